Context: an optimization exercise on an open-source flow, tuned for a short achievable clock period and few clock cycles per item. The choices shown serve that exercise and are no tape-out recipe.
Function was checked by simulation only, so behaviour that the tests miss may differ from the original.
Order is by start time. A run may have started before the one above it ended, and the first run may already hold edits.
Some runs may be left out. An edit can pass the tests and still lose a function that they never use.
Power figures rest on the tool's default switching activity, not on a simulated workload.

===== design/flow/config.mk =====
export PLATFORM = sky130hd
export DESIGN_NAME = des_top
export DESIGN_NICKNAME = des_top
export VERILOG_FILES = /design/flow/design.v
export SDC_FILE = /design/flow/constraint.sdc
export NUM_CORES = 4
export LEC_CHECK = 0
export CAP_MARGIN = 20
export CORE_MARGIN = 2
export CORE_UTILIZATION = 40
export SLEW_MARGIN = 20

===== design/flow/constraint.sdc =====
create_clock -name core_clock -period 6.0 [get_ports {clk}]
set_input_delay 1.2000 -clock core_clock [delete_from_list [all_inputs] [get_ports {clk}]]
set_output_delay 1.2000 -clock core_clock [all_outputs]
set_load 0.01 [all_outputs]

===== design/flow/design.v =====
package des_pkg;
    typedef logic [63:0] des_block_t;
    typedef logic [31:0] des_half_t;
    typedef logic [63:0] des_key_t;
    typedef logic [55:0] des_cd_t;
    typedef logic [47:0] des_round_key_t;
    typedef logic [3:0]  des_round_t;
    localparam int NUM_ROUNDS = 16;
    typedef enum logic [1:0] {
        IDLE,
        LOAD,
        ROUND,
        DONE
    } des_state_e;
    typedef enum logic [7:0] {
        KEY_HI    = 8'h00,
        KEY_LO    = 8'h04,
        DATA_HI   = 8'h08,
        DATA_LO   = 8'h0C,
        CTRL      = 8'h10,
        STATUS    = 8'h14,
        RESULT_HI = 8'h18,
        RESULT_LO = 8'h1C
    } apb_reg_e;
    localparam logic [511:0] IP_TBL = {
        8'd58, 8'd50, 8'd42, 8'd34, 8'd26, 8'd18, 8'd10, 8'd2, 8'd60, 8'd52, 8'd44, 8'd36, 8'd28, 8'd20, 8'd12, 8'd4,
        8'd62, 8'd54, 8'd46, 8'd38, 8'd30, 8'd22, 8'd14, 8'd6, 8'd64, 8'd56, 8'd48, 8'd40, 8'd32, 8'd24, 8'd16, 8'd8,
        8'd57, 8'd49, 8'd41, 8'd33, 8'd25, 8'd17, 8'd9, 8'd1, 8'd59, 8'd51, 8'd43, 8'd35, 8'd27, 8'd19, 8'd11, 8'd3,
        8'd61, 8'd53, 8'd45, 8'd37, 8'd29, 8'd21, 8'd13, 8'd5, 8'd63, 8'd55, 8'd47, 8'd39, 8'd31, 8'd23, 8'd15, 8'd7
    };
    localparam logic [511:0] FP_TBL = {
        8'd40, 8'd8, 8'd48, 8'd16, 8'd56, 8'd24, 8'd64, 8'd32, 8'd39, 8'd7, 8'd47, 8'd15, 8'd55, 8'd23, 8'd63, 8'd31,
        8'd38, 8'd6, 8'd46, 8'd14, 8'd54, 8'd22, 8'd62, 8'd30, 8'd37, 8'd5, 8'd45, 8'd13, 8'd53, 8'd21, 8'd61, 8'd29,
        8'd36, 8'd4, 8'd44, 8'd12, 8'd52, 8'd20, 8'd60, 8'd28, 8'd35, 8'd3, 8'd43, 8'd11, 8'd51, 8'd19, 8'd59, 8'd27,
        8'd34, 8'd2, 8'd42, 8'd10, 8'd50, 8'd18, 8'd58, 8'd26, 8'd33, 8'd1, 8'd41, 8'd9, 8'd49, 8'd17, 8'd57, 8'd25
    };
    localparam logic [447:0] PC1_TBL = {
        8'd57, 8'd49, 8'd41, 8'd33, 8'd25, 8'd17, 8'd9, 8'd1, 8'd58, 8'd50, 8'd42, 8'd34, 8'd26, 8'd18, 8'd10, 8'd2,
        8'd59, 8'd51, 8'd43, 8'd35, 8'd27, 8'd19, 8'd11, 8'd3, 8'd60, 8'd52, 8'd44, 8'd36, 8'd63, 8'd55, 8'd47, 8'd39,
        8'd31, 8'd23, 8'd15, 8'd7, 8'd62, 8'd54, 8'd46, 8'd38, 8'd30, 8'd22, 8'd14, 8'd6, 8'd61, 8'd53, 8'd45, 8'd37,
        8'd29, 8'd21, 8'd13, 8'd5, 8'd28, 8'd20, 8'd12, 8'd4
    };
    localparam logic [383:0] PC2_TBL = {
        8'd14, 8'd17, 8'd11, 8'd24, 8'd1, 8'd5, 8'd3, 8'd28, 8'd15, 8'd6, 8'd21, 8'd10, 8'd23, 8'd19, 8'd12, 8'd4,
        8'd26, 8'd8, 8'd16, 8'd7, 8'd27, 8'd20, 8'd13, 8'd2, 8'd41, 8'd52, 8'd31, 8'd37, 8'd47, 8'd55, 8'd30, 8'd40,
        8'd51, 8'd45, 8'd33, 8'd48, 8'd44, 8'd49, 8'd39, 8'd56, 8'd34, 8'd53, 8'd46, 8'd42, 8'd50, 8'd36, 8'd29, 8'd32
    };
    localparam logic [383:0] E_TBL = {
        8'd32, 8'd1, 8'd2, 8'd3, 8'd4, 8'd5, 8'd4, 8'd5, 8'd6, 8'd7, 8'd8, 8'd9, 8'd8, 8'd9, 8'd10, 8'd11,
        8'd12, 8'd13, 8'd12, 8'd13, 8'd14, 8'd15, 8'd16, 8'd17, 8'd16, 8'd17, 8'd18, 8'd19, 8'd20, 8'd21, 8'd20, 8'd21,
        8'd22, 8'd23, 8'd24, 8'd25, 8'd24, 8'd25, 8'd26, 8'd27, 8'd28, 8'd29, 8'd28, 8'd29, 8'd30, 8'd31, 8'd32, 8'd1
    };
    localparam logic [255:0] P_TBL = {
        8'd16, 8'd7, 8'd20, 8'd21, 8'd29, 8'd12, 8'd28, 8'd17, 8'd1, 8'd15, 8'd23, 8'd26, 8'd5, 8'd18, 8'd31, 8'd10,
        8'd2, 8'd8, 8'd24, 8'd14, 8'd32, 8'd27, 8'd3, 8'd9, 8'd19, 8'd13, 8'd30, 8'd6, 8'd22, 8'd11, 8'd4, 8'd25
    };
    localparam logic [127:0] SHIFT_TBL = {
        8'd1, 8'd1, 8'd2, 8'd2, 8'd2, 8'd2, 8'd2, 8'd2, 8'd1, 8'd2, 8'd2, 8'd2, 8'd2, 8'd2, 8'd2, 8'd1
    };
    localparam logic [2047:0] SBOX = {
        4'd14, 4'd4, 4'd13, 4'd1, 4'd2, 4'd15, 4'd11, 4'd8, 4'd3, 4'd10, 4'd6, 4'd12, 4'd5, 4'd9, 4'd0, 4'd7,
        4'd0, 4'd15, 4'd7, 4'd4, 4'd14, 4'd2, 4'd13, 4'd1, 4'd10, 4'd6, 4'd12, 4'd11, 4'd9, 4'd5, 4'd3, 4'd8,
        4'd4, 4'd1, 4'd14, 4'd8, 4'd13, 4'd6, 4'd2, 4'd11, 4'd15, 4'd12, 4'd9, 4'd7, 4'd3, 4'd10, 4'd5, 4'd0,
        4'd15, 4'd12, 4'd8, 4'd2, 4'd4, 4'd9, 4'd1, 4'd7, 4'd5, 4'd11, 4'd3, 4'd14, 4'd10, 4'd0, 4'd6, 4'd13,
        4'd15, 4'd1, 4'd8, 4'd14, 4'd6, 4'd11, 4'd3, 4'd4, 4'd9, 4'd7, 4'd2, 4'd13, 4'd12, 4'd0, 4'd5, 4'd10,
        4'd3, 4'd13, 4'd4, 4'd7, 4'd15, 4'd2, 4'd8, 4'd14, 4'd12, 4'd0, 4'd1, 4'd10, 4'd6, 4'd9, 4'd11, 4'd5,
        4'd0, 4'd14, 4'd7, 4'd11, 4'd10, 4'd4, 4'd13, 4'd1, 4'd5, 4'd8, 4'd12, 4'd6, 4'd9, 4'd3, 4'd2, 4'd15,
        4'd13, 4'd8, 4'd10, 4'd1, 4'd3, 4'd15, 4'd4, 4'd2, 4'd11, 4'd6, 4'd7, 4'd12, 4'd0, 4'd5, 4'd14, 4'd9,
        4'd10, 4'd0, 4'd9, 4'd14, 4'd6, 4'd3, 4'd15, 4'd5, 4'd1, 4'd13, 4'd12, 4'd7, 4'd11, 4'd4, 4'd2, 4'd8,
        4'd13, 4'd7, 4'd0, 4'd9, 4'd3, 4'd4, 4'd6, 4'd10, 4'd2, 4'd8, 4'd5, 4'd14, 4'd12, 4'd11, 4'd15, 4'd1,
        4'd13, 4'd6, 4'd4, 4'd9, 4'd8, 4'd15, 4'd3, 4'd0, 4'd11, 4'd1, 4'd2, 4'd12, 4'd5, 4'd10, 4'd14, 4'd7,
        4'd1, 4'd10, 4'd13, 4'd0, 4'd6, 4'd9, 4'd8, 4'd7, 4'd4, 4'd15, 4'd14, 4'd3, 4'd11, 4'd5, 4'd2, 4'd12,
        4'd7, 4'd13, 4'd14, 4'd3, 4'd0, 4'd6, 4'd9, 4'd10, 4'd1, 4'd2, 4'd8, 4'd5, 4'd11, 4'd12, 4'd4, 4'd15,
        4'd13, 4'd8, 4'd11, 4'd5, 4'd6, 4'd15, 4'd0, 4'd3, 4'd4, 4'd7, 4'd2, 4'd12, 4'd1, 4'd10, 4'd14, 4'd9,
        4'd10, 4'd6, 4'd9, 4'd0, 4'd12, 4'd11, 4'd7, 4'd13, 4'd15, 4'd1, 4'd3, 4'd14, 4'd5, 4'd2, 4'd8, 4'd4,
        4'd3, 4'd15, 4'd0, 4'd6, 4'd10, 4'd1, 4'd13, 4'd8, 4'd9, 4'd4, 4'd5, 4'd11, 4'd12, 4'd7, 4'd2, 4'd14,
        4'd2, 4'd12, 4'd4, 4'd1, 4'd7, 4'd10, 4'd11, 4'd6, 4'd8, 4'd5, 4'd3, 4'd15, 4'd13, 4'd0, 4'd14, 4'd9,
        4'd14, 4'd11, 4'd2, 4'd12, 4'd4, 4'd7, 4'd13, 4'd1, 4'd5, 4'd0, 4'd15, 4'd10, 4'd3, 4'd9, 4'd8, 4'd6,
        4'd4, 4'd2, 4'd1, 4'd11, 4'd10, 4'd13, 4'd7, 4'd8, 4'd15, 4'd9, 4'd12, 4'd5, 4'd6, 4'd3, 4'd0, 4'd14,
        4'd11, 4'd8, 4'd12, 4'd7, 4'd1, 4'd14, 4'd2, 4'd13, 4'd6, 4'd15, 4'd0, 4'd9, 4'd10, 4'd4, 4'd5, 4'd3,
        4'd12, 4'd1, 4'd10, 4'd15, 4'd9, 4'd2, 4'd6, 4'd8, 4'd0, 4'd13, 4'd3, 4'd4, 4'd14, 4'd7, 4'd5, 4'd11,
        4'd10, 4'd15, 4'd4, 4'd2, 4'd7, 4'd12, 4'd9, 4'd5, 4'd6, 4'd1, 4'd13, 4'd14, 4'd0, 4'd11, 4'd3, 4'd8,
        4'd9, 4'd14, 4'd15, 4'd5, 4'd2, 4'd8, 4'd12, 4'd3, 4'd7, 4'd0, 4'd4, 4'd10, 4'd1, 4'd13, 4'd11, 4'd6,
        4'd4, 4'd3, 4'd2, 4'd12, 4'd9, 4'd5, 4'd15, 4'd10, 4'd11, 4'd14, 4'd1, 4'd7, 4'd6, 4'd0, 4'd8, 4'd13,
        4'd4, 4'd11, 4'd2, 4'd14, 4'd15, 4'd0, 4'd8, 4'd13, 4'd3, 4'd12, 4'd9, 4'd7, 4'd5, 4'd10, 4'd6, 4'd1,
        4'd13, 4'd0, 4'd11, 4'd7, 4'd4, 4'd9, 4'd1, 4'd10, 4'd14, 4'd3, 4'd5, 4'd12, 4'd2, 4'd15, 4'd8, 4'd6,
        4'd1, 4'd4, 4'd11, 4'd13, 4'd12, 4'd3, 4'd7, 4'd14, 4'd10, 4'd15, 4'd6, 4'd8, 4'd0, 4'd5, 4'd9, 4'd2,
        4'd6, 4'd11, 4'd13, 4'd8, 4'd1, 4'd4, 4'd10, 4'd7, 4'd9, 4'd5, 4'd0, 4'd15, 4'd14, 4'd2, 4'd3, 4'd12,
        4'd13, 4'd2, 4'd8, 4'd4, 4'd6, 4'd15, 4'd11, 4'd1, 4'd10, 4'd9, 4'd3, 4'd14, 4'd5, 4'd0, 4'd12, 4'd7,
        4'd1, 4'd15, 4'd13, 4'd8, 4'd10, 4'd3, 4'd7, 4'd4, 4'd12, 4'd5, 4'd6, 4'd11, 4'd0, 4'd14, 4'd9, 4'd2,
        4'd7, 4'd11, 4'd4, 4'd1, 4'd9, 4'd12, 4'd14, 4'd2, 4'd0, 4'd6, 4'd10, 4'd13, 4'd15, 4'd3, 4'd5, 4'd8,
        4'd2, 4'd1, 4'd14, 4'd7, 4'd4, 4'd10, 4'd8, 4'd13, 4'd15, 4'd12, 4'd9, 4'd0, 4'd3, 4'd5, 4'd6, 4'd11
    };
    function automatic des_block_t ip_perm(input des_block_t din);
        des_block_t dout;
        for (int i = 0; i < 64; i++)
        begin
            dout[63 - i] = din[64 - IP_TBL[(63 - i) * 8 +: 8]];
        end
        ip_perm = dout;
    endfunction
    function automatic des_block_t fp_perm(input des_block_t din);
        des_block_t dout;
        for (int i = 0; i < 64; i++)
        begin
            dout[63 - i] = din[64 - FP_TBL[(63 - i) * 8 +: 8]];
        end
        fp_perm = dout;
    endfunction
    function automatic des_cd_t pc1_perm(input des_key_t din);
        des_cd_t dout;
        for (int i = 0; i < 56; i++)
        begin
            dout[55 - i] = din[64 - PC1_TBL[(55 - i) * 8 +: 8]];
        end
        pc1_perm = dout;
    endfunction
    function automatic des_round_key_t pc2_perm(input des_cd_t din);
        des_round_key_t dout;
        for (int i = 0; i < 48; i++)
        begin
            dout[47 - i] = din[56 - PC2_TBL[(47 - i) * 8 +: 8]];
        end
        pc2_perm = dout;
    endfunction
    function automatic des_round_key_t expand(input des_half_t din);
        des_round_key_t dout;
        for (int i = 0; i < 48; i++)
        begin
            dout[47 - i] = din[32 - E_TBL[(47 - i) * 8 +: 8]];
        end
        expand = dout;
    endfunction
    function automatic des_half_t p_perm(input des_half_t din);
        des_half_t dout;
        for (int i = 0; i < 32; i++)
        begin
            dout[31 - i] = din[32 - P_TBL[(31 - i) * 8 +: 8]];
        end
        p_perm = dout;
    endfunction
    function automatic logic [3:0] sbox_lookup(input int box, input logic [5:0] six);
        sbox_lookup = SBOX[(511 - (box * 64 + 32'({six[5], six[0], six[4:1]}))) * 4 +: 4];
    endfunction
    function automatic logic [1:0] shift_amount(input des_round_t round);
        shift_amount = SHIFT_TBL[(15 - 32'(round)) * 8 +: 2];
    endfunction
endpackage
`timescale 1ns/1ps
module des_key_sched (
    input  logic                    clk,
    input  logic                    reset,
    input  des_pkg::des_key_t       key,
    input  logic                    load,
    input  logic                    step,
    input  des_pkg::des_round_t     round,
    output des_pkg::des_round_key_t round_key
);
    des_pkg::des_cd_t     cd_q;
    des_pkg::des_cd_t     cd_rot;
    logic [27:0] c_half, d_half;
    assign c_half = cd_q[55:28];
    assign d_half = cd_q[27:0];
    always_comb
    begin
        if (des_pkg::shift_amount(round) == 2'd2)
        begin
            cd_rot = {c_half[25:0], c_half[27:26], d_half[25:0], d_half[27:26]};
        end
        else
        begin
            cd_rot = {c_half[26:0], c_half[27], d_half[26:0], d_half[27]};
        end
    end
    assign round_key = des_pkg::pc2_perm(cd_rot);
    always_ff @(posedge clk)
    begin
        if (reset)
        begin
            cd_q <= '0;
        end
        else if (load)
        begin
            cd_q <= des_pkg::pc1_perm(key);
        end
        else if (step)
        begin
            cd_q <= cd_rot;
        end
    end
endmodule
`timescale 1ns/1ps
module des_round (
    input  des_pkg::des_half_t      right,
    input  des_pkg::des_round_key_t round_key,
    output des_pkg::des_half_t      f_out
);
    des_pkg::des_round_key_t mixed;
    des_pkg::des_half_t      sbox_out;
    assign mixed = des_pkg::expand(right) ^ round_key;
    always_comb
    begin
        for (int b = 0; b < 8; b++)
        begin
            sbox_out[31 - 4 * b -: 4] = des_pkg::sbox_lookup(b, mixed[47 - 6 * b -: 6]);
        end
    end
    assign f_out = des_pkg::p_perm(sbox_out);
endmodule
`timescale 1ns/1ps
module des_state (
    input  logic                clk,
    input  logic                reset,
    input  logic                load,
    input  logic                step,
    input  des_pkg::des_block_t block_in,
    input  des_pkg::des_half_t  f_out,
    output des_pkg::des_half_t  right,
    output des_pkg::des_block_t result
);
    des_pkg::des_half_t  l_q, r_q;
    des_pkg::des_block_t ip_blk;
    assign ip_blk = des_pkg::ip_perm(block_in);
    always_ff @(posedge clk)
    begin
        if (reset)
        begin
            l_q <= '0;
            r_q <= '0;
        end
        else if (load)
        begin
            l_q <= ip_blk[63:32];
            r_q <= ip_blk[31:0];
        end
        else if (step)
        begin
            l_q <= r_q;
            r_q <= l_q ^ f_out;
        end
    end
    assign right = r_q;
    assign result = des_pkg::fp_perm({r_q, l_q});
endmodule
`timescale 1ns/1ps
module des_apb_ctrl #(
    parameter int addr_width = 5
) (
    input  logic                    clk,
    input  logic                    reset,
    input  logic [addr_width-1:0]   paddr,
    input  logic                    psel,
    input  logic                    penable,
    input  logic                    pwrite,
    input  des_pkg::des_half_t      pwdata,
    output des_pkg::des_half_t      prdata,
    output logic                    pready,
    output logic                    pslverr,
    input  des_pkg::des_block_t     result,
    output des_pkg::des_key_t       key,
    output des_pkg::des_block_t     block_in,
    output logic                    load,
    output logic                    step,
    output des_pkg::des_round_t     round
);
    des_pkg::des_state_e state;
    des_pkg::apb_reg_e   offset;
    des_pkg::des_half_t  key_hi, key_lo, data_hi, data_lo, result_hi, result_lo;
    des_pkg::des_half_t  rdata;
    logic       wr_en, rd_en, wr_ok, reg_err, start_wr;
    logic       start_q, busy, done;
    assign offset = des_pkg::apb_reg_e'(8'(paddr));
    assign wr_en  = psel && penable && pwrite;
    assign rd_en  = psel && penable && !pwrite;
    always_comb
    begin
        rdata   = '0;
        reg_err = 1'b0;
        case (offset)
            des_pkg::KEY_HI:    begin rdata = key_hi;    reg_err = pwrite && busy; end
            des_pkg::KEY_LO:    begin rdata = key_lo;    reg_err = pwrite && busy; end
            des_pkg::DATA_HI:   begin rdata = data_hi;   reg_err = pwrite && busy; end
            des_pkg::DATA_LO:   begin rdata = data_lo;   reg_err = pwrite && busy; end
            des_pkg::CTRL:      reg_err = pwrite && busy;
            des_pkg::STATUS:    begin rdata = {30'd0, done, busy}; reg_err = pwrite; end
            des_pkg::RESULT_HI: begin rdata = result_hi; reg_err = pwrite; end
            des_pkg::RESULT_LO: begin rdata = result_lo; reg_err = pwrite; end
            default:   reg_err = 1'b1;
        endcase
    end
    assign prdata   = rd_en ? rdata : '0;
    assign pslverr  = psel && penable && reg_err;
    assign pready   = 1'b1;
    assign wr_ok    = wr_en && !reg_err;
    assign start_wr = wr_ok && (offset == des_pkg::CTRL) && pwdata[0];
    always_ff @(posedge clk)
    begin
        if (wr_ok)
        begin
            case (offset)
                des_pkg::KEY_HI:  key_hi  <= pwdata;
                des_pkg::KEY_LO:  key_lo  <= pwdata;
                des_pkg::DATA_HI: data_hi <= pwdata;
                des_pkg::DATA_LO: data_lo <= pwdata;
                default: ;
            endcase
        end
    end
    assign key      = {key_hi, key_lo};
    assign block_in = {data_hi, data_lo};
    assign load     = (state == des_pkg::LOAD);
    assign step     = (state == des_pkg::ROUND);
    always_ff @(posedge clk)
    begin
        if (reset)
        begin
            state   <= des_pkg::IDLE;
            round   <= '0;
            start_q <= 1'b0;
            busy    <= 1'b0;
            done    <= 1'b0;
        end
        else
        begin
            if (start_wr)
            begin
                start_q <= 1'b1;
                busy    <= 1'b1;
                done    <= 1'b0;
            end
            case (state)
                des_pkg::IDLE, des_pkg::DONE:
                begin
                    if (start_q)
                    begin
                        state   <= des_pkg::LOAD;
                        start_q <= 1'b0;
                    end
                end
                des_pkg::LOAD:
                begin
                    state <= des_pkg::ROUND;
                    round <= '0;
                end
                des_pkg::ROUND:
                begin
                    round <= round + 1'b1;
                    if (round == des_pkg::des_round_t'(des_pkg::NUM_ROUNDS - 1))
                    begin
                        state <= des_pkg::DONE;
                        busy  <= 1'b0;
                        done  <= 1'b1;
                    end
                end
                default: state <= des_pkg::IDLE;
            endcase
        end
    end
    always_ff @(posedge clk)
    begin
        if (reset)
        begin
            result_hi <= '0;
            result_lo <= '0;
        end
        else if (state == des_pkg::DONE)
        begin
            result_hi <= result[63:32];
            result_lo <= result[31:0];
        end
    end
endmodule
`timescale 1ns/1ps
module des_top #(
    parameter int addr_width = 5
) (
    input  logic                    clk,
    input  logic                    reset,
    input  logic [addr_width-1:0]   paddr,
    input  logic                    psel,
    input  logic                    penable,
    input  logic                    pwrite,
    input  des_pkg::des_half_t      pwdata,
    output des_pkg::des_half_t      prdata,
    output logic                    pready,
    output logic                    pslverr
);
    des_pkg::des_key_t       key;
    des_pkg::des_block_t     block_in;
    des_pkg::des_block_t     result;
    des_pkg::des_round_t     round;
    des_pkg::des_round_key_t round_key;
    des_pkg::des_half_t      right;
    des_pkg::des_half_t      f_out;
    logic           load;
    logic           step;
    des_apb_ctrl #(
        .addr_width (addr_width)
    ) u_ctrl (
        .clk      (clk),
        .reset    (reset),
        .paddr    (paddr),
        .psel     (psel),
        .penable  (penable),
        .pwrite   (pwrite),
        .pwdata   (pwdata),
        .prdata   (prdata),
        .pready   (pready),
        .pslverr  (pslverr),
        .result   (result),
        .key      (key),
        .block_in (block_in),
        .load     (load),
        .step     (step),
        .round    (round)
    );
    des_key_sched u_key_sched (
        .clk       (clk),
        .reset     (reset),
        .key       (key),
        .load      (load),
        .step      (step),
        .round     (round),
        .round_key (round_key)
    );
    des_round u_round (
        .right     (right),
        .round_key (round_key),
        .f_out     (f_out)
    );
    des_state u_state (
        .clk      (clk),
        .reset    (reset),
        .load     (load),
        .step     (step),
        .block_in (block_in),
        .f_out    (f_out),
        .right    (right),
        .result   (result)
    );
endmodule

===== design/flow/run.sh =====
#!/bin/bash
# synth_recipe.tcl (not shown) runs the flow's synth.tcl, then flattens the netlist and writes it again
# the make line also repeats each setting of config.mk as NAME=value (left out here)
make -C /OpenROAD-flow-scripts/flow DESIGN_CONFIG=/design/flow/config.mk WORK_HOME=/design/flow/orfs CLKGATE_MAP_FILE= SYNTH_SCRIPT=/design/flow/synth_recipe.tcl finish

==> flow_metrics.env, run 1 <==
export IMPL_cp_max_fo=22
export IMPL_postRouteAntennaNets=0
export IMPL_drt_initial_drc_count=1699
export IMPL_multi_input_area_mm2=0.0112
export IMPL_ctsHtreeMaxLevel=2
export IMPL_final_cell_mix="nor2_1 (372), mux2i_1 (205), a21oi_1 (198), dfxtp_1 (193), edfxtp_1 (128)"
export IMPL_r2r_start="u_ctrl.round[0]"
export IMPL_viasPerCell=6.00
export IMPL_fmax_mhz=185
export IMPL_min_from="u_ctrl.result_hi[12]"
export IMPL_min_path_cells=2
export IMPL_finClkSkew_ns=0.0256
export IMPL_worst_pin_slew_ns=1.11
export IMPL_met1_usage=0.350
export IMPL_fin_crit_sh=0.900
export IMPL_maxSlewHeadroom=0.260
export IMPL_period_needed_ns=5.40
export IMPL_hpwl_um=42800
export IMPL_whs_ns=0.504
export IMPL_cts_clk_slew_worst_paths_ns=0.06
export IMPL_tns_ns=0
export IMPL_remaining_drc_errors=0
export IMPL_wirelength_um=62200
export IMPL_synthToLayoutAreaGrowth_pct=12.3
export IMPL_slowest_delay_ns=0.73
export IMPL_grt_met2_usage=0.379
export IMPL_grtUsageTotal=0.242
export IMPL_final_core_util=0.453
export IMPL_place_inst=2675
export IMPL_critPathArrivalTime_ns=4.20
export IMPL_setup_viol=0
export IMPL_grt_pass1_wl_um=94900
export IMPL_dieHeight_um=225
export IMPL_endpoint_kind="primary output"
export IMPL_path_buf_inv=3
export IMPL_fillCellCount=4617
export IMPL_synth_seq_area_share=0.393
export IMPL_finalWorstSetupSlack_ns=0.602
export IMPL_cts_max_path_buffers=3
export IMPL_synth_seq_cells=321
export IMPL_min_to="u_ctrl.result_hi[12]"
export IMPL_mappedNetlistNets=2201
export IMPL_cts_hold_repair_buffers=0
export IMPL_avgSynthCellArea_um2=9.36
export IMPL_cpLargestDelayFamily="buffers and inverters"
export IMPL_reg2reg_slack_ns=1.08
export IMPL_power_density_mw_per_mm2=511
export IMPL_antenna_found_initial=1
export IMPL_r2r_end="u_state.r_q[15]"
export IMPL_grt_met3_usage=0.0369
export IMPL_maxSlewViolCount=0
export IMPL_ys_flop_type="dfxtp_1"
export IMPL_finalHoldViolCount=0
export IMPL_grt_busiest_layer="met2"
export IMPL_cts_buffers=35
export IMPL_nets=2195
export IMPL_syn_area_mm2=0.0196
export IMPL_critical_path_startpoint_type="input pin"
export IMPL_drv_cap=0
export IMPL_worstPathCellList="clkdlybuf4s50_1 > nor2b_1 > a211o_1 > buf_4 > a31oi_1 > clkdlybuf4s50_1"
export IMPL_synth_top_cell_area_share=0.197
export IMPL_yosysTopAreaCell="dfxtp_1"
export IMPL_ios=76
export IMPL_cpMostUsedCell="clkdlybuf4s50_1"
export IMPL_wl_per_cell_um=22.7
export IMPL_synthTopCellsByArea="dfxtp_1 (20%), edfxtp_1 (20%), mux2i_1 (10%), nor2_1 (7.2%), a21oi_1 (5.0%)"
export IMPL_r2r_cells=16
export IMPL_cts_resized=0
export IMPL_design_area_mm2=0.0220
export IMPL_yosysUniqueCellTypes=80
export IMPL_peakVddDrop_mv=0.232
export IMPL_antennaDiodeCount=0
export IMPL_status="finished clean"
export IMPL_first_global_vias=15400
export IMPL_total_power_mw=11.3
export IMPL_dr_pass1_iters=6
export IMPL_cts_root_buf="clkbuf_16"
export IMPL_io_buffers=74
export IMPL_synthCells=2096
export IMPL_die_area_mm2=0.0508
export IMPL_hp_class="flop to flop"
export IMPL_num_rows=81
export IMPL_gr_total_overflow=0
export IMPL_grt_max_degree=84
export IMPL_final_common_cell="nor2_1"
export IMPL_globalplace_congestion=0.881
export IMPL_seqCellArea_mm2=0.00771
export IMPL_clock_latency_ns=0.54
export IMPL_required_ns=4.80
export IMPL_core_mm2=0.0486
export IMPL_dr_total_vias=16400
export IMPL_cts_sinks=321
export IMPL_instances_no_fill=2737
export IMPL_final_layout_size_suffix_gt1_frac=0.101
export IMPL_yosysWarnings=4
export IMPL_crit_type="input pin to primary output"
export IMPL_critical_path_slowest_cell="a211o_1"
export IMPL_dpl_cell_area_mm2=0.0209
export IMPL_synthArstFlopShare=0
export IMPL_cts_tree="built"
export IMPL_post_cts_setup_buffers=0
export IMPL_rsz0062_at_grt="no"
export IMPL_synth_edf_count=128
export IMPL_leakage_nw=7.89
export IMPL_die_w_um=225
export IMPL_pre_cts_ws_ns=0.682
export IMPL_start_util=0.403
[Yosys cell counts, drive strengths merged (22+ instances only)]
library cell,n
mux2i,227
ha,63
nor2,376
o22ai,22
o21ai,44
inv,37
edfxtp,128
dfxtp,193
a22oi,109
buf,64
xnor2,87
a21oi,198
clkbuf,97
a31oi,42
nor3,37
xor2,41
nand2,78
nand3,37
[worst reg2reg max path: cells and delay by family (launching register included)]
family,cells,cell delay [ns]
AO/OA/AOI/OAI,5,1.47
XOR/XNOR,2,0.74
adder cells (fa/ha/maj),2,0.49
buffers and inverters,3,1.00
flip-flops,1,0.33
multiplexers,1,0.28
AND/OR/NAND/NOR,3,0.45
[cell families after synthesis]
group           share of synthesized area
compound gates                      0.185
xor+xnor                           0.0780
fa+ha+maj                          0.0402
buf+inv                            0.0427
flops                               0.393
mux                                 0.137
other cells                      0.000191
simple gates                        0.124
[power by group]
group	switching (mW)	leakage (nW)	internal, mW	total [mW]
combinational	3.85	4.62	2.41	6.26
sequential	0.393	2.71	2.47	2.87
clock	0.901	0.550	1.24	2.14
[registers in the layout (all words and copies together) (netlist names)]
name	flops
u_ctrl.done	1
u_state.r_q	32
u_ctrl.data_lo	32
u_ctrl.round	4
u_ctrl.start_q	1
u_ctrl.busy	1
u_state.l_q	32
u_key_sched.cd_q	56
u_ctrl.key_lo	32
u_ctrl.result_hi	32
u_ctrl.state	2
u_ctrl.data_hi	32
u_ctrl.key_hi	32
u_ctrl.result_lo	32
[layer usage]
layer  up-vias  wire (um)
met3        82       4570
met5         -         13
met4         2       1220
li1       7639          -
met1      8061      28500
met2       644      27900
[layout make-up]
class / count / area share
well taps: 622 / 0.0353
inverters: 38 / 0.00647
repair buffers: 118 / 0.0498
flip-flops and latches: 321 / 0.350
clock buffers: 45 / 0.0443
multi-input cells: 1576 / 0.508
clock inverters: 17 / 0.00630
[how the worst max path moves through the flow]
stage / depth (start not counted) / endpoint / slack (ns) / from
after floorplan: 5 / u_ctrl.key_hi[0] / 0.29 / paddr[4]
after global placement: 6 / prdata[20] / 0.68 / paddr[3]
after detailed placement: 6 / prdata[20] / 0.68 / paddr[3]
after CTS: 6 / prdata[20] / 0.67 / paddr[3]
after global routing: 6 / prdata[20] / 0.53 / paddr[3]
final: 6 / prdata[20] / 0.60 / paddr[3]
Testbench counts, summed over its fixed seeds: cycles 8,004, items 256.
==> inputs of run 2 (changes only) <==
--- a/design/flow/design.v
+++ b/design/flow/design.v
@@ -145,106 +145,371 @@
     function automatic logic [1:0] shift_amount(input des_round_t round);
         shift_amount = SHIFT_TBL[(15 - 32'(round)) * 8 +: 2];
     endfunction
+    function automatic des_round_key_t round_key(input des_cd_t cd, input int n);
+        logic [27:0] c, d;
+        c = cd[55:28];
+        d = cd[27:0];
+        for (int i = 0; i < n; i++)
+        begin
+            c = {c[26:0], c[27]};
+            d = {d[26:0], d[27]};
+        end
+        round_key = pc2_perm({c, d});
+    endfunction
 endpackage
 `timescale 1ns/1ps
-module des_key_sched (
-    input  logic                    clk,
-    input  logic                    reset,
-    input  des_pkg::des_key_t       key,
-    input  logic                    load,
-    input  logic                    step,
-    input  des_pkg::des_round_t     round,
-    output des_pkg::des_round_key_t round_key
+`timescale 1ns/1ps
+module des_round (
+    input  des_pkg::des_round_key_t x,
+    output des_pkg::des_half_t      f
 );
-    des_pkg::des_cd_t     cd_q;
-    des_pkg::des_cd_t     cd_rot;
-    logic [27:0] c_half, d_half;
-    assign c_half = cd_q[55:28];
-    assign d_half = cd_q[27:0];
+    des_pkg::des_half_t s;
+    logic [63:0] d0;
     always_comb
     begin
-        if (des_pkg::shift_amount(round) == 2'd2)
+        for (int v = 0; v < 64; v++)
         begin
-            cd_rot = {c_half[25:0], c_half[27:26], d_half[25:0], d_half[27:26]};
+            d0[v] = (x[47:42] == 6'(v));
         end
-        else
+    end
+    assign s[31] = |(d0 & 64'h869d497a86e67619);
+    assign s[30] = |(d0 & 64'hb0c7871b497826bd);
+    assign s[29] = |(d0 & 64'h27e9d492609f1f29);
+    assign s[28] = |(d0 & 64'h917be9066f81b478);
+    logic [63:0] d1;
+    always_comb
+    begin
+        for (int v = 0; v < 64; v++)
         begin
-            cd_rot = {c_half[26:0], c_half[27], d_half[26:0], d_half[27]};
+            d1[v] = (x[41:36] == 6'(v));
         end
     end
-    assign round_key = des_pkg::pc2_perm(cd_rot);
-    always_ff @(posedge clk)
+    assign s[27] = |(d1 & 64'he196196e69c3a659);
+    assign s[26] = |(d1 & 64'h68f93c169346c3e9);
+    assign s[25] = |(d1 & 64'h746a8b7462949fc3);
+    assign s[24] = |(d1 & 64'hcd235ad2b865168f);
+    logic [63:0] d2;
+    always_comb
     begin
-        if (reset)
+        for (int v = 0; v < 64; v++)
         begin
-            cd_q <= '0;
+            d2[v] = (x[35:30] == 6'(v));
         end
-        else if (load)
+    end
+    assign s[23] = |(d2 & 64'h96692d696b9c90d3);
+    assign s[22] = |(d2 & 64'hd96a863526f4794a);
+    assign s[21] = |(d2 & 64'h76b9960c39c2b749);
+    assign s[20] = |(d2 & 64'h4b8d9c63a965569a);
+    logic [63:0] d3;
+    always_comb
+    begin
+        for (int v = 0; v < 64; v++)
         begin
-            cd_q <= des_pkg::pc1_perm(key);
+            d3[v] = (x[29:24] == 6'(v));
         end
-        else if (step)
+    end
+    assign s[19] = |(d3 & 64'h92c3e719ed90583e);
+    assign s[18] = |(d3 & 64'hcb69718c74ca0e97);
+    assign s[17] = |(d3 & 64'hacd1168f692cce71);
+    assign s[16] = |(d3 & 64'h09b77c1ac34998e7);
+    logic [63:0] d4;
+    always_comb
+    begin
+        for (int v = 0; v < 64; v++)
         begin
-            cd_q <= cd_rot;
+            d4[v] = (x[23:18] == 6'(v));
         end
     end
-endmodule
-`timescale 1ns/1ps
-module des_round (
-    input  des_pkg::des_half_t      right,
-    input  des_pkg::des_round_key_t round_key,
-    output des_pkg::des_half_t      f_out
-);
-    des_pkg::des_round_key_t mixed;
-    des_pkg::des_half_t      sbox_out;
-    assign mixed = des_pkg::expand(right) ^ round_key;
+    assign s[15] = |(d4 & 64'h429dcd6a79e1348e);
+    assign s[14] = |(d4 & 64'h695b9ca191666b96);
+    assign s[13] = |(d4 & 64'hc70b39c692f05d2b);
+    assign s[12] = |(d4 & 64'ha4cd96d24b76b948);
+    logic [63:0] d5;
     always_comb
     begin
-        for (int b = 0; b < 8; b++)
+        for (int v = 0; v < 64; v++)
         begin
-            sbox_out[31 - 4 * b -: 4] = des_pkg::sbox_lookup(b, mixed[47 - 6 * b -: 6]);
+            d5[v] = (x[17:12] == 6'(v));
         end
     end
-    assign f_out = des_pkg::p_perm(sbox_out);
+    assign s[11] = |(d5 & 64'hb44ab695c9a4695b);
+    assign s[10] = |(d5 & 64'hc69938d615e69a69);
+    assign s[9] = |(d5 & 64'h52cbe13c6d9216da);
+    assign s[8] = |(d5 & 64'h95a36a597c3ca34c);
+    logic [63:0] d6;
+    always_comb
+    begin
+        for (int v = 0; v < 64; v++)
+        begin
+            d6[v] = (x[11:6] == 6'(v));
+        end
+    end
+    assign s[7] = |(d6 & 64'h92c761f82c96d966);
+    assign s[6] = |(d6 & 64'h869cd96699e643c3);
+    assign s[5] = |(d6 & 64'h6a95f41a9e4b81f4);
+    assign s[4] = |(d6 & 64'h348e9679497969a6);
+    logic [63:0] d7;
+    always_comb
+    begin
+        for (int v = 0; v < 64; v++)
+        begin
+            d7[v] = (x[5:0] == 6'(v));
+        end
+    end
+    assign s[3] = |(d7 & 64'hc17abd2438c716b9);
+    assign s[2] = |(d7 & 64'h394e96b1596aa569);
+    assign s[1] = |(d7 & 64'ha71658a7c8f13f0c);
+    assign s[0] = |(d7 & 64'h9f6281cd619c7c2b);
+    assign f = des_pkg::p_perm(s);
 endmodule
 `timescale 1ns/1ps
-module des_state (
+module des_pipe (
     input  logic                clk,
-    input  logic                reset,
-    input  logic                load,
-    input  logic                step,
-    input  des_pkg::des_block_t block_in,
-    input  des_pkg::des_half_t  f_out,
-    output des_pkg::des_half_t  right,
-    output des_pkg::des_block_t result
+    input  des_pkg::des_key_t   key_q,
+    input  des_pkg::des_block_t data_q,
+    input  des_pkg::des_half_t  pwdata,
+    input  logic                sel_lo,
+    output des_pkg::des_block_t fc
 );
-    des_pkg::des_half_t  l_q, r_q;
-    des_pkg::des_block_t ip_blk;
-    assign ip_blk = des_pkg::ip_perm(block_in);
+    des_pkg::des_cd_t    cdk;
+    assign cdk = des_pkg::pc1_perm(key_q);
+    des_pkg::des_block_t ip0a;
+    des_pkg::des_round_key_t x0a;
+    assign ip0a = des_pkg::ip_perm({data_q[63:32], pwdata});
+    assign x0a = des_pkg::expand(ip0a[31:0]) ^ des_pkg::round_key(cdk, 1);
+    des_pkg::des_half_t s0a_f1, s0a_r1;
+    des_round u_s0a_round1 (.x(x0a), .f(s0a_f1));
+    assign s0a_r1 = ip0a[63:32] ^ s0a_f1;
+    des_pkg::des_round_key_t s0a_k2, s0a_x2;
+    assign s0a_k2 = des_pkg::round_key(cdk, 2);
+    assign s0a_x2 = (des_pkg::expand(ip0a[63:32]) ^ s0a_k2) ^ des_pkg::expand(s0a_f1);
+    des_pkg::des_block_t ip0b;
+    des_pkg::des_round_key_t x0b;
+    assign ip0b = des_pkg::ip_perm(data_q);
+    assign x0b = des_pkg::expand(ip0b[31:0]) ^ des_pkg::round_key(cdk, 1);
+    des_pkg::des_half_t s0b_f1, s0b_r1;
+    des_round u_s0b_round1 (.x(x0b), .f(s0b_f1));
+    assign s0b_r1 = ip0b[63:32] ^ s0b_f1;
+    des_pkg::des_round_key_t s0b_k2, s0b_x2;
+    assign s0b_k2 = des_pkg::round_key(cdk, 2);
+    assign s0b_x2 = (des_pkg::expand(ip0b[63:32]) ^ s0b_k2) ^ des_pkg::expand(s0b_f1);
+    des_pkg::des_half_t l1_q, r1_q;
+    des_pkg::des_round_key_t x1_q;
     always_ff @(posedge clk)
     begin
-        if (reset)
-        begin
-            l_q <= '0;
-            r_q <= '0;
-        end
-        else if (load)
-        begin
-            l_q <= ip_blk[63:32];
-            r_q <= ip_blk[31:0];
-        end
-        else if (step)
-        begin
-            l_q <= r_q;
-            r_q <= l_q ^ f_out;
-        end
+        l1_q  <= sel_lo ? ip0a[31:0] : ip0b[31:0];
+        r1_q  <= sel_lo ? s0a_r1 : s0b_r1;
+        x1_q  <= sel_lo ? s0a_x2 : s0b_x2;
+    end
+    des_pkg::des_half_t s1_f2, s1_r2;
+    des_round u_s1_round2 (.x(x1_q), .f(s1_f2));
+    assign s1_r2 = l1_q ^ s1_f2;
+    des_pkg::des_round_key_t s1_k3, s1_x3;
+    assign s1_k3 = des_pkg::round_key(cdk, 4);
+    assign s1_x3 = (des_pkg::expand(l1_q) ^ s1_k3) ^ des_pkg::expand(s1_f2);
+    des_pkg::des_half_t l2_q, r2_q;
+    des_pkg::des_round_key_t x2_q;
+    always_ff @(posedge clk)
+    begin
+        l2_q  <= r1_q;
+        r2_q  <= s1_r2;
+        x2_q  <= s1_x3;
+    end
+    des_pkg::des_half_t s2_f3, s2_r3;
+    des_round u_s2_round3 (.x(x2_q), .f(s2_f3));
+    assign s2_r3 = l2_q ^ s2_f3;
+    des_pkg::des_round_key_t s2_k4, s2_x4;
+    assign s2_k4 = des_pkg::round_key(cdk, 6);
+    assign s2_x4 = (des_pkg::expand(l2_q) ^ s2_k4) ^ des_pkg::expand(s2_f3);
+    des_pkg::des_half_t l3_q, r3_q;
+    des_pkg::des_round_key_t x3_q;
+    always_ff @(posedge clk)
+    begin
+        l3_q  <= r2_q;
+        r3_q  <= s2_r3;
+        x3_q  <= s2_x4;
+    end
+    des_pkg::des_half_t s3_f4, s3_r4;
+    des_round u_s3_round4 (.x(x3_q), .f(s3_f4));
+    assign s3_r4 = l3_q ^ s3_f4;
+    des_pkg::des_round_key_t s3_k5, s3_x5;
+    assign s3_k5 = des_pkg::round_key(cdk, 8);
+    assign s3_x5 = (des_pkg::expand(l3_q) ^ s3_k5) ^ des_pkg::expand(s3_f4);
+    des_pkg::des_half_t l4_q, r4_q;
+    des_pkg::des_round_key_t x4_q;
+    always_ff @(posedge clk)
+    begin
+        l4_q  <= r3_q;
+        r4_q  <= s3_r4;
+        x4_q  <= s3_x5;
     end
-    assign right = r_q;
-    assign result = des_pkg::fp_perm({r_q, l_q});
+    des_pkg::des_half_t s4_f5, s4_r5;
+    des_round u_s4_round5 (.x(x4_q), .f(s4_f5));
+    assign s4_r5 = l4_q ^ s4_f5;
+    des_pkg::des_round_key_t s4_k6, s4_x6;
+    assign s4_k6 = des_pkg::round_key(cdk, 10);
+    assign s4_x6 = (des_pkg::expand(l4_q) ^ s4_k6) ^ des_pkg::expand(s4_f5);
+    des_pkg::des_half_t l5_q, r5_q;
+    des_pkg::des_round_key_t x5_q;
+    always_ff @(posedge clk)
+    begin
+        l5_q  <= r4_q;
+        r5_q  <= s4_r5;
+        x5_q  <= s4_x6;
+    end
+    des_pkg::des_half_t s5_f6, s5_r6;
+    des_round u_s5_round6 (.x(x5_q), .f(s5_f6));
+    assign s5_r6 = l5_q ^ s5_f6;
+    des_pkg::des_round_key_t s5_k7, s5_x7;
+    assign s5_k7 = des_pkg::round_key(cdk, 12);
+    assign s5_x7 = (des_pkg::expand(l5_q) ^ s5_k7) ^ des_pkg::expand(s5_f6);
+    des_pkg::des_half_t l6_q, r6_q;
+    des_pkg::des_round_key_t x6_q;
+    always_ff @(posedge clk)
+    begin
+        l6_q  <= r5_q;
+        r6_q  <= s5_r6;
+        x6_q  <= s5_x7;
+    end
+    des_pkg::des_half_t s6_f7, s6_r7;
+    des_round u_s6_round7 (.x(x6_q), .f(s6_f7));
+    assign s6_r7 = l6_q ^ s6_f7;
+    des_pkg::des_round_key_t s6_k8, s6_x8;
+    assign s6_k8 = des_pkg::round_key(cdk, 14);
+    assign s6_x8 = (des_pkg::expand(l6_q) ^ s6_k8) ^ des_pkg::expand(s6_f7);
+    des_pkg::des_half_t l7_q, r7_q;
+    des_pkg::des_round_key_t x7_q;
+    always_ff @(posedge clk)
+    begin
+        l7_q  <= r6_q;
+        r7_q  <= s6_r7;
+        x7_q  <= s6_x8;
+    end
+    des_pkg::des_half_t s7_f8, s7_r8;
+    des_round u_s7_round8 (.x(x7_q), .f(s7_f8));
+    assign s7_r8 = l7_q ^ s7_f8;
+    des_pkg::des_round_key_t s7_k9, s7_x9;
+    assign s7_k9 = des_pkg::round_key(cdk, 15);
+    assign s7_x9 = (des_pkg::expand(l7_q) ^ s7_k9) ^ des_pkg::expand(s7_f8);
+    des_pkg::des_half_t l8_q, r8_q;
+    des_pkg::des_round_key_t x8_q;
+    always_ff @(posedge clk)
+    begin
+        l8_q  <= r7_q;
+        r8_q  <= s7_r8;
+        x8_q  <= s7_x9;
+    end
+    des_pkg::des_half_t s8_f9, s8_r9;
+    des_round u_s8_round9 (.x(x8_q), .f(s8_f9));
+    assign s8_r9 = l8_q ^ s8_f9;
+    des_pkg::des_round_key_t s8_k10, s8_x10;
+    assign s8_k10 = des_pkg::round_key(cdk, 17);
+    assign s8_x10 = (des_pkg::expand(l8_q) ^ s8_k10) ^ des_pkg::expand(s8_f9);
+    des_pkg::des_half_t l9_q, r9_q;
+    des_pkg::des_round_key_t x9_q;
+    always_ff @(posedge clk)
+    begin
+        l9_q  <= r8_q;
+        r9_q  <= s8_r9;
+        x9_q  <= s8_x10;
+    end
+    des_pkg::des_half_t s9_f10, s9_r10;
+    des_round u_s9_round10 (.x(x9_q), .f(s9_f10));
+    assign s9_r10 = l9_q ^ s9_f10;
+    des_pkg::des_round_key_t s9_k11, s9_x11;
+    assign s9_k11 = des_pkg::round_key(cdk, 19);
+    assign s9_x11 = (des_pkg::expand(l9_q) ^ s9_k11) ^ des_pkg::expand(s9_f10);
+    des_pkg::des_half_t l10_q, r10_q;
+    des_pkg::des_round_key_t x10_q;
+    always_ff @(posedge clk)
+    begin
+        l10_q  <= r9_q;
+        r10_q  <= s9_r10;
+        x10_q  <= s9_x11;
+    end
+    des_pkg::des_half_t s10_f11, s10_r11;
+    des_round u_s10_round11 (.x(x10_q), .f(s10_f11));
+    assign s10_r11 = l10_q ^ s10_f11;
+    des_pkg::des_round_key_t s10_k12, s10_x12;
+    assign s10_k12 = des_pkg::round_key(cdk, 21);
+    assign s10_x12 = (des_pkg::expand(l10_q) ^ s10_k12) ^ des_pkg::expand(s10_f11);
+    des_pkg::des_half_t l11_q, r11_q;
+    des_pkg::des_round_key_t x11_q;
+    always_ff @(posedge clk)
+    begin
+        l11_q  <= r10_q;
+        r11_q  <= s10_r11;
+        x11_q  <= s10_x12;
+    end
+    des_pkg::des_half_t s11_f12, s11_r12;
+    des_round u_s11_round12 (.x(x11_q), .f(s11_f12));
+    assign s11_r12 = l11_q ^ s11_f12;
+    des_pkg::des_round_key_t s11_k13, s11_x13;
+    assign s11_k13 = des_pkg::round_key(cdk, 23);
+    assign s11_x13 = (des_pkg::expand(l11_q) ^ s11_k13) ^ des_pkg::expand(s11_f12);
+    des_pkg::des_half_t l12_q, r12_q;
+    des_pkg::des_round_key_t x12_q;
+    always_ff @(posedge clk)
+    begin
+        l12_q  <= r11_q;
+        r12_q  <= s11_r12;
+        x12_q  <= s11_x13;
+    end
+    des_pkg::des_half_t s12_f13, s12_r13;
+    des_round u_s12_round13 (.x(x12_q), .f(s12_f13));
+    assign s12_r13 = l12_q ^ s12_f13;
+    des_pkg::des_round_key_t s12_k14, s12_x14;
+    assign s12_k14 = des_pkg::round_key(cdk, 25);
+    assign s12_x14 = (des_pkg::expand(l12_q) ^ s12_k14) ^ des_pkg::expand(s12_f13);
+    des_pkg::des_half_t l13_q, r13_q;
+    des_pkg::des_round_key_t x13_q;
+    always_ff @(posedge clk)
+    begin
+        l13_q  <= r12_q;
+        r13_q  <= s12_r13;
+        x13_q  <= s12_x14;
+    end
+    des_pkg::des_half_t s13_f14, s13_r14;
+    des_round u_s13_round14 (.x(x13_q), .f(s13_f14));
+    assign s13_r14 = l13_q ^ s13_f14;
+    des_pkg::des_round_key_t s13_k15, s13_x15;
+    assign s13_k15 = des_pkg::round_key(cdk, 27);
+    assign s13_x15 = (des_pkg::expand(l13_q) ^ s13_k15) ^ des_pkg::expand(s13_f14);
+    des_pkg::des_half_t l14_q, r14_q;
+    des_pkg::des_round_key_t x14_q;
+    des_pkg::des_cd_t   cd14_q;
+    always_ff @(posedge clk)
+    begin
+        l14_q  <= r13_q;
+        r14_q  <= s13_r14;
+        x14_q  <= s13_x15;
+        cd14_q <= cdk;
+    end
+    des_pkg::des_half_t s14_f15, s14_r15;
+    des_round u_s14_round15 (.x(x14_q), .f(s14_f15));
+    assign s14_r15 = l14_q ^ s14_f15;
+    des_pkg::des_round_key_t s14_k16, s14_x16;
+    assign s14_k16 = des_pkg::round_key(cd14_q, 28);
+    assign s14_x16 = (des_pkg::expand(l14_q) ^ s14_k16) ^ des_pkg::expand(s14_f15);
+    des_pkg::des_half_t l15_q, r15_q;
+    des_pkg::des_round_key_t x15_q;
+    des_pkg::des_cd_t   cd15_q;
+    always_ff @(posedge clk)
+    begin
+        l15_q  <= r14_q;
+        r15_q  <= s14_r15;
+        x15_q  <= s14_x16;
+        cd15_q <= cd14_q;
+    end
+    des_pkg::des_half_t s15_f16, s15_r16;
+    des_round u_s15_round16 (.x(x15_q), .f(s15_f16));
+    assign s15_r16 = l15_q ^ s15_f16;
+    assign fc = des_pkg::fp_perm({s15_r16, r15_q});
 endmodule
 `timescale 1ns/1ps
 module des_apb_ctrl #(
-    parameter int addr_width = 5
+    parameter int addr_width = 5,
+    parameter int DEPTH      = 6
 ) (
     input  logic                    clk,
     input  logic                    reset,
@@ -256,117 +521,117 @@
     output des_pkg::des_half_t      prdata,
     output logic                    pready,
     output logic                    pslverr,
-    input  des_pkg::des_block_t     result,
-    output des_pkg::des_key_t       key,
-    output des_pkg::des_block_t     block_in,
-    output logic                    load,
-    output logic                    step,
-    output des_pkg::des_round_t     round
+    input  des_pkg::des_block_t     fc,
+    output des_pkg::des_key_t       key_q,
+    output des_pkg::des_block_t     data_q,
+    output logic                    sel_lo
 );
-    des_pkg::des_state_e state;
-    des_pkg::apb_reg_e   offset;
+    localparam int CW = 5;
+    localparam logic [CW-1:0] LAST = CW'(DEPTH - 1);
     des_pkg::des_half_t  key_hi, key_lo, data_hi, data_lo, result_hi, result_lo;
     des_pkg::des_half_t  rdata;
-    logic       wr_en, rd_en, wr_ok, reg_err, start_wr;
-    logic       start_q, busy, done;
-    assign offset = des_pkg::apb_reg_e'(8'(paddr));
-    assign wr_en  = psel && penable && pwrite;
-    assign rd_en  = psel && penable && !pwrite;
-    always_comb
+    logic [CW-1:0] cnt_q, cnt_dec, rem_q;
+    logic       busy_q, done_q, pend_q, start_q, late_q;
+    logic       busy_nx, done_nx, fin;
+    logic       setup;
+    logic       a_key_hi, a_key_lo, a_data_hi, a_data_lo, a_ctrl, a_status, a_res_hi, a_res_lo;
+    logic       we_key_hi, we_key_lo, we_data_hi, we_data_lo, start_nx;
+    logic       reg_err, ready_nx;
+    assign setup  = psel && !penable;
+    assign a_key_hi  = (paddr == 5'h00);
+    assign a_key_lo  = (paddr == 5'h04);
+    assign a_data_hi = (paddr == 5'h08);
+    assign a_data_lo = (paddr == 5'h0C);
+    assign a_ctrl    = (paddr == 5'h10);
+    assign a_status  = (paddr == 5'h14);
+    assign a_res_hi  = (paddr == 5'h18);
+    assign a_res_lo  = (paddr == 5'h1C);
+    assign fin     = (rem_q <= CW'(2));
+    assign busy_nx = start_q || (busy_q && !fin);
+    assign done_nx = !start_q && (done_q || (busy_q && fin));
+    assign we_key_hi  = setup && pwrite && a_key_hi  && !busy_nx;
+    assign we_key_lo  = setup && pwrite && a_key_lo  && !busy_nx;
+    assign we_data_hi = setup && pwrite && a_data_hi && !busy_nx;
+    assign we_data_lo = setup && pwrite && a_data_lo && !busy_nx;
+    assign start_nx   = setup && pwrite && a_ctrl && pwdata[0] && !busy_nx;
+    assign sel_lo = we_data_lo;
+    assign key_q  = {key_hi, key_lo};
+    assign data_q = {data_hi, data_lo};
+    always_ff @(posedge clk)
     begin
-        rdata   = '0;
-        reg_err = 1'b0;
-        case (offset)
-            des_pkg::KEY_HI:    begin rdata = key_hi;    reg_err = pwrite && busy; end
-            des_pkg::KEY_LO:    begin rdata = key_lo;    reg_err = pwrite && busy; end
-            des_pkg::DATA_HI:   begin rdata = data_hi;   reg_err = pwrite && busy; end
-            des_pkg::DATA_LO:   begin rdata = data_lo;   reg_err = pwrite && busy; end
-            des_pkg::CTRL:      reg_err = pwrite && busy;
-            des_pkg::STATUS:    begin rdata = {30'd0, done, busy}; reg_err = pwrite; end
-            des_pkg::RESULT_HI: begin rdata = result_hi; reg_err = pwrite; end
-            des_pkg::RESULT_LO: begin rdata = result_lo; reg_err = pwrite; end
-            default:   reg_err = 1'b1;
-        endcase
-    end
-    assign prdata   = rd_en ? rdata : '0;
-    assign pslverr  = psel && penable && reg_err;
-    assign pready   = 1'b1;
-    assign wr_ok    = wr_en && !reg_err;
-    assign start_wr = wr_ok && (offset == des_pkg::CTRL) && pwdata[0];
-    always_ff @(posedge clk)
-    begin
-        if (wr_ok)
-        begin
-            case (offset)
-                des_pkg::KEY_HI:  key_hi  <= pwdata;
-                des_pkg::KEY_LO:  key_lo  <= pwdata;
-                des_pkg::DATA_HI: data_hi <= pwdata;
-                des_pkg::DATA_LO: data_lo <= pwdata;
-                default: ;
-            endcase
-        end
-    end
-    assign key      = {key_hi, key_lo};
-    assign block_in = {data_hi, data_lo};
-    assign load     = (state == des_pkg::LOAD);
-    assign step     = (state == des_pkg::ROUND);
+        if (we_key_hi)  key_hi  <= pwdata;
+        if (we_key_lo)  key_lo  <= pwdata;
+        if (we_data_hi) data_hi <= pwdata;
+        if (we_data_lo) data_lo <= pwdata;
+    end
+    assign cnt_dec = (cnt_q == '0) ? '0 : cnt_q - 1'b1;
     always_ff @(posedge clk)
     begin
         if (reset)
         begin
-            state   <= des_pkg::IDLE;
-            round   <= '0;
+            cnt_q   <= LAST;
+            rem_q   <= '0;
+            busy_q  <= 1'b0;
+            done_q  <= 1'b0;
+            pend_q  <= 1'b0;
             start_q <= 1'b0;
-            busy    <= 1'b0;
-            done    <= 1'b0;
+            late_q  <= 1'b0;
         end
         else
         begin
-            if (start_wr)
+            late_q  <= we_key_hi || we_key_lo || we_data_hi;
+            cnt_q   <= (we_data_lo || late_q) ? LAST : cnt_dec;
+            start_q <= start_nx;
+            busy_q  <= busy_nx;
+            done_q  <= done_nx;
+            if (start_q)
             begin
-                start_q <= 1'b1;
-                busy    <= 1'b1;
-                done    <= 1'b0;
+                rem_q  <= cnt_dec;
+                pend_q <= 1'b1;
             end
-            case (state)
-                des_pkg::IDLE, des_pkg::DONE:
-                begin
-                    if (start_q)
-                    begin
-                        state   <= des_pkg::LOAD;
-                        start_q <= 1'b0;
-                    end
-                end
-                des_pkg::LOAD:
+            else
+            begin
+                if (rem_q != '0)
                 begin
-                    state <= des_pkg::ROUND;
-                    round <= '0;
+                    rem_q <= rem_q - 1'b1;
                 end
-                des_pkg::ROUND:
+                if (pend_q && rem_q == '0)
                 begin
-                    round <= round + 1'b1;
-                    if (round == des_pkg::des_round_t'(des_pkg::NUM_ROUNDS - 1))
-                    begin
-                        state <= des_pkg::DONE;
-                        busy  <= 1'b0;
-                        done  <= 1'b1;
-                    end
+                    pend_q <= 1'b0;
                 end
-                default: state <= des_pkg::IDLE;
-            endcase
+            end
+        end
+    end
+    always_ff @(posedge clk)
+    begin
+        if (pend_q && rem_q == '0)
+        begin
+            result_hi <= fc[63:32];
+            result_lo <= fc[31:0];
         end
     end
+    assign reg_err = a_status || a_res_hi || a_res_lo ? pwrite :
+                     a_key_hi || a_key_lo || a_data_hi || a_data_lo || a_ctrl ? (pwrite && busy_nx) :
+                     1'b1;
+    assign rdata = ({32{a_key_hi}}  & key_hi)  | ({32{a_key_lo}}  & key_lo)  |
+                   ({32{a_data_hi}} & data_hi) | ({32{a_data_lo}} & data_lo) |
+                   ({32{a_status}}  & {30'd0, done_nx, busy_nx}) |
+                   ({32{a_res_hi && !pend_q}} & result_hi) | ({32{a_res_lo && !pend_q}} & result_lo) |
+                   ({32{a_res_hi && pend_q}} & fc[63:32])  | ({32{a_res_lo && pend_q}} & fc[31:0]);
+    assign ready_nx = !(psel && !pwrite && a_status && busy_nx && (setup || !pready));
     always_ff @(posedge clk)
     begin
         if (reset)
         begin
-            result_hi <= '0;
-            result_lo <= '0;
+            pready  <= 1'b1;
+            pslverr <= 1'b0;
+            prdata  <= '0;
         end
-        else if (state == des_pkg::DONE)
+        else
         begin
-            result_hi <= result[63:32];
-            result_lo <= result[31:0];
+            pready  <= ready_nx;
+            pslverr <= reg_err;
+            prdata  <= rdata;
         end
     end
 endmodule
@@ -385,17 +650,13 @@
     output logic                    pready,
     output logic                    pslverr
 );
-    des_pkg::des_key_t       key;
-    des_pkg::des_block_t     block_in;
-    des_pkg::des_block_t     result;
-    des_pkg::des_round_t     round;
-    des_pkg::des_round_key_t round_key;
-    des_pkg::des_half_t      right;
-    des_pkg::des_half_t      f_out;
-    logic           load;
-    logic           step;
+    des_pkg::des_key_t   key_q;
+    des_pkg::des_block_t data_q;
+    logic                sel_lo;
+    des_pkg::des_block_t fc;
     des_apb_ctrl #(
-        .addr_width (addr_width)
+        .addr_width (addr_width),
+        .DEPTH      (15)
     ) u_ctrl (
         .clk      (clk),
         .reset    (reset),
@@ -407,35 +668,17 @@
         .prdata   (prdata),
         .pready   (pready),
         .pslverr  (pslverr),
-        .result   (result),
-        .key      (key),
-        .block_in (block_in),
-        .load     (load),
-        .step     (step),
-        .round    (round)
-    );
-    des_key_sched u_key_sched (
-        .clk       (clk),
-        .reset     (reset),
-        .key       (key),
-        .load      (load),
-        .step      (step),
-        .round     (round),
-        .round_key (round_key)
+        .fc       (fc),
+        .key_q    (key_q),
+        .data_q   (data_q),
+        .sel_lo   (sel_lo)
     );
-    des_round u_round (
-        .right     (right),
-        .round_key (round_key),
-        .f_out     (f_out)
-    );
-    des_state u_state (
-        .clk      (clk),
-        .reset    (reset),
-        .load     (load),
-        .step     (step),
-        .block_in (block_in),
-        .f_out    (f_out),
-        .right    (right),
-        .result   (result)
+    des_pipe u_pipe (
+        .clk     (clk),
+        .key_q   (key_q),
+        .data_q  (data_q),
+        .pwdata  (pwdata),
+        .sel_lo  (sel_lo),
+        .fc      (fc)
     );
 endmodule
--- a/design/flow/config.mk
+++ b/design/flow/config.mk
@@ -7,5 +7,7 @@
 export LEC_CHECK = 0
 export CAP_MARGIN = 20
 export CORE_MARGIN = 2
-export CORE_UTILIZATION = 40
+export CORE_UTILIZATION = 30
+export PLACE_DENSITY = 0.42
+export SETUP_SLACK_MARGIN = 3.6
 export SLEW_MARGIN = 20
==> flow_metrics.env, run 2 <==
export IMPL_yosys_top_cells_count="dfxtp_1 (1777), nor2_1 (1383), clkbuf_1 (1359), nand2_1 (1359), o21ai_0 (1314)"
export IMPL_cts_max_path_buffers=4
export IMPL_final_core_util=0.379
export IMPL_remaining_drc_errors=0
export IMPL_maxSlewViolCount=0
export IMPL_dr_total_vias=130000
export IMPL_grt_max_degree=65
export IMPL_fmax_mhz=373
export IMPL_synthArstFlopShare=0
export IMPL_finalWorstSetupSlack_ns=3.32
export IMPL_design_area_mm2=0.167
export IMPL_fillCellCount=45100
export IMPL_setup_worst_path_end="u_pipe.x1_q[15]"
export IMPL_ctsHtreeMaxLevel=4
export IMPL_hp_class="flop to flop"
export IMPL_power_density_mw_per_mm2=658
export IMPL_r2r_end="u_pipe.x1_q[15]"
export IMPL_dr_pass1_iters=9
export IMPL_worstPathCellList="buf_12 > buf_8 > xor2_4 > buf_12 > clkbuf_16 > nor4_1 > a221o_1 > o21ai_2 > nand4_1 > o31ai_4 > xnor2_2 > xor2_1"
export IMPL_worst_pin_slew_ns=1.10
export IMPL_cpLargestDelayFamily="XOR/XNOR gates"
export IMPL_cts_clk_slew_worst_paths_ns=0.06
export IMPL_final_common_cell="nor2_1"
export IMPL_setup_viol=0
export IMPL_total_power_mw=110
export IMPL_antenna_found_initial=44
export IMPL_crit_cells=12
export IMPL_clock_latency_ns=0.97
export IMPL_synthCells=17200
export IMPL_first_global_vias=115000
export IMPL_wirelength_um=570000
export IMPL_yosysWarnings=3
export IMPL_yosysUniqueCellTypes=98
export IMPL_r2r_cells=12
export IMPL_drv_cap=0
export IMPL_required_ns=6.90
export IMPL_cts_tree="built"
export IMPL_mappedNetlistNets=17300
export IMPL_dieHeight_um=669
export IMPL_multi_input_area_mm2=0.0925
export IMPL_rsz0062_at_grt="yes"
export IMPL_dpl_cell_area_mm2=0.137
export IMPL_grtUsageTotal=0.239
export IMPL_crit_type="flop to flop"
export IMPL_cts_hold_repair_buffers=0
export IMPL_status="finished clean"
export IMPL_seqCellArea_mm2=0.0431
export IMPL_reg2reg_slack_ns=3.32
export IMPL_cp_max_fo=5
export IMPL_nets=17100
export IMPL_maxSlewHeadroom=0.265
export IMPL_fin_crit_sh=0.446
export IMPL_pre_cts_ws_ns=1.33
export IMPL_yosysMostFrequentCell="dfxtp_1"
export IMPL_critPathArrivalTime_ns=3.57
export IMPL_final_layout_size_suffix_gt1_frac=0.221
export IMPL_cpMostUsedCell="buf_12"
export IMPL_path_buf_inv=4
export IMPL_cts_buffers=228
export IMPL_hpwl_um=370000
export IMPL_syn_area_mm2=0.133
export IMPL_synth_seq_cells=1969
export IMPL_wl_per_cell_um=24.7
export IMPL_critPathLaunch="u_ctrl.data_hi[27]"
export IMPL_drt_initial_drc_count=15500
export IMPL_ios=76
export IMPL_period_needed_ns=2.68
export IMPL_r2r_start="u_ctrl.data_hi[27]"
export IMPL_cts_root_buf="clkbuf_16"
export IMPL_tns_ns=0
export IMPL_ys_flop_type="dfxtp_1"
export IMPL_viasPerCell=5.62
export IMPL_core_mm2=0.441
export IMPL_peakVddDrop_mv=0.380
export IMPL_cts_sinks=1969
export IMPL_start_util=0.301
export IMPL_globalplace_congestion=0.885
export IMPL_num_rows=244
export IMPL_synth_seq_area_share=0.312
export IMPL_finalHoldViolCount=0
export IMPL_endpoint_kind="flop"
export IMPL_gr_total_overflow=0
export IMPL_die_area_mm2=0.447
export IMPL_slowest_delay_ns=0.43
export IMPL_final_cell_mix="nor2_1 (1314), nand2_1 (1307), a21oi_1 (1231), o21ai_0 (1220), dfxtp_1 (1128)"
export IMPL_critical_path_startpoint_type="flop"
export IMPL_synth_top_cell_area_share=0.268
export IMPL_synth_edf_count=192
export IMPL_avgSynthCellArea_um2=7.70
export IMPL_leakage_nw=60.8
export IMPL_finClkSkew_ns=0.0877
export IMPL_io_buffers=75
export IMPL_yosysTopAreaCell="dfxtp_1"
export IMPL_critical_path_slowest_cell="edfxtp_1"
export IMPL_synthTopCellsByArea="dfxtp_1 (27%), xor2_1 (6.4%), xnor2_1 (5.8%), o21ai_0 (5.0%), a21oi_1 (4.9%)"
export IMPL_synthToLayoutAreaGrowth_pct=25.9
export IMPL_postRouteAntennaNets=0
export IMPL_grt_pass1_wl_um=808000
export IMPL_die_w_um=669
-- run 2: cell types whose count changed after synthesis, sizes merged, moves of 951 or more --
cell,change
a21oi,+1111
clkbuf,+1262
dfxtp,+1584
nand2,+1281
nor2,+1007
o21ai,+1270
xor2,+951
-- run 2: cell families after synthesis --
family          count (synthesis)  synth area share
compound gates               5704             0.283
simple gates                 5155             0.187
buf+inv                      2210            0.0652
flops                        1969             0.312
xor+xnor                     1904             0.129
mux                           268            0.0226
fa+ha+maj                      21           0.00166
-- run 2: worst min path at each step --
stage / start / cells past startpoint / to / slack (ns)
final: u_pipe.r2_q[8] / 0 / u_pipe.l3_q[8] / 0.31
after global routing: u_pipe.r14_q[30] / 0 / u_pipe.l15_q[30] / 0.32
after CTS: u_pipe.r2_q[8] / 0 / u_pipe.l3_q[8] / 0.31
after detailed placement: u_pipe.r9_q[15] / 0 / u_pipe.l10_q[15] / 0.31
after global placement: u_pipe.r9_q[17] / 0 / u_pipe.l10_q[17] / 0.31
after floorplan: u_pipe.r9_q[0] / 0 / u_pipe.l10_q[0] / 0.31
-- run 2: cell type report --
cell class / count / share of cell area
Multi-Input combinational cell: 13100 / 0.554
Sequential cell: 1969 / 0.258
Timing Repair Buffer: 1372 / 0.0868
Tap cell: 5904 / 0.0443
Clock buffer: 309 / 0.0386
Inverter: 390 / 0.00936
Clock inverter: 109 / 0.00819
Antenna cell: 14 / 0.000210
Timing Repair inverter: 2 / 0.0000824
-- run 2: report_power, final --
group | switching (mW) | leakage [nW] | internal, mW
clock | 6.12 | 3.81 | 8.55
sequential | 13.4 | 16.9 | 20.1
combinational | 34.8 | 40.2 | 26.8
-- run 2: worst register-to-register path, stage by stage, from the launching register on --
cell       delay [ns]
edfxtp_1         0.43
buf_12           0.16
buf_8            0.12
xor2_4           0.36
buf_12           0.17
clkbuf_16        0.15
nor4_1           0.05
a221o_1          0.32
o21ai_2          0.14
nand4_1          0.24
o31ai_4          0.14
xnor2_2          0.17
xor2_1           0.17
-- run 2: what timing repair did --
| action | 4_1_cts | 5_1_grt |
|---|---|---|
| endpoints found under the setup margin | 1403 | 856 |
| setup buffers | 653 | 339 |
| gates resized for setup | 2168 | 1046 |
| pin swaps | 326 | 341 |
| cloned | 54 | 27 |
| endpoints found under the hold margin | 0 | 0 |
-- run 2: layer usage --
layer	track usage	vias up	wire length, um
li1	-	61800	-
met1	0.340	62600	256000
met2	0.358	4765	247000
met3	0.0419	935	42800
met4	0.0871	20	24300
met5	0.00781	-	494
-- run 2: metrics by stage --
step / cells / hold WS [ns]
6_report: 23100 / 0.310
3_3_place_gp: 21600 / 0.310
2_1_floorplan: 17200 / 0.310
5_1_grt: 23100 / 0.320
4_1_cts: 22800 / 0.312
3_5_place_dp: 21600 / 0.312
Testbench counts for the RTL of run 2, summed over its fixed seeds: cycles 5,700, items 256.
==> inputs of run 3 (changes only) <==
--- a/design/flow/design.v
+++ b/design/flow/design.v
@@ -145,6 +145,17 @@
     function automatic logic [1:0] shift_amount(input des_round_t round);
         shift_amount = SHIFT_TBL[(15 - 32'(round)) * 8 +: 2];
     endfunction
+    function automatic des_cd_t round_key_cd(input des_cd_t cd, input int n);
+        logic [27:0] c, d;
+        c = cd[55:28];
+        d = cd[27:0];
+        for (int i = 0; i < n; i++)
+        begin
+            c = {c[26:0], c[27]};
+            d = {d[26:0], d[27]};
+        end
+        round_key_cd = {c, d};
+    endfunction
     function automatic des_round_key_t round_key(input des_cd_t cd, input int n);
         logic [27:0] c, d;
         c = cd[55:28];
@@ -263,253 +274,66 @@
     assign f = des_pkg::p_perm(s);
 endmodule
 `timescale 1ns/1ps
-module des_pipe (
+module des_state (
     input  logic                clk,
     input  des_pkg::des_key_t   key_q,
     input  des_pkg::des_block_t data_q,
     input  des_pkg::des_half_t  pwdata,
-    input  logic                sel_lo,
+    input  logic                load_a,
+    input  logic                load_b,
     output des_pkg::des_block_t fc
 );
-    des_pkg::des_cd_t    cdk;
-    assign cdk = des_pkg::pc1_perm(key_q);
-    des_pkg::des_block_t ip0a;
-    des_pkg::des_round_key_t x0a;
-    assign ip0a = des_pkg::ip_perm({data_q[63:32], pwdata});
-    assign x0a = des_pkg::expand(ip0a[31:0]) ^ des_pkg::round_key(cdk, 1);
-    des_pkg::des_half_t s0a_f1, s0a_r1;
-    des_round u_s0a_round1 (.x(x0a), .f(s0a_f1));
-    assign s0a_r1 = ip0a[63:32] ^ s0a_f1;
-    des_pkg::des_round_key_t s0a_k2, s0a_x2;
-    assign s0a_k2 = des_pkg::round_key(cdk, 2);
-    assign s0a_x2 = (des_pkg::expand(ip0a[63:32]) ^ s0a_k2) ^ des_pkg::expand(s0a_f1);
-    des_pkg::des_block_t ip0b;
-    des_pkg::des_round_key_t x0b;
-    assign ip0b = des_pkg::ip_perm(data_q);
-    assign x0b = des_pkg::expand(ip0b[31:0]) ^ des_pkg::round_key(cdk, 1);
-    des_pkg::des_half_t s0b_f1, s0b_r1;
-    des_round u_s0b_round1 (.x(x0b), .f(s0b_f1));
-    assign s0b_r1 = ip0b[63:32] ^ s0b_f1;
-    des_pkg::des_round_key_t s0b_k2, s0b_x2;
-    assign s0b_k2 = des_pkg::round_key(cdk, 2);
-    assign s0b_x2 = (des_pkg::expand(ip0b[63:32]) ^ s0b_k2) ^ des_pkg::expand(s0b_f1);
-    des_pkg::des_half_t l1_q, r1_q;
-    des_pkg::des_round_key_t x1_q;
-    always_ff @(posedge clk)
-    begin
-        l1_q  <= sel_lo ? ip0a[31:0] : ip0b[31:0];
-        r1_q  <= sel_lo ? s0a_r1 : s0b_r1;
-        x1_q  <= sel_lo ? s0a_x2 : s0b_x2;
-    end
-    des_pkg::des_half_t s1_f2, s1_r2;
-    des_round u_s1_round2 (.x(x1_q), .f(s1_f2));
-    assign s1_r2 = l1_q ^ s1_f2;
-    des_pkg::des_round_key_t s1_k3, s1_x3;
-    assign s1_k3 = des_pkg::round_key(cdk, 4);
-    assign s1_x3 = (des_pkg::expand(l1_q) ^ s1_k3) ^ des_pkg::expand(s1_f2);
-    des_pkg::des_half_t l2_q, r2_q;
-    des_pkg::des_round_key_t x2_q;
-    always_ff @(posedge clk)
-    begin
-        l2_q  <= r1_q;
-        r2_q  <= s1_r2;
-        x2_q  <= s1_x3;
-    end
-    des_pkg::des_half_t s2_f3, s2_r3;
-    des_round u_s2_round3 (.x(x2_q), .f(s2_f3));
-    assign s2_r3 = l2_q ^ s2_f3;
-    des_pkg::des_round_key_t s2_k4, s2_x4;
-    assign s2_k4 = des_pkg::round_key(cdk, 6);
-    assign s2_x4 = (des_pkg::expand(l2_q) ^ s2_k4) ^ des_pkg::expand(s2_f3);
-    des_pkg::des_half_t l3_q, r3_q;
-    des_pkg::des_round_key_t x3_q;
-    always_ff @(posedge clk)
-    begin
-        l3_q  <= r2_q;
-        r3_q  <= s2_r3;
-        x3_q  <= s2_x4;
-    end
-    des_pkg::des_half_t s3_f4, s3_r4;
-    des_round u_s3_round4 (.x(x3_q), .f(s3_f4));
-    assign s3_r4 = l3_q ^ s3_f4;
-    des_pkg::des_round_key_t s3_k5, s3_x5;
-    assign s3_k5 = des_pkg::round_key(cdk, 8);
-    assign s3_x5 = (des_pkg::expand(l3_q) ^ s3_k5) ^ des_pkg::expand(s3_f4);
-    des_pkg::des_half_t l4_q, r4_q;
-    des_pkg::des_round_key_t x4_q;
-    always_ff @(posedge clk)
-    begin
-        l4_q  <= r3_q;
-        r4_q  <= s3_r4;
-        x4_q  <= s3_x5;
-    end
-    des_pkg::des_half_t s4_f5, s4_r5;
-    des_round u_s4_round5 (.x(x4_q), .f(s4_f5));
-    assign s4_r5 = l4_q ^ s4_f5;
-    des_pkg::des_round_key_t s4_k6, s4_x6;
-    assign s4_k6 = des_pkg::round_key(cdk, 10);
-    assign s4_x6 = (des_pkg::expand(l4_q) ^ s4_k6) ^ des_pkg::expand(s4_f5);
-    des_pkg::des_half_t l5_q, r5_q;
-    des_pkg::des_round_key_t x5_q;
-    always_ff @(posedge clk)
-    begin
-        l5_q  <= r4_q;
-        r5_q  <= s4_r5;
-        x5_q  <= s4_x6;
-    end
-    des_pkg::des_half_t s5_f6, s5_r6;
-    des_round u_s5_round6 (.x(x5_q), .f(s5_f6));
-    assign s5_r6 = l5_q ^ s5_f6;
-    des_pkg::des_round_key_t s5_k7, s5_x7;
-    assign s5_k7 = des_pkg::round_key(cdk, 12);
-    assign s5_x7 = (des_pkg::expand(l5_q) ^ s5_k7) ^ des_pkg::expand(s5_f6);
-    des_pkg::des_half_t l6_q, r6_q;
-    des_pkg::des_round_key_t x6_q;
-    always_ff @(posedge clk)
-    begin
-        l6_q  <= r5_q;
-        r6_q  <= s5_r6;
-        x6_q  <= s5_x7;
-    end
-    des_pkg::des_half_t s6_f7, s6_r7;
-    des_round u_s6_round7 (.x(x6_q), .f(s6_f7));
-    assign s6_r7 = l6_q ^ s6_f7;
-    des_pkg::des_round_key_t s6_k8, s6_x8;
-    assign s6_k8 = des_pkg::round_key(cdk, 14);
-    assign s6_x8 = (des_pkg::expand(l6_q) ^ s6_k8) ^ des_pkg::expand(s6_f7);
-    des_pkg::des_half_t l7_q, r7_q;
-    des_pkg::des_round_key_t x7_q;
-    always_ff @(posedge clk)
-    begin
-        l7_q  <= r6_q;
-        r7_q  <= s6_r7;
-        x7_q  <= s6_x8;
-    end
-    des_pkg::des_half_t s7_f8, s7_r8;
-    des_round u_s7_round8 (.x(x7_q), .f(s7_f8));
-    assign s7_r8 = l7_q ^ s7_f8;
-    des_pkg::des_round_key_t s7_k9, s7_x9;
-    assign s7_k9 = des_pkg::round_key(cdk, 15);
-    assign s7_x9 = (des_pkg::expand(l7_q) ^ s7_k9) ^ des_pkg::expand(s7_f8);
-    des_pkg::des_half_t l8_q, r8_q;
-    des_pkg::des_round_key_t x8_q;
-    always_ff @(posedge clk)
-    begin
-        l8_q  <= r7_q;
-        r8_q  <= s7_r8;
-        x8_q  <= s7_x9;
-    end
-    des_pkg::des_half_t s8_f9, s8_r9;
-    des_round u_s8_round9 (.x(x8_q), .f(s8_f9));
-    assign s8_r9 = l8_q ^ s8_f9;
-    des_pkg::des_round_key_t s8_k10, s8_x10;
-    assign s8_k10 = des_pkg::round_key(cdk, 17);
-    assign s8_x10 = (des_pkg::expand(l8_q) ^ s8_k10) ^ des_pkg::expand(s8_f9);
-    des_pkg::des_half_t l9_q, r9_q;
-    des_pkg::des_round_key_t x9_q;
-    always_ff @(posedge clk)
-    begin
-        l9_q  <= r8_q;
-        r9_q  <= s8_r9;
-        x9_q  <= s8_x10;
-    end
-    des_pkg::des_half_t s9_f10, s9_r10;
-    des_round u_s9_round10 (.x(x9_q), .f(s9_f10));
-    assign s9_r10 = l9_q ^ s9_f10;
-    des_pkg::des_round_key_t s9_k11, s9_x11;
-    assign s9_k11 = des_pkg::round_key(cdk, 19);
-    assign s9_x11 = (des_pkg::expand(l9_q) ^ s9_k11) ^ des_pkg::expand(s9_f10);
-    des_pkg::des_half_t l10_q, r10_q;
-    des_pkg::des_round_key_t x10_q;
-    always_ff @(posedge clk)
-    begin
-        l10_q  <= r9_q;
-        r10_q  <= s9_r10;
-        x10_q  <= s9_x11;
-    end
-    des_pkg::des_half_t s10_f11, s10_r11;
-    des_round u_s10_round11 (.x(x10_q), .f(s10_f11));
-    assign s10_r11 = l10_q ^ s10_f11;
-    des_pkg::des_round_key_t s10_k12, s10_x12;
-    assign s10_k12 = des_pkg::round_key(cdk, 21);
-    assign s10_x12 = (des_pkg::expand(l10_q) ^ s10_k12) ^ des_pkg::expand(s10_f11);
-    des_pkg::des_half_t l11_q, r11_q;
-    des_pkg::des_round_key_t x11_q;
-    always_ff @(posedge clk)
-    begin
-        l11_q  <= r10_q;
-        r11_q  <= s10_r11;
-        x11_q  <= s10_x12;
-    end
-    des_pkg::des_half_t s11_f12, s11_r12;
-    des_round u_s11_round12 (.x(x11_q), .f(s11_f12));
-    assign s11_r12 = l11_q ^ s11_f12;
-    des_pkg::des_round_key_t s11_k13, s11_x13;
-    assign s11_k13 = des_pkg::round_key(cdk, 23);
-    assign s11_x13 = (des_pkg::expand(l11_q) ^ s11_k13) ^ des_pkg::expand(s11_f12);
-    des_pkg::des_half_t l12_q, r12_q;
-    des_pkg::des_round_key_t x12_q;
-    always_ff @(posedge clk)
-    begin
-        l12_q  <= r11_q;
-        r12_q  <= s11_r12;
-        x12_q  <= s11_x13;
-    end
-    des_pkg::des_half_t s12_f13, s12_r13;
-    des_round u_s12_round13 (.x(x12_q), .f(s12_f13));
-    assign s12_r13 = l12_q ^ s12_f13;
-    des_pkg::des_round_key_t s12_k14, s12_x14;
-    assign s12_k14 = des_pkg::round_key(cdk, 25);
-    assign s12_x14 = (des_pkg::expand(l12_q) ^ s12_k14) ^ des_pkg::expand(s12_f13);
-    des_pkg::des_half_t l13_q, r13_q;
-    des_pkg::des_round_key_t x13_q;
-    always_ff @(posedge clk)
-    begin
-        l13_q  <= r12_q;
-        r13_q  <= s12_r13;
-        x13_q  <= s12_x14;
-    end
-    des_pkg::des_half_t s13_f14, s13_r14;
-    des_round u_s13_round14 (.x(x13_q), .f(s13_f14));
-    assign s13_r14 = l13_q ^ s13_f14;
-    des_pkg::des_round_key_t s13_k15, s13_x15;
-    assign s13_k15 = des_pkg::round_key(cdk, 27);
-    assign s13_x15 = (des_pkg::expand(l13_q) ^ s13_k15) ^ des_pkg::expand(s13_f14);
-    des_pkg::des_half_t l14_q, r14_q;
-    des_pkg::des_round_key_t x14_q;
-    des_pkg::des_cd_t   cd14_q;
-    always_ff @(posedge clk)
+    des_pkg::des_half_t      l_q, r_q, f, r_nx;
+    des_pkg::des_round_key_t x_q, x_nx, x_ld;
+    des_pkg::des_cd_t        cd_q, cd_nx, cd_ld;
+    des_pkg::des_round_t     rnd_q;
+    des_pkg::des_block_t     ip_ld;
+    logic [27:0]             c_n, d_n;
+    des_round u_round (.x(x_q), .f(f));
+    assign r_nx = l_q ^ f;
+    always_comb
     begin
-        l14_q  <= r13_q;
-        r14_q  <= s13_r14;
-        x14_q  <= s13_x15;
-        cd14_q <= cdk;
-    end
-    des_pkg::des_half_t s14_f15, s14_r15;
-    des_round u_s14_round15 (.x(x14_q), .f(s14_f15));
-    assign s14_r15 = l14_q ^ s14_f15;
-    des_pkg::des_round_key_t s14_k16, s14_x16;
-    assign s14_k16 = des_pkg::round_key(cd14_q, 28);
-    assign s14_x16 = (des_pkg::expand(l14_q) ^ s14_k16) ^ des_pkg::expand(s14_f15);
-    des_pkg::des_half_t l15_q, r15_q;
-    des_pkg::des_round_key_t x15_q;
-    des_pkg::des_cd_t   cd15_q;
+        if (des_pkg::shift_amount(rnd_q + 4'd1) == 2'd2)
+        begin
+            c_n = {cd_q[53:28], cd_q[55:54]};
+            d_n = {cd_q[25:0], cd_q[27:26]};
+        end
+        else
+        begin
+            c_n = {cd_q[54:28], cd_q[55]};
+            d_n = {cd_q[26:0], cd_q[27]};
+        end
+    end
+    assign cd_nx = {c_n, d_n};
+    assign x_nx  = (des_pkg::expand(l_q) ^ des_pkg::pc2_perm(cd_nx)) ^ des_pkg::expand(f);
+    assign ip_ld = des_pkg::ip_perm(load_a ? {data_q[63:32], pwdata} : data_q);
+    assign cd_ld = des_pkg::round_key_cd(des_pkg::pc1_perm(key_q), 1);
+    assign x_ld  = des_pkg::expand(ip_ld[31:0]) ^ des_pkg::pc2_perm(cd_ld);
     always_ff @(posedge clk)
     begin
-        l15_q  <= r14_q;
-        r15_q  <= s14_r15;
-        x15_q  <= s14_x16;
-        cd15_q <= cd14_q;
-    end
-    des_pkg::des_half_t s15_f16, s15_r16;
-    des_round u_s15_round16 (.x(x15_q), .f(s15_f16));
-    assign s15_r16 = l15_q ^ s15_f16;
-    assign fc = des_pkg::fp_perm({s15_r16, r15_q});
+        if (load_a || load_b)
+        begin
+            l_q   <= ip_ld[63:32];
+            r_q   <= ip_ld[31:0];
+            x_q   <= x_ld;
+            cd_q  <= cd_ld;
+            rnd_q <= 4'd0;
+        end
+        else if (rnd_q != 4'd15)
+        begin
+            l_q   <= r_q;
+            r_q   <= r_nx;
+            x_q   <= x_nx;
+            cd_q  <= cd_nx;
+            rnd_q <= rnd_q + 4'd1;
+        end
+    end
+    assign fc = des_pkg::fp_perm({r_nx, r_q});
 endmodule
 `timescale 1ns/1ps
 module des_apb_ctrl #(
     parameter int addr_width = 5,
-    parameter int DEPTH      = 6
+    parameter int LATENCY    = 15
 ) (
     input  logic                    clk,
     input  logic                    reset,
@@ -524,14 +348,15 @@
     input  des_pkg::des_block_t     fc,
     output des_pkg::des_key_t       key_q,
     output des_pkg::des_block_t     data_q,
-    output logic                    sel_lo
+    output logic                    load_a,
+    output logic                    load_b
 );
     localparam int CW = 5;
-    localparam logic [CW-1:0] LAST = CW'(DEPTH - 1);
+    localparam logic [CW-1:0] LAST = CW'(LATENCY);
     des_pkg::des_half_t  key_hi, key_lo, data_hi, data_lo, result_hi, result_lo;
     des_pkg::des_half_t  rdata;
     logic [CW-1:0] cnt_q, cnt_dec, rem_q;
-    logic       busy_q, done_q, pend_q, start_q, late_q;
+    logic       busy_q, done_q, pend_q, start_q, defer_q, block_q, we_any;
     logic       busy_nx, done_nx, fin;
     logic       setup;
     logic       a_key_hi, a_key_lo, a_data_hi, a_data_lo, a_ctrl, a_status, a_res_hi, a_res_lo;
@@ -554,7 +379,9 @@
     assign we_data_hi = setup && pwrite && a_data_hi && !busy_nx;
     assign we_data_lo = setup && pwrite && a_data_lo && !busy_nx;
     assign start_nx   = setup && pwrite && a_ctrl && pwdata[0] && !busy_nx;
-    assign sel_lo = we_data_lo;
+    assign we_any = we_key_hi || we_key_lo || we_data_hi || we_data_lo;
+    assign load_a = we_data_lo && !block_q;
+    assign load_b = defer_q && !block_q && !load_a;
     assign key_q  = {key_hi, key_lo};
     assign data_q = {data_hi, data_lo};
     always_ff @(posedge clk)
@@ -569,21 +396,26 @@
     begin
         if (reset)
         begin
-            cnt_q   <= LAST;
+            cnt_q   <= LAST + 1'b1;
             rem_q   <= '0;
             busy_q  <= 1'b0;
             done_q  <= 1'b0;
             pend_q  <= 1'b0;
             start_q <= 1'b0;
-            late_q  <= 1'b0;
+            defer_q <= 1'b1;
+            block_q <= 1'b0;
         end
         else
         begin
-            late_q  <= we_key_hi || we_key_lo || we_data_hi;
-            cnt_q   <= (we_data_lo || late_q) ? LAST : cnt_dec;
+            defer_q <= (we_any && !load_a) || (defer_q && !load_a && !load_b);
+            cnt_q   <= load_a ? LAST :
+                       we_any ? LAST + 1'b1 :
+                       load_b ? LAST :
+                       defer_q ? LAST + 1'b1 : cnt_dec;
             start_q <= start_nx;
             busy_q  <= busy_nx;
             done_q  <= done_nx;
+            block_q <= start_q ? (cnt_dec != '0) : (pend_q && rem_q > CW'(1));
             if (start_q)
             begin
                 rem_q  <= cnt_dec;
@@ -652,11 +484,11 @@
 );
     des_pkg::des_key_t   key_q;
     des_pkg::des_block_t data_q;
-    logic                sel_lo;
     des_pkg::des_block_t fc;
+    logic                load_a, load_b;
     des_apb_ctrl #(
         .addr_width (addr_width),
-        .DEPTH      (15)
+        .LATENCY    (15)
     ) u_ctrl (
         .clk      (clk),
         .reset    (reset),
@@ -671,14 +503,16 @@
         .fc       (fc),
         .key_q    (key_q),
         .data_q   (data_q),
-        .sel_lo   (sel_lo)
+        .load_a   (load_a),
+        .load_b   (load_b)
     );
-    des_pipe u_pipe (
+    des_state u_state (
         .clk     (clk),
         .key_q   (key_q),
         .data_q  (data_q),
         .pwdata  (pwdata),
-        .sel_lo  (sel_lo),
+        .load_a  (load_a),
+        .load_b  (load_b),
         .fc      (fc)
     );
 endmodule
--- a/design/flow/config.mk
+++ b/design/flow/config.mk
@@ -7,7 +7,6 @@
 export LEC_CHECK = 0
 export CAP_MARGIN = 20
 export CORE_MARGIN = 2
-export CORE_UTILIZATION = 30
-export PLACE_DENSITY = 0.42
-export SETUP_SLACK_MARGIN = 3.6
+export CORE_UTILIZATION = 40
+export SETUP_SLACK_MARGIN = 3.7
 export SLEW_MARGIN = 20
==> flow_metrics.env, run 3 <==
export IMPL_grt_pass1_wl_um=141000
export IMPL_synth_seq_cells=414
export IMPL_syn_area_mm2=0.0236
export IMPL_rsz0062_at_grt="yes"
export IMPL_cts_sinks=414
export IMPL_synth_edf_count=360
export IMPL_gr_total_overflow=0
export IMPL_min_from="u_state.r_q[7]"
export IMPL_setup_viol=0
export IMPL_hpwl_um=46300
export IMPL_power_density_mw_per_mm2=520
export IMPL_start_util=0.402
export IMPL_final_layout_size_suffix_gt1_frac=0.417
export IMPL_final_common_cell="edfxtp_1"
export IMPL_finClkSkew_ns=0.0331
export IMPL_maxSlewHeadroom=0.290
export IMPL_finalHoldViolCount=0
export IMPL_grt_met3_usage=0.0820
export IMPL_min_to="u_ctrl.result_lo[1]"
export IMPL_grtUsageTotal=0.314
export IMPL_fin_crit_sh=0.484
export IMPL_crit_type="flop to flop"
export IMPL_required_ns=6.45
export IMPL_globalplace_congestion=0.852
export IMPL_grt_met2_usage=0.484
export IMPL_tns_ns=0
export IMPL_mappedNetlistNets=2224
export IMPL_clock_latency_ns=0.58
export IMPL_synthCells=2175
export IMPL_synthToLayoutAreaGrowth_pct=50.8
export IMPL_antenna_found_initial=2
export IMPL_cts_buffers=42
export IMPL_die_area_mm2=0.0610
export IMPL_reg2reg_slack_ns=3.10
export IMPL_synth_fa_ha_area_frac=0.00413
export IMPL_met1_usage=0.405
export IMPL_first_global_vias=21100
export IMPL_remaining_drc_errors=0
export IMPL_peakVddDrop_mv=0.344
export IMPL_postRouteAntennaNets=0
export IMPL_regMostFlops="u_state.cd_q"
export IMPL_cts_hold_repair_buffers=0
export IMPL_grt_busiest_layer="met2"
export IMPL_dieHeight_um=247
export IMPL_dr_pass1_iters=8
export IMPL_r2r_end="u_ctrl.prdata[30]"
export IMPL_die_w_um=247
export IMPL_grt_max_degree=65
export IMPL_dr_total_vias=22800
export IMPL_period_needed_ns=2.90
export IMPL_r2r_start="u_state.x_q[23]"
export IMPL_avgSynthCellArea_um2=10.9
export IMPL_final_cell_mix="edfxtp_1 (360), buf_4 (221), nand2_1 (204), buf_6 (110), xor2_1 (86)"
export IMPL_muxShareOfSynthArea=0.0822
export IMPL_synth_xor_area_share=0.0663
export IMPL_synth_comb_area_leader="compound AO/OA/AOI/OAI gates"
export IMPL_finalWorstSetupSlack_ns=3.10
export IMPL_yosysUniqueCellTypes=98
export IMPL_endpoint_kind="flop"
export IMPL_ys_flop_type="edfxtp_1"
export IMPL_synthArstFlopShare=0
export IMPL_r2r_cells=10
export IMPL_num_rows=89
export IMPL_yosysTopAreaCell="edfxtp_1"
export IMPL_top_regs="u_state.cd_q x56, u_state.x_q x48"
export IMPL_maxSlewViolCount=0
export IMPL_viasPerCell=6.62
export IMPL_worst_pin_slew_ns=1.06
export IMPL_core_mm2=0.0587
export IMPL_yosysWarnings=3
export IMPL_cts_clk_slew_worst_paths_ns=0.08
export IMPL_drt_initial_drc_count=3248
export IMPL_critPathArrivalTime_ns=3.35
export IMPL_fmax_mhz=344
export IMPL_nets=2687
export IMPL_leakage_nw=13.6
export IMPL_cts_root_buf="clkbuf_16"
export IMPL_critical_path_startpoint_type="flop"
export IMPL_pre_cts_ws_ns=1.66
export IMPL_hp_class="flop to flop"
export IMPL_ios=76
export IMPL_yosys_top_cells_count="edfxtp_1 (360), nand2_1 (304), o21ai_0 (160), xor2_1 (107), mux2i_1 (102)"
export IMPL_synthTopCellsByArea="edfxtp_1 (46%), nand2_1 (4.8%), dfxtp_1 (4.6%), mux2i_1 (4.3%), xor2_1 (4.0%)"
export IMPL_cts_tree="built"
export IMPL_largest_reg_flops=56
export IMPL_yosysMostFrequentCell="edfxtp_1"
export IMPL_ctsHtreeMaxLevel=2
export IMPL_wirelength_um=107000
export IMPL_yosys_area_share_simple=0.134
export IMPL_synth_seq_area_share=0.504
export IMPL_wl_per_cell_um=31.1
export IMPL_synth_compound_area_frac=0.165
export IMPL_status="finished clean"
export IMPL_min_path_cells=0
export IMPL_drv_cap=0
export IMPL_synth_top_cell_area_share=0.458
export IMPL_cts_max_path_buffers=3
export IMPL_cp_max_fo=4
export IMPL_io_buffers=75
run 3: changes by cell type after synthesis, moves of 322 or more:
cell	previous run	this run
nor2_1	1383	77
xnor2_1	883	51
nand2b_1	556	50
nor3_1	438	24
clkbuf_1	1359	58
nor2b_1	415	47
a21oi_1	1309	69
o22ai_1	377	13
nand3_1	366	22
nand2_1	1359	304
o21ai_0	1314	160
xor2_1	971	107
dfxtp_1	1777	54
a211oi_1	351	29
run 3: cells by family after synthesis:
group | count (synthesis)
and+or+nand+nor | 636
AOI/OAI and AO/OA | 576
DFF | 414
buffers and inverters | 223
xor gates and xnor gates | 168
muxes | 150
adders and majority gates | 8
run 3: through the flow:
step / power [mW] / cells / util / instance area (um^2) / hold WS (ns)
3_5_place_dp: 10.4 / 2871 / 0.422 / 24800 / 0.470
4_1_cts: 16.4 / 3344 / 0.562 / 33000 / 0.485
2_1_floorplan: 8.82 / 2175 / - / 23700 / 0.450
3_3_place_gp: 10.3 / 2871 / 0.422 / 24800 / 0.459
6_report: 18.5 / 3445 / 0.606 / 35600 / 0.488
5_1_grt: 19.1 / 3444 / 0.606 / 35600 / 0.500
run 3: critical path, stage by stage, from the launching register on:
cell and delay, ns:
edfxtp_1 0.55, buf_6 0.17, nand2b_4 0.16, buf_6 0.11, o22ai_4 0.05, o311ai_2 0.30, nand4b_1 0.48, xor2_2 0.37
buf_4 0.19, a22oi_2 0.09, a21oi_2 0.29
run 3: layout make-up:
class                           instances  area, um^2
Antenna cell                            1        2.50
Clock inverter                         27         280
Multi-Input combinational cell       1560       13800
Inverter                               42         163
Clock buffer                           50        1110
Timing Repair Buffer                  578        7390
Tap cell                              773         967
Sequential cell                       414       11900
Fill cell                            4139       23100
run 3: layer usage:
layer	up-vias	routed length [um]	part of all wire
li1	9162	-	-
met1	11100	35700	0.33
met2	1917	46100	0.43
met3	583	16500	0.15
met4	2	8850	0.083
met5	-	57	0.00053
run 3: power breakdown:
part	internal, mW	leakage, nW	switching [mW]	total, mW
Clock	1.58	0.687	1.21	2.79
Sequential	3.86	3.99	0.546	4.41
Combinational	5.23	8.96	6.09	11.3
run 3: worst max-delay path by stage:
| stage | start | to | cells past startpoint |
|---|---|---|---|
| floorplan | paddr[1] | u_state.cd_q[0] | 4 |
| global placement | pwrite | u_state.x_q[26] | 8 |
| detailed placement | pwrite | u_state.cd_q[23] | 8 |
| CTS | penable | u_state.x_q[19] | 11 |
| global route | penable | u_state.x_q[46] | 14 |
| finish | u_state.x_q[23] | u_ctrl.prdata[30] | 10 |
run 3: what timing repair did:
item,in CTS,in global routing
setup buffers,325,84
gates cloned,71,16
gates resized for setup,608,487
setup endpoints to repair,572,571
pin swaps,132,164
Testbench counts for the RTL of run 3, summed over its fixed seeds: cycles 5,956, items 256.
==> inputs of run 4 (changes only) <==
--- a/design/flow/design.v
+++ b/design/flow/design.v
@@ -357,6 +357,8 @@
     des_pkg::des_half_t  rdata;
     logic [CW-1:0] cnt_q, cnt_dec, rem_q;
     logic       busy_q, done_q, pend_q, start_q, defer_q, block_q, we_any;
+    logic       wok_q, laok_q, block_nx, busy_nx2;
+    logic [CW-1:0] rem_nx;
     logic       busy_nx, done_nx, fin;
     logic       setup;
     logic       a_key_hi, a_key_lo, a_data_hi, a_data_lo, a_ctrl, a_status, a_res_hi, a_res_lo;
@@ -374,13 +376,13 @@
     assign fin     = (rem_q <= CW'(2));
     assign busy_nx = start_q || (busy_q && !fin);
     assign done_nx = !start_q && (done_q || (busy_q && fin));
-    assign we_key_hi  = setup && pwrite && a_key_hi  && !busy_nx;
-    assign we_key_lo  = setup && pwrite && a_key_lo  && !busy_nx;
-    assign we_data_hi = setup && pwrite && a_data_hi && !busy_nx;
-    assign we_data_lo = setup && pwrite && a_data_lo && !busy_nx;
-    assign start_nx   = setup && pwrite && a_ctrl && pwdata[0] && !busy_nx;
+    assign we_key_hi  = setup && pwrite && a_key_hi  && wok_q;
+    assign we_key_lo  = setup && pwrite && a_key_lo  && wok_q;
+    assign we_data_hi = setup && pwrite && a_data_hi && wok_q;
+    assign we_data_lo = setup && pwrite && a_data_lo && wok_q;
+    assign start_nx   = setup && pwrite && a_ctrl && pwdata[0] && wok_q;
     assign we_any = we_key_hi || we_key_lo || we_data_hi || we_data_lo;
-    assign load_a = we_data_lo && !block_q;
+    assign load_a = setup && pwrite && a_data_lo && laok_q;
     assign load_b = defer_q && !block_q && !load_a;
     assign key_q  = {key_hi, key_lo};
     assign data_q = {data_hi, data_lo};
@@ -392,6 +394,9 @@
         if (we_data_lo) data_lo <= pwdata;
     end
     assign cnt_dec = (cnt_q == '0) ? '0 : cnt_q - 1'b1;
+    assign rem_nx   = start_q ? cnt_dec : ((rem_q == '0) ? '0 : rem_q - 1'b1);
+    assign block_nx = start_q ? (cnt_dec != '0) : (pend_q && rem_q > CW'(1));
+    assign busy_nx2 = busy_nx && !(rem_nx <= CW'(2));
     always_ff @(posedge clk)
     begin
         if (reset)
@@ -404,6 +409,8 @@
             start_q <= 1'b0;
             defer_q <= 1'b1;
             block_q <= 1'b0;
+            wok_q   <= 1'b1;
+            laok_q  <= 1'b1;
         end
         else
         begin
@@ -415,7 +422,9 @@
             start_q <= start_nx;
             busy_q  <= busy_nx;
             done_q  <= done_nx;
-            block_q <= start_q ? (cnt_dec != '0) : (pend_q && rem_q > CW'(1));
+            block_q <= block_nx;
+            wok_q   <= !busy_nx2;
+            laok_q  <= !busy_nx2 && !block_nx;
             if (start_q)
             begin
                 rem_q  <= cnt_dec;
==> flow_metrics.env, run 4 <==
export IMPL_cts_clk_slew_worst_paths_ns=0.07
export IMPL_synth_seq_area_share=0.511
export IMPL_ys_flop_type="edfxtp_1"
export IMPL_syn_area_mm2=0.0233
export IMPL_drt_initial_drc_count=2898
export IMPL_antennaDiodeCount=0
export IMPL_dr_pass1_iters=6
export IMPL_num_rows=88
export IMPL_start_util=0.404
export IMPL_drv_cap=0
export IMPL_synthToLayoutAreaGrowth_pct=41.3
export IMPL_internal_power_mw=10.9
export IMPL_maxSlewHeadroom=0.453
export IMPL_grt_max_degree=65
export IMPL_leakage_nw=12.1
export IMPL_cts_tree="built"
export IMPL_antenna_found_initial=0
export IMPL_finClkSkew_ns=0.0210
export IMPL_final_common_cell="edfxtp_1"
export IMPL_mappedNetlistNets=2240
export IMPL_dieHeight_um=246
export IMPL_critPathArrivalTime_ns=3.09
export IMPL_status="finished clean"
export IMPL_nets=2596
export IMPL_dr_total_vias=21600
export IMPL_cts_buffers=47
export IMPL_cts_max_path_buffers=3
export IMPL_wl_per_cell_um=28.2
export IMPL_crit_type="flop to flop"
export IMPL_p_seq_frac=0.234
export IMPL_gr_total_overflow=0
export IMPL_maxSlewViolCount=0
export IMPL_ctsHtreeMaxLevel=2
export IMPL_dpl_cell_area_mm2=0.0246
export IMPL_yosysTopAreaCell="edfxtp_1"
export IMPL_postRouteAntennaNets=0
export IMPL_synthArstFlopShare=0
export IMPL_ios=76
export IMPL_pwr_share_comb=0.607
export IMPL_total_power_mw=18.7
export IMPL_top_regs="u_state.cd_q x56, u_state.x_q x48"
export IMPL_setup_viol=0
export IMPL_synth_seq_cells=416
export IMPL_clock_latency_ns=0.59
export IMPL_synth_top_cell_area_share=0.463
export IMPL_regMostFlops="u_state.cd_q"
export IMPL_cts_root_buf="clkbuf_16"
export IMPL_largest_reg_flops=56
export IMPL_yosysWarnings=3
export IMPL_synthTopCellsByArea="edfxtp_1 (46%), dfxtp_1 (4.8%), nand2_1 (4.8%), o21ai_0 (3.6%), mux2i_1 (3.5%)"
export IMPL_wirelength_um=94400
export IMPL_viasPerCell=6.46
export IMPL_seqCellArea_mm2=0.0119
export IMPL_io_buffers=75
export IMPL_design_area_mm2=0.0330
export IMPL_hp_class="flop to flop"
export IMPL_power_density_mw_per_mm2=566
export IMPL_multi_input_area_mm2=0.0131
export IMPL_cts_sinks=416
export IMPL_fillCellCount=4570
export IMPL_remaining_drc_errors=0
export IMPL_synth_edf_count=360
export IMPL_yosys_top_cells_count="edfxtp_1 (360), nand2_1 (296), o21ai_0 (170), clkbuf_1 (113), nor2_1 (94)"
export IMPL_p_sw_mw=7.73
export IMPL_tns_ns=0
export IMPL_yosysUniqueCellTypes=94
export IMPL_grt_pass1_wl_um=132000
export IMPL_p_sw_frac=0.414
export IMPL_yosysMostFrequentCell="edfxtp_1"
export IMPL_globalplace_congestion=0.830
export IMPL_grtUsageTotal=0.293
export IMPL_period_needed_ns=2.77
export IMPL_synthCells=2191
export IMPL_core_mm2=0.0577
export IMPL_avgSynthCellArea_um2=10.7
export IMPL_die_w_um=246
export IMPL_finalHoldViolCount=0
export IMPL_worst_pin_slew_ns=0.821
export IMPL_final_cell_mix="edfxtp_1 (360), nand2_1 (279), buf_4 (216), buf_6 (111), o21ai_0 (88)"
export IMPL_clockPowerShare=0.158
export IMPL_final_layout_size_suffix_gt1_frac=0.360
export IMPL_required_ns=6.33
export IMPL_die_area_mm2=0.0603
export IMPL_fin_crit_sh=0.461
export IMPL_cp_max_fo=5
export IMPL_fmax_mhz=361
export IMPL_critical_path_startpoint_type="flop"
export IMPL_whs_ns=0.484
export IMPL_hpwl_um=46500
export IMPL_reg2reg_slack_ns=3.23
export IMPL_first_global_vias=20600
export IMPL_peakVddDrop_mv=0.256
export IMPL_rsz0062_at_grt="yes"
export IMPL_endpoint_kind="flop"
-- run 4: worst paths after layout --
check / start / endpoint / depth (start not counted)
worst min register to register: u_state.r_q[26] / u_ctrl.result_hi[15] / 0
worst max-delay path: u_state.x_q[17] / u_state.x_q[41] / 8
worst max register to register: u_state.x_q[17] / u_state.x_q[41] / 8
worst min-delay path: u_state.r_q[26] / u_ctrl.result_hi[15] / 0
-- run 4: cells by family after synthesis --
family | count (synthesis) | share of synthesized area
AO/OA/AOI/OAI | 628 | 0.183
XOR/XNOR | 128 | 0.0496
adder cells (fa/ha/maj) | 10 | 0.00504
buffers and inverters | 225 | 0.0404
flip-flops | 416 | 0.511
multiplexers | 120 | 0.0690
AND/OR/NAND/NOR | 664 | 0.141
-- run 4: repair_timing --
item                       CTS  global route
setup buffers              272            84
pin swaps                  147           136
hold buffers                 0             0
gates cloned                30             4
gates resized for setup    618           285
setup endpoints to repair  572           380
-- run 4: power groups by stage --
stage               clock network (mW)  registers [mW]  logic (mW)
finish                            2.95            4.37        11.3
global route                      3.06            4.40        11.9
CTS                               2.94            4.35        9.36
detailed placement                   0            5.22        5.17
global placement                     0            5.18        5.04
floorplan                            0            4.16        4.60
-- run 4: area by class of cell --
cell class / count / share of cell area
Inverter: 40 / 0.00471
Timing Repair Buffer: 484 / 0.160
Tap cell: 765 / 0.0290
Clock buffer: 60 / 0.0394
Clock inverter: 26 / 0.00710
Sequential cell: 416 / 0.362
Multi-Input combinational cell: 1558 / 0.397
-- run 4: worst max-delay path, stage by stage, from the launching register on --
cell and delay [ns]:
edfxtp_1 0.51, buf_6 0.19, xor2_4 0.18, a211o_1 0.28, a32o_2 0.26, a211oi_4 0.52, xnor2_4 0.20, xor2_1 0.22
o221ai_1 0.13
-- run 4: through the flow --
step           worst slack, ns   util  cells
2_1_floorplan             2.41      -   2191
3_3_place_gp              1.63  0.426   2872
3_5_place_dp              1.56  0.426   2873
4_1_cts                   3.30  0.538   3261
5_1_grt                   3.22  0.571   3349
6_report                  3.23  0.571   3349
-- run 4: per-layer routing --
metal  vias up  GRT usage  share of wire
met4         0      0.155          0.059
met2      1602      0.465           0.46
met5         -          0              0
met1     10600      0.379           0.36
li1       9067          -              -
met3       331     0.0551           0.11
Testbench counts for the RTL of run 4, summed over its fixed seeds: cycles 5,956, items 256.
==> inputs of run 5 (changes only) <==
--- a/design/flow/design.v
+++ b/design/flow/design.v
@@ -281,6 +281,7 @@
     input  des_pkg::des_half_t  pwdata,
     input  logic                load_a,
     input  logic                load_b,
+    output logic                last,
     output des_pkg::des_block_t fc
 );
     des_pkg::des_half_t      l_q, r_q, f, r_nx;
@@ -319,7 +320,7 @@
             cd_q  <= cd_ld;
             rnd_q <= 4'd0;
         end
-        else if (rnd_q != 4'd15)
+        else
         begin
             l_q   <= r_q;
             r_q   <= r_nx;
@@ -328,6 +329,7 @@
             rnd_q <= rnd_q + 4'd1;
         end
     end
+    assign last = (rnd_q == 4'd15);
     assign fc = des_pkg::fp_perm({r_nx, r_q});
 endmodule
 `timescale 1ns/1ps
@@ -349,13 +351,14 @@
     output des_pkg::des_key_t       key_q,
     output des_pkg::des_block_t     data_q,
     output logic                    load_a,
-    output logic                    load_b
+    output logic                    load_b,
+    input  logic                    last
 );
     localparam int CW = 5;
     localparam logic [CW-1:0] LAST = CW'(LATENCY);
     des_pkg::des_half_t  key_hi, key_lo, data_hi, data_lo, result_hi, result_lo;
     des_pkg::des_half_t  rdata;
-    logic [CW-1:0] cnt_q, cnt_dec, rem_q;
+    logic [CW-1:0] cnt_q, cnt_dec, cnt_nx, rem_q;
     logic       busy_q, done_q, pend_q, start_q, defer_q, block_q, we_any;
     logic       wok_q, laok_q, block_nx, busy_nx2;
     logic [CW-1:0] rem_nx;
@@ -383,7 +386,7 @@
     assign start_nx   = setup && pwrite && a_ctrl && pwdata[0] && wok_q;
     assign we_any = we_key_hi || we_key_lo || we_data_hi || we_data_lo;
     assign load_a = setup && pwrite && a_data_lo && laok_q;
-    assign load_b = defer_q && !block_q && !load_a;
+    assign load_b = (defer_q || last) && !block_q && !load_a;
     assign key_q  = {key_hi, key_lo};
     assign data_q = {data_hi, data_lo};
     always_ff @(posedge clk)
@@ -394,8 +397,12 @@
         if (we_data_lo) data_lo <= pwdata;
     end
     assign cnt_dec = (cnt_q == '0) ? '0 : cnt_q - 1'b1;
-    assign rem_nx   = start_q ? cnt_dec : ((rem_q == '0) ? '0 : rem_q - 1'b1);
-    assign block_nx = start_q ? (cnt_dec != '0) : (pend_q && rem_q > CW'(1));
+    assign cnt_nx   = load_a ? LAST :
+                      we_any ? LAST + 1'b1 :
+                      load_b ? LAST :
+                      defer_q ? LAST + 1'b1 : cnt_dec;
+    assign rem_nx   = start_q ? cnt_nx : ((rem_q == '0) ? '0 : rem_q - 1'b1);
+    assign block_nx = start_q ? (cnt_nx != '0) : (pend_q && rem_q > CW'(1));
     assign busy_nx2 = busy_nx && !(rem_nx <= CW'(2));
     always_ff @(posedge clk)
     begin
@@ -415,10 +422,7 @@
         else
         begin
             defer_q <= (we_any && !load_a) || (defer_q && !load_a && !load_b);
-            cnt_q   <= load_a ? LAST :
-                       we_any ? LAST + 1'b1 :
-                       load_b ? LAST :
-                       defer_q ? LAST + 1'b1 : cnt_dec;
+            cnt_q   <= cnt_nx;
             start_q <= start_nx;
             busy_q  <= busy_nx;
             done_q  <= done_nx;
@@ -427,7 +431,7 @@
             laok_q  <= !busy_nx2 && !block_nx;
             if (start_q)
             begin
-                rem_q  <= cnt_dec;
+                rem_q  <= cnt_nx;
                 pend_q <= 1'b1;
             end
             else
@@ -494,7 +498,7 @@
     des_pkg::des_key_t   key_q;
     des_pkg::des_block_t data_q;
     des_pkg::des_block_t fc;
-    logic                load_a, load_b;
+    logic                load_a, load_b, last;
     des_apb_ctrl #(
         .addr_width (addr_width),
         .LATENCY    (15)
@@ -513,7 +517,8 @@
         .key_q    (key_q),
         .data_q   (data_q),
         .load_a   (load_a),
-        .load_b   (load_b)
+        .load_b   (load_b),
+        .last     (last)
     );
     des_state u_state (
         .clk     (clk),
@@ -522,6 +527,7 @@
         .pwdata  (pwdata),
         .load_a  (load_a),
         .load_b  (load_b),
+        .last    (last),
         .fc      (fc)
     );
 endmodule
==> flow_metrics.env, run 5 <==
export IMPL_grt_max_degree=65
export IMPL_syn_area_mm2=0.0224
export IMPL_hpwl_um=45600
export IMPL_remaining_drc_errors=0
export IMPL_io_buffers=75
export IMPL_synthToLayoutAreaGrowth_pct=31.5
export IMPL_status="finished clean"
export IMPL_viasPerCell=6.03
export IMPL_regMostFlops="u_state.cd_q"
export IMPL_drt_initial_drc_count=2288
export IMPL_num_rows=86
export IMPL_cts_buffers=45
export IMPL_power_density_mw_per_mm2=536
export IMPL_yosysWarnings=3
export IMPL_dr_total_vias=19300
export IMPL_final_layout_size_suffix_gt1_frac=0.315
export IMPL_maxSlewHeadroom=0.487
export IMPL_final_common_cell="nand2_1"
export IMPL_core_mm2=0.0553
export IMPL_synth_seq_cells=416
export IMPL_ios=76
export IMPL_cts_sinks=416
export IMPL_yosysUniqueCellTypes=101
export IMPL_wl_per_cell_um=25.4
export IMPL_endpoint_kind="flop"
export IMPL_setup_viol=0
export IMPL_final_cell_mix="nand2_1 (230), edfxtp_1 (192), dfxtp_1 (164), buf_4 (136), nor2_1 (105)"
export IMPL_critical_path_startpoint_type="flop"
export IMPL_cts_clk_slew_worst_paths_ns=0.06
export IMPL_drv_cap=0
export IMPL_mappedNetlistNets=2257
export IMPL_period_needed_ns=2.56
export IMPL_slowest_delay_ns=0.57
export IMPL_clock_latency_ns=0.57
export IMPL_seqCellArea_mm2=0.0104
export IMPL_pre_cts_ws_ns=1.86
export IMPL_antennaDiodeCount=0
export IMPL_required_ns=6.41
export IMPL_tns_ns=0
export IMPL_total_power_mw=15.8
export IMPL_cp_max_fo=4
export IMPL_globalplace_congestion=0.848
export IMPL_synth_edf_count=192
export IMPL_cts_tree="built"
export IMPL_grt_pass1_wl_um=115000
export IMPL_critical_path_slowest_cell="a211oi_4"
export IMPL_yosys_top_cells_count="nand2_1 (234), dfxtp_1 (224), edfxtp_1 (192), o21ai_0 (163), nor2_1 (119)"
export IMPL_antenna_found_initial=0
export IMPL_rsz0062_at_grt="yes"
export IMPL_finalHoldViolCount=0
export IMPL_synth_top_cell_area_share=0.257
export IMPL_yosysTopAreaCell="edfxtp_1"
export IMPL_design_area_mm2=0.0295
export IMPL_worst_pin_slew_ns=0.769
export IMPL_yosysMostFrequentCell="nand2_1"
export IMPL_synthArstFlopShare=0
export IMPL_maxSlewViolCount=0
export IMPL_dieHeight_um=241
export IMPL_critPathArrivalTime_ns=2.97
export IMPL_wirelength_um=81100
export IMPL_multi_input_area_mm2=0.0126
export IMPL_synthTopCellsByArea="edfxtp_1 (26%), dfxtp_1 (20%), mux2i_1 (4.8%), nand2_1 (3.9%), o21ai_0 (3.6%)"
export IMPL_ys_flop_type="dfxtp_1"
export IMPL_start_util=0.406
export IMPL_dr_pass1_iters=6
export IMPL_fin_crit_sh=0.426
export IMPL_gr_total_overflow=0
export IMPL_largest_reg_flops=56
export IMPL_die_w_um=241
export IMPL_hp_class="flop to flop"
export IMPL_synthCells=2208
export IMPL_nets=2466
export IMPL_cts_root_buf="clkbuf_16"
export IMPL_cts_max_path_buffers=3
export IMPL_finalWorstSetupSlack_ns=3.44
export IMPL_top_regs="u_state.cd_q x56, u_state.x_q x48"
export IMPL_final_core_util=0.533
export IMPL_peakVddDrop_mv=0.291
export IMPL_finClkSkew_ns=0.0136
export IMPL_ctsHtreeMaxLevel=2
export IMPL_die_area_mm2=0.0580
export IMPL_leakage_nw=11.2
export IMPL_first_global_vias=17900
export IMPL_fillCellCount=4725
export IMPL_worstPathCellList="xor2_1 > or3_1 > a32o_2 > a211oi_4 > xnor2_4 > o21ai_4 > o22ai_2"
export IMPL_grtUsageTotal=0.266
export IMPL_synth_seq_area_share=0.457
export IMPL_crit_type="flop to flop"
export IMPL_fmax_mhz=391
export IMPL_postRouteAntennaNets=0
export IMPL_dpl_cell_area_mm2=0.0239
export IMPL_avgSynthCellArea_um2=10.2
[run 5: cell types whose count changed after synthesis, sizes merged, moves of 50 or more]
cell	delta
edfxtp	-168
clkbuf	-57
dfxtp	+168
mux2	+51
nand2	-62
buf	+50
[run 5: per-layer routing]
metal	part of all wire	vias to the layer above	GRT usage	wire, um
met2	0.45	1084	0.416	36900
met1	0.41	9529	0.375	33400
li1	-	8506	-	-
met4	0.039	0	0.0909	3140
met3	0.095	175	0.0412	7670
met5	0	-	0	0
[run 5: power by group]
part | internal, mW | total [mW] | switching (mW)
combinational | 4.02 | 8.51 | 4.49
sequential | 3.60 | 4.52 | 0.920
clock | 1.62 | 2.78 | 1.16
[run 5: timing repair]
action	in CTS	in global routing
hold endpoints to repair	0	0
gates resized for setup	463	156
setup endpoints to repair	412	349
hold buffers	0	0
gates cloned	19	8
pin swaps	64	69
setup buffers	145	65
[run 5: cell families (layout without fill, tap and decap cells)]
group | after synthesis | in the layout | share of synthesized area
simple gates | 637 | 640 | 0.142
fa+ha+maj | 9 | 9 | 0.00480
mux | 199 | 199 | 0.111
buf+inv | 229 | 469 | 0.0479
flops | 416 | 416 | 0.457
compound gates | 560 | 560 | 0.165
xor+xnor | 158 | 158 | 0.0724
[run 5: path summary, 6_finish.rpt]
| path | from | to | slack (ns) | cells after the start |
|---|---|---|---|---|
| min | u_state.r_q[18] | u_ctrl.result_hi[13] | 0.45 | 0 |
| min reg2reg | u_state.r_q[18] | u_ctrl.result_hi[13] | 0.45 | 0 |
| max reg2reg | u_state.x_q[17] | u_ctrl.prdata[30] | 3.44 | 7 |
| max | u_state.x_q[17] | u_ctrl.prdata[30] | 3.44 | 7 |
[run 5: cell type report]
cell class	count	share of cell area
timing repair buffer	337	0.131
tap	748	0.0317
clock inverter	20	0.00615
inverter	51	0.00691
clock buffer	61	0.0433
sequential	416	0.354
multi-input combinational	1566	0.427
[run 5: through the flow]
stage                     hold slack (ns)  cells
after floorplan                     0.424   2208
after global placement              0.434   2879
after detailed placement            0.440   2881
after CTS                           0.453   3126
after global routing                0.461   3199
final                               0.453   3199
[run 5: critical path, delay by kind of cell (launching register included)]
family          cells  cell delay, ns
compound gates      4            1.22
xor+xnor            2            0.41
flops               1            0.37
simple gates        1            0.39
Testbench counts for the RTL of run 5, summed over its fixed seeds: cycles 5,956, items 256.

port drivers added, routing unchanged:
In the flow no input, the clock included, has a driving cell. The finished layouts below were timed again as built, in two steps. Step 1 (the two cells are an assumption about what drives the block):
set clk [get_ports {clk}]
set_driving_cell -lib_cell sky130_fd_sc_hd__clkbuf_16 $clk
set_driving_cell -lib_cell sky130_fd_sc_hd__buf_2 [delete_from_list [all_inputs] $clk]
Step 2 also shifts input and output timing later by t, the mid clock arrival at the registers, as if the neighbouring blocks saw the same clock. Slacks: ideal / step 1 / step 2; pairs: ideal / step 1.
run	t (ns)	setup slack, ns	worst setup path after step 2	worst data-port slew with drivers (ns)	cell pins on the clock port's net
run 1	0.579	0.602 / 0.576 / 0.576	input to output	0.11	1
run 2	1.032	3.322 / 3.227 / 2.470	input to register	0.10	1
run 3	0.617	3.097 / 3.097 / 2.586	input to register	0.06	1
run 4	0.646	3.233 / 3.233 / 2.910	input to register	0.06	1
run 5	0.618	3.442 / 3.442 / 2.907	input to register	0.06	1
After both steps setup and hold are still met in every run listed. The setup slack of run 2, which loses most, moves by -0.095 ns with the drivers and by -0.852 ns with both steps.
